Background: an optimization exercise with open tools, aiming at small area, a short achievable clock period and few clock cycles. Do not read the settings as production practice.
Only simulation tests tie the RTL to the original design; equivalence was not proved.
Order is by start time. A run may have started before the one above it ended, and the first run may already hold edits.
Some runs may be left out. An edit can pass the tests and still lose a function that they never use.
Power figures rest on the tool's default switching activity, not on a simulated workload.

$ cat config.mk
export PLATFORM = sky130hd
export DESIGN_NAME = riscv_core
export DESIGN_NICKNAME = riscv_core
export VERILOG_FILES = /design/flow/design.v
export SDC_FILE = /design/flow/constraint.sdc
export NUM_CORES = 4
export LEC_CHECK = 0
export CAP_MARGIN = 20
export CORE_MARGIN = 2
export CORE_UTILIZATION = 40
export SLEW_MARGIN = 20
$ cat constraint.sdc
create_clock -name core_clock -period 12.0 [get_ports {clk}]
set_input_delay 2.4000 -clock core_clock [delete_from_list [all_inputs] [get_ports {clk}]]
set_output_delay 2.4000 -clock core_clock [all_outputs]
set_load 0.01 [all_outputs]
$ cat design.v
package rv_pkg;
    typedef enum logic [7-1:0] {
        OP_REG    = 7'b0110011,
        OP_IMM    = 7'b0010011,
        OP_LOAD   = 7'b0000011,
        OP_STORE  = 7'b0100011,
        OP_BRANCH = 7'b1100011,
        OP_JAL    = 7'b1101111,
        OP_JALR   = 7'b1100111,
        OP_LUI    = 7'b0110111
    } opcode_t;
    typedef enum logic [3:0] {
        ALU_ADD  = 4'b0000,
        ALU_SUB  = 4'b0001,
        ALU_AND  = 4'b0010,
        ALU_OR   = 4'b0011,
        ALU_XOR  = 4'b0100,
        ALU_SLL  = 4'b0101,
        ALU_SRL  = 4'b0110,
        ALU_SRA  = 4'b0111,
        ALU_SLT  = 4'b1000,
        ALU_SLTU = 4'b1001,
        ALU_BEQ  = 4'b1010,    
        ALU_BNE  = 4'b1011,
        ALU_BLT  = 4'b1100,
        ALU_BGE  = 4'b1101,
        ALU_BLTU = 4'b1110,
        ALU_BGEU = 4'b1111
    } alu_op_t;
    typedef enum logic [1:0] {
        WB_ALU = 2'd0,
        WB_MEM = 2'd1,
        WB_PC4 = 2'd2         
    } wb_src_t;
    typedef enum logic [1:0] {
        LSU_IDLE = 2'd0,
        LSU_WAIT = 2'd1,
        LSU_DONE = 2'd2
    } lsu_state_t;
endpackage
`timescale 1ns/1ns
module fetch_unit (
    input  logic                clk,
    input  logic                rst,
    input  logic                stall,
    input  logic                take_branch,
    input  logic [32-1:0] target,
    output logic [32-1:0] pc,
    output logic [32-1:0] pc_plus4
);
    logic [32-1:0] pc_next;
    assign pc_plus4 = pc + 32'd4;
    always_comb begin
        if (stall) begin
            pc_next = pc;
        end else if (take_branch) begin
            pc_next = target;
        end else begin
            pc_next = pc_plus4;
        end
    end
    always_ff @(posedge clk or posedge rst) begin
        if (rst) begin
            pc <= 32'h0000_0000;
        end else begin
            pc <= pc_next;
        end
    end
endmodule
`timescale 1ns/1ns
module decoder (
    input  logic [31:0]     instr,
    output rv_pkg::alu_op_t alu_op,
    output logic            reg_write,
    output logic            alu_src,
    output logic            mem_read,
    output logic            mem_write,
    output logic            branch,
    output logic            jump,
    output logic            jump_reg,
    output logic            use_zero_rs1,
    output rv_pkg::wb_src_t wb_src
);
    rv_pkg::opcode_t           opcode;
    logic [2:0]                funct3;
    logic                      funct7_b5;
    logic [5-1:0] rd;
    logic                      rd_write;
    assign opcode    = rv_pkg::opcode_t'(instr[7-1:0]);
    assign funct3    = instr[14:12];
    assign funct7_b5 = instr[30];      
    assign rd        = instr[11:7];
    assign reg_write = rd_write && (rd != '0);
    always_comb begin
        alu_op       = rv_pkg::ALU_ADD;
        rd_write     = 1'b0;
        alu_src      = 1'b0;
        mem_read     = 1'b0;
        mem_write    = 1'b0;
        branch       = 1'b0;
        jump         = 1'b0;
        jump_reg     = 1'b0;
        use_zero_rs1 = 1'b0;
        wb_src       = rv_pkg::WB_ALU;
        case (opcode)
            rv_pkg::OP_REG, rv_pkg::OP_IMM: begin
                rd_write = 1'b1;
                alu_src  = (opcode == rv_pkg::OP_IMM);
                case (funct3)
                    3'b000: alu_op = (opcode == rv_pkg::OP_REG && funct7_b5) ?
                                     rv_pkg::ALU_SUB : rv_pkg::ALU_ADD;
                    3'b001: alu_op = rv_pkg::ALU_SLL;
                    3'b010: alu_op = rv_pkg::ALU_SLT;
                    3'b011: alu_op = rv_pkg::ALU_SLTU;
                    3'b100: alu_op = rv_pkg::ALU_XOR;
                    3'b101: alu_op = funct7_b5 ? rv_pkg::ALU_SRA : rv_pkg::ALU_SRL;
                    3'b110: alu_op = rv_pkg::ALU_OR;
                    default: alu_op = rv_pkg::ALU_AND;
                endcase
            end
            rv_pkg::OP_LOAD: begin
                rd_write = 1'b1;
                alu_src  = 1'b1;       
                mem_read = 1'b1;
                wb_src   = rv_pkg::WB_MEM;
            end
            rv_pkg::OP_STORE: begin
                alu_src   = 1'b1;
                mem_write = 1'b1;
            end
            rv_pkg::OP_BRANCH: begin
                branch = 1'b1;
                case (funct3)
                    3'b000: alu_op = rv_pkg::ALU_BEQ;
                    3'b001: alu_op = rv_pkg::ALU_BNE;
                    3'b100: alu_op = rv_pkg::ALU_BLT;
                    3'b101: alu_op = rv_pkg::ALU_BGE;
                    3'b110: alu_op = rv_pkg::ALU_BLTU;
                    3'b111: alu_op = rv_pkg::ALU_BGEU;
                    default: alu_op = rv_pkg::ALU_ADD;    
                endcase
            end
            rv_pkg::OP_JAL: begin
                rd_write = 1'b1;
                jump     = 1'b1;
                wb_src   = rv_pkg::WB_PC4;
            end
            rv_pkg::OP_JALR: begin
                rd_write = 1'b1;
                alu_src  = 1'b1;
                jump     = 1'b1;
                jump_reg = 1'b1;       
                wb_src   = rv_pkg::WB_PC4;
            end
            rv_pkg::OP_LUI: begin
                rd_write     = 1'b1;
                alu_src      = 1'b1;
                use_zero_rs1 = 1'b1;   
            end
            default: ;                 
        endcase
    end
endmodule
`timescale 1ns/1ns
module imm_gen (
    input  logic [31:0]         instr,
    output logic [32-1:0] imm
);
    rv_pkg::opcode_t opcode;
    logic            sign;
    assign opcode = rv_pkg::opcode_t'(instr[7-1:0]);
    assign sign   = instr[31];
    always_comb begin
        case (opcode)
            rv_pkg::OP_IMM, rv_pkg::OP_LOAD, rv_pkg::OP_JALR: begin
                imm = {{20{sign}}, instr[31:20]};
            end
            rv_pkg::OP_STORE: begin
                imm = {{20{sign}}, instr[31:25], instr[11:7]};
            end
            rv_pkg::OP_BRANCH: begin
                imm = {{20{sign}}, instr[7], instr[30:25], instr[11:8], 1'b0};
            end
            rv_pkg::OP_JAL: begin
                imm = {{12{sign}}, instr[19:12], instr[20], instr[30:21], 1'b0};
            end
            rv_pkg::OP_LUI: begin
                imm = {instr[31:12], 12'b0};
            end
            default: begin
                imm = '0;              
            end
        endcase
    end
endmodule
`timescale 1ns/1ns
module alu (
    input  logic [32-1:0] op_a,
    input  logic [32-1:0] op_b,
    input  rv_pkg::alu_op_t     alu_op,
    output logic [32-1:0] result,
    output logic                branch_true
);
    logic signed [32-1:0] op_a_s;
    logic signed [32-1:0] op_b_s;
    logic [4:0]                 shamt;
    assign op_a_s = op_a;
    assign op_b_s = op_b;
    assign shamt  = op_b[4:0];
    always_comb begin
        result      = '0;
        branch_true = 1'b0;
        case (alu_op)
            rv_pkg::ALU_ADD:  result = op_a + op_b;
            rv_pkg::ALU_SUB:  result = op_a - op_b;
            rv_pkg::ALU_AND:  result = op_a & op_b;
            rv_pkg::ALU_OR:   result = op_a | op_b;
            rv_pkg::ALU_XOR:  result = op_a ^ op_b;
            rv_pkg::ALU_SLL:  result = op_a << shamt;
            rv_pkg::ALU_SRL:  result = op_a >> shamt;
            rv_pkg::ALU_SRA:  result = op_a_s >>> shamt;
            rv_pkg::ALU_SLT:  result = {{(32-1){1'b0}}, op_a_s < op_b_s};
            rv_pkg::ALU_SLTU: result = {{(32-1){1'b0}}, op_a < op_b};
            rv_pkg::ALU_BEQ:  branch_true = (op_a == op_b);
            rv_pkg::ALU_BNE:  branch_true = (op_a != op_b);
            rv_pkg::ALU_BLT:  branch_true = (op_a_s < op_b_s);
            rv_pkg::ALU_BGE:  branch_true = (op_a_s >= op_b_s);
            rv_pkg::ALU_BLTU: branch_true = (op_a < op_b);
            rv_pkg::ALU_BGEU: branch_true = (op_a >= op_b);
            default: ;
        endcase
    end
endmodule
`timescale 1ns/1ns
module reg_file (
    input  logic                      clk,
    input  logic                      rst,
    input  logic [5-1:0] rs1,
    input  logic [5-1:0] rs2,
    input  logic [5-1:0] rd,
    input  logic [32-1:0]       wdata,
    input  logic                      we,
    output logic [32-1:0]       rdata1,
    output logic [32-1:0]       rdata2
);
    logic [32-1:0] regs [32];
    assign rdata1 = regs[rs1];
    assign rdata2 = regs[rs2];
    always_ff @(posedge clk or posedge rst) begin
        if (rst) begin
            for (int i = 0; i < 32; i++) begin
                regs[i] <= '0;
            end
        end else if (we && rd != '0) begin
            regs[rd] <= wdata;
        end
    end
endmodule
`timescale 1ns/1ns
module lsu_wb (
    input  logic                clk,
    input  logic                rst,
    input  logic                mem_read,
    input  logic                mem_write,
    input  logic [32-1:0] addr,
    input  logic [32-1:0] wdata,
    output logic                stall,
    output logic [32-1:0] load_data,
    output logic                wb_cyc,
    output logic                wb_stb,
    output logic                wb_we,
    output logic [32-1:0] wb_adr,
    output logic [32-1:0] wb_dat_o,
    input  logic [32-1:0] wb_dat_i,
    input  logic                wb_ack
);
    rv_pkg::lsu_state_t  state;
    rv_pkg::lsu_state_t  state_nxt;
    logic                start;
    logic                we_q;
    logic [32-1:0] adr_q;
    logic [32-1:0] dat_q;
    logic [32-1:0] rdata_q;
    assign start = (state == rv_pkg::LSU_IDLE) && (mem_read || mem_write);
    assign stall = start || (state == rv_pkg::LSU_WAIT);
    always_comb begin
        case (state)
            rv_pkg::LSU_IDLE: state_nxt = start ? rv_pkg::LSU_WAIT : rv_pkg::LSU_IDLE;
            rv_pkg::LSU_WAIT: state_nxt = wb_ack ? rv_pkg::LSU_DONE : rv_pkg::LSU_WAIT;
            default:          state_nxt = rv_pkg::LSU_IDLE;    
        endcase
    end
    always_ff @(posedge clk or posedge rst) begin
        if (rst) begin
            state <= rv_pkg::LSU_IDLE;
            we_q  <= 1'b0;
        end else begin
            state <= state_nxt;
            if (start) we_q <= mem_write;
        end
    end
    always_ff @(posedge clk) begin
        if (start) begin
            adr_q <= addr;
            dat_q <= wdata;
        end
        if (state == rv_pkg::LSU_WAIT && wb_ack) rdata_q <= wb_dat_i;
    end
    assign wb_cyc    = (state == rv_pkg::LSU_WAIT);
    assign wb_stb    = wb_cyc;
    assign wb_we     = wb_cyc && we_q;
    assign wb_adr    = adr_q;
    assign wb_dat_o  = dat_q;
    assign load_data = rdata_q;
endmodule
`timescale 1ns/1ns
module riscv_core (
    input  logic                clk,
    input  logic                rst,
    output logic [32-1:0] imem_addr,
    input  logic [31:0]         imem_data,
    output logic                wb_cyc,
    output logic                wb_stb,
    output logic                wb_we,
    output logic [32-1:0] wb_adr,
    output logic [32-1:0] wb_dat_o,
    input  logic [32-1:0] wb_dat_i,
    input  logic                wb_ack
);
    logic [32-1:0]       pc;
    logic [32-1:0]       pc_plus4;
    logic [32-1:0]       target;
    logic                      take_branch;
    logic [5-1:0] rs1_addr;
    logic [5-1:0] rs2_addr;
    logic [5-1:0] rd_addr;
    logic [32-1:0]       rs1_data;
    logic [32-1:0]       rs2_data;
    logic [32-1:0]       rd_wdata;
    logic                      rf_we;
    logic [32-1:0]       imm;
    logic [32-1:0]       op_a;
    logic [32-1:0]       op_b;
    logic [32-1:0]       alu_result;
    logic                      branch_true;
    rv_pkg::alu_op_t           alu_op;
    rv_pkg::wb_src_t           wb_src;
    logic                      reg_write;
    logic                      alu_src;
    logic                      mem_read;
    logic                      mem_write;
    logic                      branch;
    logic                      jump;
    logic                      jump_reg;
    logic                      use_zero_rs1;
    logic                      stall;
    logic [32-1:0]       load_data;
    assign imem_addr = pc;
    assign rs1_addr  = imem_data[19:15];
    assign rs2_addr  = imem_data[24:20];
    assign rd_addr   = imem_data[11:7];
    fetch_unit u_fetch (
        .clk(clk), .rst(rst), .stall(stall), .take_branch(take_branch),
        .target(target), .pc(pc), .pc_plus4(pc_plus4)
    );
    decoder u_dec (
        .instr(imem_data), .alu_op(alu_op), .reg_write(reg_write), .alu_src(alu_src),
        .mem_read(mem_read), .mem_write(mem_write), .branch(branch), .jump(jump),
        .jump_reg(jump_reg), .use_zero_rs1(use_zero_rs1), .wb_src(wb_src)
    );
    imm_gen u_imm (.instr(imem_data), .imm(imm));
    reg_file u_rf (
        .clk(clk), .rst(rst), .rs1(rs1_addr), .rs2(rs2_addr), .rd(rd_addr),
        .wdata(rd_wdata), .we(rf_we), .rdata1(rs1_data), .rdata2(rs2_data)
    );
    assign op_a = use_zero_rs1 ? '0 : rs1_data;
    assign op_b = alu_src ? imm : rs2_data;
    alu u_alu (
        .op_a(op_a), .op_b(op_b), .alu_op(alu_op),
        .result(alu_result), .branch_true(branch_true)
    );
    assign take_branch = (branch && branch_true) || jump;
    assign target      = jump_reg ? {alu_result[32-1:1], 1'b0} : pc + imm;
    lsu_wb u_lsu (
        .clk(clk), .rst(rst), .mem_read(mem_read), .mem_write(mem_write),
        .addr(alu_result), .wdata(rs2_data), .stall(stall), .load_data(load_data),
        .wb_cyc(wb_cyc), .wb_stb(wb_stb), .wb_we(wb_we), .wb_adr(wb_adr),
        .wb_dat_o(wb_dat_o), .wb_dat_i(wb_dat_i), .wb_ack(wb_ack)
    );
    always_comb begin
        case (wb_src)
            rv_pkg::WB_MEM: rd_wdata = load_data;
            rv_pkg::WB_PC4: rd_wdata = pc_plus4;
            default:        rd_wdata = alu_result;
        endcase
    end
    assign rf_we = reg_write && !stall;    
endmodule
$ cat run.sh
#!/bin/bash
# synth_recipe.tcl (not shown) runs the flow's synth.tcl, then flattens the netlist and writes it again
# the make line also repeats each setting of config.mk as NAME=value (left out here)
make -C /OpenROAD-flow-scripts/flow DESIGN_CONFIG=/design/flow/config.mk WORK_HOME=/design/flow/orfs CLKGATE_MAP_FILE= SYNTH_SCRIPT=/design/flow/synth_recipe.tcl finish
==> run notes, run 1 <==
* Worst Setup Path Type: in2reg
* Share of post-route cells with drive strength above 1 at 0.102
* Pin count of the biggest net entering global routing at approximately 160
* Number of sinks handled by clock tree synthesis at 1,155
* Cell with the biggest individual delay on the critical path: nor2_4
* Overall routing resource usage at 0.455
* Number of slew-limit violations in the final report at 0
* Clk Latency, worst-skew pair at 0.83 ns
* Maximum root-to-sink buffer count at 3
* Number of top-level design ports at 166
* Arrival time at the worst endpoint at approximately 12 ns
* Syn Std Cell Area at 70,100 um2
* Total leakage power at 33.2 nW
* Peak ir drop on the vdd network at 0.147 mV
* Setup-violating endpoint count in the final report at 0
* Largest delay share family, worst path: compound AO/OA/AOI/OAI gates
* CP most frequent cell: a21oi_1
* Worst slack at placement at 0.778 ns
* Die Outline Area at roughly 180,000 um2
* Routed length on met3 at ~56 mm
* Overall power consumption at 9.98 mW
* Synth async-reset ratio at 0.917
* Leading post-synthesis cells by cell area: dfrtp_1 38%, o21ai_0 7.9%, nand3_1 6.9%, nand2_1 6.7%, a22oi_1 4.4%
* Crit path largest cell delay at roughly 1.1 ns
* Syn nets at 8,787
* Avg WL per Cell at 38.7 um
* Number of distinct library cell variants in the gate-level netlist after synthesis at 107
* Bufs and invs on worst path at 3
* Cell taking the most area after synthesis: dfrtp_1
* Number of CTS-inserted buffers at 138
* Met1 wire length at 162 mm
* Clock-pin transition on the worst setup and hold timing paths at around 0.06 ns
* First DRT Iteration DRCs at 14.2k
* Max_slew headroom at 0.112
* Initial cell density of the core at 0.403
* Area delta synth->final at 13.4%
* Syn_area_per_cell at 8.17 um2
* Sequential element share of the synthesized area at 0.419
* Hold Crit Class: reg2reg
* Num rows at 153
* Power per cell area at 126 nW/um2
* Unrepaired setup endpoints after global routing: false
* Number of global-route vias before repair at 70.5k
* Number of endpoints with negative hold slack in the final report at 0
* CP Cell Sequence: clkdlybuf4s50_1 -> nand2_1 -> nor2_4 -> buf_4 -> a22oi_1 -> nand2_1 -> nor4_1 -> a21oi_1 -> o21ai_0 -> ha_1 -> a21oi_1 -> o21ai_0 -> a21oi_1 -> o221ai_1 -> a311oi_1 -> nor3_1 -> o31ai_1 -> o21bai_1 -> a21oi_1 -> o211ai_1 -> a21oi_1 -> a31oi_2 -> buf_4 -> mux2_2
* Post-synthesis sequential element count at 1,155
* Slew at the pin with the worst max-slew slack at 1.33 ns
* Remaining number of nets flagged by the antenna check after routing at 0
* Upper clock frequency limit at 0.0901 GHz
* Post-route clock period utilization at 0.925
* Maximum clock skew at final layout at about 0.038 ns
* Clock period minus final worst setup slack at 11.10 ns
* Overall via count from detail_route at 76.5k
* Outcome: complete, no violations
* Number of synthesized flops with an enable pin at between 90 and 100
* Number of H-tree levels at 4
* Die height at 423 um
* Synth top area share at 0.378
* Final nets at around 8.6k
* Kind of start point of the critical path: input pin
* Synthesis warning total at 8
* Register cell area after layout at 29,400 um2
* Peak fanout along the critical path at 31
* Count of hold buffers inserted by post-cts repair at 0
* Type of destination of the critical path: flip-flop
* Sum of met2 wire segment lengths after detailed routing at 168 mm
* Post-synth top flop: dfrtp_1
* Dpl hpwl at 279 mm
* Clock Tree Root: clkbuf_16
* Initial antenna violation count at 29
* Multi-input combinational cell area at 37,500 um2
* Max-cap viol count at 0
* Cell count after synthesis at 8,582
* Crit path setup slack, layout at a little under 0.9 ns
* Final routed DRC violation total at 0
* Cts repair resizes at 0
* Drt via density at 7.06
* Number of fill cells at approximately 17k
* Port bufs at 165
* Routability-driven placement congestion ratio at 1.08
* # Post-CTS Setup Buffers at 0
* Final wirelength at 419 mm
* Clock tree from TritonCTS: done
* Pre-antenna DRT Iters at 12
* Data required time of the critical path at 12.70 ns
* CORE AREA at 174,000 um2
* Top routing layer used: met5
* Global route overflow at 0
* Hold_ws at 0.400 ns
* Die Wd at 423 um
* Wire length of the first global-routing pass at 577 mm
[worst reg2reg max path, stage by stage, from the launching register on]
cell and delay [ns]:
dfrtp_1 0.41, nand3_1 0.08, a2111oi_0 1.06, a2111oi_0 0.20
nand4_1 0.20, o22a_1 0.40, o21ai_4 0.18, ha_1 0.43
inv_1 0.17, a211oi_1 0.08, or2_2 0.41, a311oi_1 0.88
nor3_1 0.21, o31ai_1 0.58, o21bai_1 0.16, a21oi_1 0.18
o211ai_1 0.10, a21oi_1 0.63, a31oi_2 0.38, buf_4 0.35
mux2_2 0.32
[worst paths after layout]
path                             startpoint           endpoint  slack [ns]  depth (start not counted)
hold reg to reg            u_rf.regs[0][18]   u_rf.regs[0][18]        0.40                          0
max in group asynchronous               rst  u_rf.regs[29][12]        7.19                          5
hold / removal             u_rf.regs[0][18]   u_rf.regs[0][18]        0.40                          0
min in group asynchronous               rst  u_rf.regs[20][16]        2.11                          3
setup reg to reg           u_rf.regs[24][4]  u_rf.regs[14][29]        4.48                         20
setup / recovery              imem_data[21]  u_rf.regs[14][29]        0.90                         24
[synth_stat cells, types with 24 or more instances]
| cell | n |
|---|---|
| a32oi_1 | 34 |
| a21oi_1 | 375 |
| mux2_2 | 102 |
| a221oi_1 | 35 |
| xor2_1 | 25 |
| edfxtp_1 | 96 |
| buf_2 | 119 |
| o31ai_1 | 66 |
| o22ai_1 | 25 |
| and3_1 | 109 |
| a2111oi_0 | 27 |
| nand3_1 | 960 |
| nor3_1 | 194 |
| xnor2_1 | 54 |
| o21bai_1 | 24 |
| a211oi_1 | 99 |
| o21ai_0 | 1106 |
| ha_1 | 135 |
| a22o_1 | 28 |
| dfrtp_1 | 1059 |
| nor2_1 | 345 |
| buf_1 | 74 |
| a31oi_1 | 76 |
| nand4_1 | 265 |
| o21ai_1 | 43 |
| inv_1 | 155 |
| a221o_1 | 24 |
| nor4_1 | 92 |
| nand2_1 | 1255 |
| nand2b_1 | 33 |
| and2_1 | 26 |
| o211ai_1 | 49 |
| nor2b_1 | 30 |
| or3_1 | 25 |
| clkbuf_1 | 589 |
| a21o_1 | 38 |
| a22oi_1 | 415 |
| mux2i_1 | 47 |
[through the flow]
step	setup TNS [ns]	utilization	std cells	instance area (um2)
floorplan	-5298.71	-	8582	70100
global placement	0	0.430	10579	74900
detailed placement	0	0.430	10580	74900
CTS	0	0.456	10822	79400
global route	0	0.457	10825	79500
finish	0	0.457	10839	79500
[kinds of logic (layout without fill, tap and decap cells)]
family                   count (synthesis)  count (layout)  synth area share
adder cells (fa/ha/maj)                138             138            0.0249
buffers and inverters                  981             898            0.0569
XOR/XNOR                                79              79           0.00987
multiplexers                           151             151            0.0236
other                                    0              15                 0
AND/OR/NAND/NOR                       3443            3443             0.232
flip-flops                            1155            1155             0.419
AO/OA/AOI/OAI                         2635            2635             0.233
[layout by cell type (no fill, tap or decap), types with 33 or more instances in the layout]
cell and count:
a22oi_1 415, o211ai_1 49, dfrtp_1 1059, nor3_1 188, o31ai_1 65, a21o_1 38
nor2_1 301, o21ai_1 42, a211oi_1 99, clkbuf_16 141, mux2i_1 44, ha_1 134
a32oi_1 34, buf_12 35, nor4_1 91, buf_4 290, a31oi_1 71, mux2_2 102
clkdlybuf4s50_1 160, a21oi_1 365, nand2_2 34, nand2b_1 33, nand3_1 960, and3_1 108
xnor2_1 54, nand2_1 1220, edfxtp_1 96, a221oi_1 34, inv_1 154, nand4_1 265
o21ai_0 1094, nor2_4 34
[cell type report]
| type | instances | share of cell area |
|---|---|---|
| multi-input cells | 6446 | 0.472 |
| flip-flops and latches | 1155 | 0.370 |
| repair buffers | 492 | 0.0569 |
| clock buffers | 199 | 0.0509 |
| well taps | 2325 | 0.0366 |
| inverters | 164 | 0.00779 |
| clock inverters | 43 | 0.00595 |
| diodes | 15 | 0.000472 |
[power by group]
group	leakage, nW	internal (mW)	switching, mW
clock	2.23	2.48	1.86
sequential	15.5	4.03	0.164
combinational	15.5	0.403	1.05
[state kept, by name, summed over array words and instances (netlist names)]
| name | cells |
|---|---|
| u_fetch.pc | 32 |
| u_lsu.adr_q | 32 |
| u_lsu.dat_q | 32 |
| u_lsu.rdata_q | 32 |
| u_lsu.state | 2 |
| u_lsu.we_q | 1 |
| u_rf.regs | 1024 |
[routing by layer]
| metal | vias up | global-route usage |
|---|---|---|
| li1 | 31090 | - |
| met4 | 30 | 0.288 |
| met1 | 37220 | 0.599 |
| met3 | 1717 | 0.162 |
| met2 | 6479 | 0.631 |
| met5 | - | 0.00161 |
Testbench counts, summed over its fixed seeds: cycles 28,332.
==> run 2: changes to the inputs <==
==> design.v (replaced) <==
package rv_pkg;
    typedef enum logic [7-1:0] {
        OP_REG    = 7'b0110011,
        OP_IMM    = 7'b0010011,
        OP_LOAD   = 7'b0000011,
        OP_STORE  = 7'b0100011,
        OP_BRANCH = 7'b1100011,
        OP_JAL    = 7'b1101111,
        OP_JALR   = 7'b1100111,
        OP_LUI    = 7'b0110111
    } opcode_t;
    typedef enum logic [3:0] {
        ALU_ADD  = 4'b0000,
        ALU_SUB  = 4'b0001,
        ALU_AND  = 4'b0010,
        ALU_OR   = 4'b0011,
        ALU_XOR  = 4'b0100,
        ALU_SLL  = 4'b0101,
        ALU_SRL  = 4'b0110,
        ALU_SRA  = 4'b0111,
        ALU_SLT  = 4'b1000,
        ALU_SLTU = 4'b1001,
        ALU_BEQ  = 4'b1010,    
        ALU_BNE  = 4'b1011,
        ALU_BLT  = 4'b1100,
        ALU_BGE  = 4'b1101,
        ALU_BLTU = 4'b1110,
        ALU_BGEU = 4'b1111
    } alu_op_t;
    typedef enum logic [1:0] {
        WB_ALU = 2'd0,
        WB_MEM = 2'd1,
        WB_PC4 = 2'd2         
    } wb_src_t;
    typedef enum logic [1:0] {
        LSU_IDLE = 2'd0,
        LSU_WAIT = 2'd1,
        LSU_DONE = 2'd2
    } lsu_state_t;
endpackage
`timescale 1ns/1ns
module reg_file (
    input  logic                      clk,
    input  logic [5-1:0] rs1,
    input  logic [5-1:0] rs2,
    input  logic                      zero_rs1,
    input  logic [5-1:0] rd,
    input  logic [32-1:0]       wdata,
    input  logic                      we,
    output logic [32-1:0]       rdata1,
    output logic [32-1:0]       rdata2
);
    logic [32-1:1][32-1:0] regs;
    logic [32-1:1]               sel1, sel2, wsel;
    always_comb begin
        for (int i = 1; i < 32; i++) begin
            sel1[i] = (rs1 == 5'(i)) && !zero_rs1;
            sel2[i] = (rs2 == 5'(i));
            wsel[i] = (rd == 5'(i)) && we;
        end
    end
    always_comb begin
        rdata1 = '0;
        rdata2 = '0;
        for (int i = 1; i < 32; i++) begin
            rdata1 = rdata1 | (regs[i] & {32{sel1[i]}});
            rdata2 = rdata2 | (regs[i] & {32{sel2[i]}});
        end
    end
    always_ff @(posedge clk) begin
        for (int i = 1; i < 32; i++) begin
            if (wsel[i]) regs[i] <= wdata;
        end
    end
endmodule
`timescale 1ns/1ns
module riscv_core (
    input  logic                clk,
    input  logic                rst,
    output logic [32-1:0] imem_addr,
    input  logic [31:0]         imem_data,
    output logic                wb_cyc,
    output logic                wb_stb,
    output logic                wb_we,
    output logic [32-1:0] wb_adr,
    output logic [32-1:0] wb_dat_o,
    input  logic [32-1:0] wb_dat_i,
    input  logic                wb_ack
);
    logic [31:0] seq_pc;      
    logic [31:0] e_a;         
    logic [31:0] e_b;         
    logic [31:0] e_t;         
    logic [4:0]  e_rd;
    logic        e_wen;       
    logic        e_load, e_store;
    logic        e_jal, e_jalr;
    logic        e_beq, e_bne, e_blt, e_bge, e_bltu, e_bgeu;
    logic        e_inv;       
    logic        e_sel_sum, e_sel_slt, e_sel_sltu, e_sel_xor, e_sel_or, e_sel_and;
    logic        e_sel_sh, e_sh_left, e_sh_arith, e_sel_link;
    logic [32:0] sum33;
    logic [31:0] sum, b_x;
    logic        eq, lt, ltu, cond, take;
    logic [31:0] sh_in, sh_out, sh_rev;
    logic [31:0] res;
    logic        mem, adv, rf_we;
    assign b_x   = e_b ^ {32{e_inv}};
    assign sum33 = {1'b0, e_a} + {1'b0, b_x} + {32'b0, e_inv};
    assign sum   = sum33[31:0];
    assign eq    = (e_a == e_b);
    assign ltu   = !sum33[32];
    assign lt    = (e_a[31] ^ e_b[31]) ? e_a[31] : sum[31];
    assign cond = (e_beq & eq) | (e_bne & !eq) | (e_blt & lt) | (e_bge & !lt) |
                  (e_bltu & ltu) | (e_bgeu & !ltu);
    assign take = e_jal | e_jalr | cond;
    always_comb begin
        for (int i = 0; i < 32; i++) sh_in[i] = e_sh_left ? e_a[31-i] : e_a[i];
    end
    logic signed [32:0] sh_ext, sh_shr;
    assign sh_ext = {e_sh_arith & e_a[31], sh_in};
    assign sh_shr = sh_ext >>> e_b[4:0];
    assign sh_out = sh_shr[31:0];
    always_comb begin
        for (int i = 0; i < 32; i++) sh_rev[i] = e_sh_left ? sh_out[31-i] : sh_out[i];
    end
    assign res = ({32{e_sel_sum}}  & sum) |
                 ({32{e_sel_slt}}  & {31'b0, lt}) |
                 ({32{e_sel_sltu}} & {31'b0, ltu}) |
                 ({32{e_sel_xor}}  & (e_a ^ e_b)) |
                 ({32{e_sel_or}}   & (e_a | e_b)) |
                 ({32{e_sel_and}}  & (e_a & e_b)) |
                 ({32{e_sel_sh}}   & sh_rev) |
                 ({32{e_sel_link}} & seq_pc) |
                 ({32{e_load}}     & wb_dat_i);
    assign mem   = e_load | e_store;
    assign adv   = !mem || wb_ack;
    assign rf_we = e_wen && (!e_load || wb_ack);
    assign wb_cyc   = mem;
    assign wb_stb   = mem;
    assign wb_we    = e_store;
    assign wb_adr   = sum;
    assign wb_dat_o = e_t;
    assign imem_addr = take ? (e_jalr ? {sum[31:1], 1'b0} : e_t) : seq_pc;
    logic [31:0] ins;
    logic [6:0]  op;
    logic [2:0]  f3;
    logic        f7b5;
    logic [4:0]  rs1, rs2, rd;
    logic        is_op, is_opimm, is_load, is_store, is_br, is_jal, is_jalr, is_lui;
    logic [31:0] imm_i, imm_s, imm_u, imm_b, imm_j;
    logic [31:0] rf_rd1, rf_rd2, rs1_val, rs2_val;
    logic        fwd1, fwd2;
    assign ins  = imem_data;
    assign op   = ins[6:0];
    assign f3   = ins[14:12];
    assign f7b5 = ins[30];
    assign rs1  = ins[19:15];
    assign rs2  = ins[24:20];
    assign rd   = ins[11:7];
    assign is_op    = (op == 7'b0110011);
    assign is_opimm = (op == 7'b0010011);
    assign is_load  = (op == 7'b0000011);
    assign is_store = (op == 7'b0100011);
    assign is_br    = (op == 7'b1100011);
    assign is_jal   = (op == 7'b1101111);
    assign is_jalr  = (op == 7'b1100111);
    assign is_lui   = (op == 7'b0110111);
    assign imm_i = {{20{ins[31]}}, ins[31:20]};
    assign imm_s = {{20{ins[31]}}, ins[31:25], ins[11:7]};
    assign imm_u = {ins[31:12], 12'b0};
    assign imm_b = {{20{ins[31]}}, ins[7], ins[30:25], ins[11:8], 1'b0};
    assign imm_j = {{12{ins[31]}}, ins[19:12], ins[20], ins[30:21], 1'b0};
    reg_file u_rf (
        .clk(clk), .rs1(rs1), .rs2(rs2), .zero_rs1(is_lui), .rd(e_rd),
        .wdata(res), .we(rf_we), .rdata1(rf_rd1), .rdata2(rf_rd2)
    );
    assign fwd1    = e_wen && (e_rd == rs1) && !is_lui;
    assign fwd2    = e_wen && (e_rd == rs2);
    assign rs1_val = fwd1 ? res : rf_rd1;
    assign rs2_val = fwd2 ? res : rf_rd2;
    logic alu_rr, alu_ri, alu_any;
    assign alu_rr  = is_op;
    assign alu_ri  = is_opimm;
    assign alu_any = is_op | is_opimm;
    always_ff @(posedge clk or posedge rst) begin
        if (rst) begin
            seq_pc     <= 32'h0000_0000;
            e_wen      <= 1'b0;
            e_load     <= 1'b0;
            e_store    <= 1'b0;
            e_jal      <= 1'b0;
            e_jalr     <= 1'b0;
            e_beq      <= 1'b0;
            e_bne      <= 1'b0;
            e_blt      <= 1'b0;
            e_bge      <= 1'b0;
            e_bltu     <= 1'b0;
            e_bgeu     <= 1'b0;
        end else if (adv) begin
            seq_pc     <= imem_addr + 32'd4;
            e_wen      <= (rd != 5'd0) &&
                          (is_op || is_opimm || is_load || is_jal || is_jalr || is_lui);
            e_load     <= is_load;
            e_store    <= is_store;
            e_jal      <= is_jal;
            e_jalr     <= is_jalr;
            e_beq      <= is_br && (f3 == 3'b000);
            e_bne      <= is_br && (f3 == 3'b001);
            e_blt      <= is_br && (f3 == 3'b100);
            e_bge      <= is_br && (f3 == 3'b101);
            e_bltu     <= is_br && (f3 == 3'b110);
            e_bgeu     <= is_br && (f3 == 3'b111);
        end
    end
    always_ff @(posedge clk) begin
        if (adv) begin
            e_a        <= rs1_val;
            e_b        <= (is_op || is_br) ? rs2_val :
                          is_store         ? imm_s   :
                          is_lui           ? imm_u   : imm_i;
            e_t        <= is_store ? rs2_val : imem_addr + (is_jal ? imm_j : imm_b);
            e_rd       <= rd;
            e_inv      <= (alu_rr && f3 == 3'b000 && f7b5) ||
                          (alu_any && (f3 == 3'b010 || f3 == 3'b011)) || is_br;
            e_sel_sum  <= (alu_any && f3 == 3'b000) || is_lui;
            e_sel_slt  <= alu_any && (f3 == 3'b010);
            e_sel_sltu <= alu_any && (f3 == 3'b011);
            e_sel_xor  <= alu_any && (f3 == 3'b100);
            e_sel_or   <= alu_any && (f3 == 3'b110);
            e_sel_and  <= alu_any && (f3 == 3'b111);
            e_sel_sh   <= alu_any && (f3 == 3'b001 || f3 == 3'b101);
            e_sh_left  <= (f3 == 3'b001);
            e_sh_arith <= f7b5;
            e_sel_link <= is_jal || is_jalr;
        end
    end
endmodule
--- a/config.mk
+++ b/config.mk
@@ -8,4 +8,5 @@
 export CAP_MARGIN = 20
 export CORE_MARGIN = 2
 export CORE_UTILIZATION = 40
+export SETUP_SLACK_MARGIN = 5
 export SLEW_MARGIN = 20
==> run 2 against run 1 <==
Die area decreased by 17%. Hold slack improved by 0.13 ns. Highest routed layer unchanged. Via count decreased by 31%. Clock power decreased by 13%.
==> run notes, run 2 <==
* Pin count of the biggest net entering global routing at 87 (was 164)
* Number of CTS-inserted buffers at 118 (was 138)
* Maximum clock skew at final layout at 0.0968 ns (was 0.0376 ns)
* CORE AREA at 145,000 um2 (was 174,000 um2)
* Number of sinks handled by clock tree synthesis at 1,147 (was 1,155)
* Outcome: complete, no violations (unchanged)
* Number of distinct library cell variants in the gate-level netlist after synthesis at 108 (was 107)
* Die Outline Area at 149,000 um2 (was 179,000 um2)
* Syn Std Cell Area at 58,200 um2 (was 70,100 um2)
* Layer with the highest usage after global routing: met2 (unchanged)
* Cell taking the most area after synthesis: edfxtp_1 (was dfrtp_1)
* Syn_area_per_cell at 12.4 um2 (was 8.17 um2)
* Fin Setup TNS at 0 ns (unchanged)
* Post-route clock period utilization at 0.588 (was 0.925)
* Data required time of the critical path at 9.60 ns (was 12.70 ns)
* Number of top-level design ports at 166 (unchanged)
* Dpl hpwl at 181 mm (was 279 mm)
* Worst Setup Path Type: reg2out (was in2reg)
* Utilization of the core after routing at 0.477 (was 0.457)
* Met1 track demand over resource at 0.480 (was 0.599)
* Clk Latency, worst-skew pair at 0.80 ns (was 0.83 ns)
* Type of destination of the critical path: output pin (was flip-flop)
* Total leakage power at 23.9 nW (was 33.2 nW)
* Clock-pin transition on the worst setup and hold timing paths at 0.06 ns (about the same)
* Die height at 386 um (was 423 um)
* Met3 Track Usage GR at 0.165 (was 0.162)
* Die Wd at 386 um (was 423 um)
* Final routed DRC violation total at 0 (unchanged)
* Num rows at 140 (was 153)
* Global route overflow at 0 (unchanged)
* Hold Crit Class: reg2reg (unchanged)
* Final wirelength at 306 mm (was 419 mm)
* Number of synthesized flops with an enable pin at 1,104 (was 96)
* Post-synth top cells: 1,104 x edfxtp_1, 379 x nand2_1, 375 x a221oi_1 (was 1,255 x nand2_1, 1,106 x o21ai_0, 1,059 x dfrtp_1)
* Leading post-synthesis cells by cell area: edfxtp_1 57%, a221oi_1 5.6%, a22o_1 5.1%, a22oi_1 3.1%, ha_1 2.7% (was dfrtp_1 38%, o21ai_0 7.9%, nand3_1 6.9%, nand2_1 6.7%, a22oi_1 4.4%)
* Sequential element share of the synthesized area at 0.588 (was 0.419)
* Setup-violating endpoint count in the final report at 0 (unchanged)
* Wire length of the first global-routing pass at 407 mm (was 577 mm)
* Post-synthesis sequential element count at 1,147 (was 1,155)
* Final nets at 5,137 (was 8,602)
* Post-synth top flop: edfxtp_1 (was dfrtp_1)
* Overall power consumption at 12.3 mW (was 9.98 mW)
* Number of fill cells at 12.8k (was 17.2k)
* Max_slew headroom at 0.0274 (was 0.112)
* Share of post-route cells with drive strength above 1 at 0.172 (was 0.102)
* Worst slack at placement at 4.28 ns (was 0.778 ns)
* Total placed cells including tap cells at 6,605 (was 10.6k)
* Slew at the pin with the worst max-slew slack at 1.45 ns (was 1.33 ns)
* Clock period minus final worst setup slack at 7.05 ns (was 11.10 ns)
* Peak fanout along the critical path at 8 (was 31)
* First DRT Iteration DRCs at 12.1k (was 14.2k)
* Number of slew-limit violations in the final report at 0 (unchanged)
* Synth async-reset ratio at 0.0375 (was 0.917)
* Clock tree from TritonCTS: done (unchanged)
* Overall routing resource usage at 0.399 (was 0.455)
* Avg WL per Cell at 44.0 um (was 38.7 um)
* Power per cell area at 178 nW/um2 (was 126 nW/um2)
* Overall via count from detail_route at 53.0k (was 76.5k)
* Initial cell density of the core at 0.402 (was 0.403)
* Synth top area share at 0.569 (was 0.378)
* Remaining number of nets flagged by the antenna check after routing at 0 (unchanged)
* Initial antenna violation count at 23 (was 29)
* Kind of start point of the critical path: flip-flop (was input pin)
* Maximum root-to-sink buffer count at 3 (unchanged)
* Max-cap viol count at 0 (unchanged)
* Peak ir drop on the vdd network at 0.145 mV (was 0.147 mV)
* Number of endpoints with negative hold slack in the final report at 0 (unchanged)
* Drt via density at 7.61 (was 7.06)
* Number of global-route vias before repair at 48.7k (was 70.5k)
* Met2 Resource Use GR at 0.569 (was 0.631)
* Port bufs at 165 (unchanged)
* Syn nets at 4,876 (was 8,787)
* Most frequent cell after synthesis: edfxtp_1 (was nand2_1)
* Area delta synth->final at 18.7% (was 13.4%)
* Arrival time at the worst endpoint at 4.65 ns (was 11.80 ns)
* Register bank with the most flops: u_rf.regs (unchanged)
* Crit path setup slack, layout at 4.95 ns (was 0.895 ns)
* Flip-flop count of the largest register, all copies and words added at 992 (was 1,024)
* Pre-antenna DRT Iters at 12 (unchanged)
* Cell count after synthesis at 4,681 (was 8,582)
* Clock Tree Root: clkbuf_16 (unchanged)
* Most common library cell in the layout ignoring fill and taps: edfxtp_1 (was nand2_1)
* Upper clock frequency limit at 0.142 GHz (was 0.0901 GHz)
* Unrepaired setup endpoints after global routing: true (was false)
* Number of H-tree levels at 3 (was 4)
* Number of non-filler instances in the completed layout at 6,967 (was 10.8k)
* Routability-driven placement congestion ratio at 1.01 (was 1.08)
* Highest-count cells in the layout ignoring fill and taps: 1,104 x edfxtp_1, 379 x nand2_1, 374 x a221oi_1, 342 x a22o_1, 289 x buf_4 (was 1,220 x nand2_1, 1,094 x o21ai_0, 1,059 x dfrtp_1, 960 x nand3_1, 415 x a22oi_1)
* Synthesis warning total at 2 (was 8)
==> run 2: changes by cell type after synthesis, sizes merged, moves of 127 or more <==
cell    before   now
a21oi      377   158
a221oi      35   377
o21ai     1153   207
nand3      960    98
clkbuf     597   276
dfrtp     1059    43
edfxtp      96  1104
buf        220    65
a22o        28   342
nand2     1255   379
a22oi      415   239
nor3       195    68
==> run 2: metal layers <==
layer  share of wire  vias to the layer above
met4            0.10                       26
met5         0.00080                        -
met3            0.16                     1831
met2            0.41                     6061
li1                -                    19700
met1            0.33                    25367
==> run 2: metrics by stage <==
stage / hold WS (ns) / area [um2]
6_report: 0.528 / 69100
5_1_grt: 0.567 / 69100
4_1_cts: 0.522 / 68200
3_5_place_dp: 0.507 / 63100
3_3_place_gp: 0.506 / 63100
2_1_floorplan: 0.443 / 58300
==> run 2: what timing repair did <==
action	CTS	global route
gates cloned	10	1
gates resized for setup	197	87
pin swaps	33	36
setup endpoints to repair	59	50
hold buffers	0	0
setup buffers	61	60
==> run 2: where the power goes <==
| part | leakage, nW | total [mW] | switching [mW] | internal, mW |
|---|---|---|---|---|
| combinational | 11.1 | 3.54 | 2.14 | 1.40 |
| clock | 1.90 | 3.79 | 1.67 | 2.12 |
| sequential | 10.9 | 4.95 | 0.321 | 4.63 |
| total | 23.9 | 12.3 | 4.13 | 8.15 |
==> run 2: path summary, 6_finish.rpt <==
check	slack [ns]	to	cells past startpoint	start
max	4.95	wb_adr[23]	12	e_inv
min	0.53	seq_pc[3]	2	seq_pc[3]
max reg2reg	5.06	e_t[31]	32	e_inv
min reg2reg	0.53	seq_pc[3]	2	seq_pc[3]
max in group asynchronous	9.23	e_jalr	2	rst
min in group asynchronous	2.16	seq_pc[25]	2	rst
==> run 2: logic make-up (layout without fill, tap and decap cells) <==
group                      after synthesis  in the layout  share of synthesized area
adders and majority gates              128            128                     0.0278
DFF                                   1147           1147                      0.588
AOI/OAI and AO/OA                     1629           1633                      0.217
muxes                                  143            143                     0.0329
other                                    0             11                          0
buffers and inverters                  458            811                     0.0317
xor gates and xnor gates               107            107                     0.0161
and+or+nand+nor                       1069           1070                     0.0869
==> run 2: final cells by class <==
cell class,count,area (um2),area share
Multi-Input combinational cell,3081,23900,0.346
Timing Repair Buffer,477,4180,0.0604
Clock inverter,79,893,0.0129
Inverter,116,463,0.00670
Antenna cell,11,27.5,0.000398
Tap cell,1917,2400,0.0347
Timing Repair inverter,1,5.00,0.0000724
Clock buffer,138,3030,0.0438
Sequential cell,1147,34200,0.495
==> run 2: critical path, cell delays in order (launching register included) <==
cell,delay (ns)
edfxtp_1,0.48
buf_6,0.18
buf_16,0.15
xor2_2,0.18
ha_2,0.36
buf_4,0.13
nor2b_4,0.16
o2111a_2,0.24
o21ai_2,0.09
o2111ai_4,0.31
nand2_1,0.17
xnor2_1,0.78
clkdlybuf4s50_1,0.69
Testbench counts for the RTL of run 2, summed over its fixed seeds: cycles 21,036.
==> run 3: changes to the inputs <==
--- a/design.v
+++ b/design.v
@@ -43,7 +43,6 @@
     input  logic                      clk,
     input  logic [5-1:0] rs1,
     input  logic [5-1:0] rs2,
-    input  logic                      zero_rs1,
     input  logic [5-1:0] rd,
     input  logic [32-1:0]       wdata,
     input  logic                      we,
@@ -54,7 +53,7 @@
     logic [32-1:1]               sel1, sel2, wsel;
     always_comb begin
         for (int i = 1; i < 32; i++) begin
-            sel1[i] = (rs1 == 5'(i)) && !zero_rs1;
+            sel1[i] = (rs1 == 5'(i));
             sel2[i] = (rs2 == 5'(i));
             wsel[i] = (rd == 5'(i)) && we;
         end
@@ -87,7 +86,7 @@
     input  logic [32-1:0] wb_dat_i,
     input  logic                wb_ack
 );
-    logic [31:0] seq_pc;      
+    logic [31:0] pc_e;        
     logic [31:0] e_a;         
     logic [31:0] e_b;         
     logic [31:0] e_t;         
@@ -96,21 +95,53 @@
     logic        e_load, e_store;
     logic        e_jal, e_jalr;
     logic        e_beq, e_bne, e_blt, e_bge, e_bltu, e_bgeu;
-    logic        e_inv;       
-    logic        e_sel_sum, e_sel_slt, e_sel_sltu, e_sel_xor, e_sel_or, e_sel_and;
+    logic        e_sel_add, e_sel_b, e_sel_sub, e_sel_slt, e_sel_sltu, e_sel_xor, e_sel_or, e_sel_and;
     logic        e_sel_sh, e_sh_left, e_sh_arith, e_sel_link;
-    logic [32:0] sum33;
-    logic [31:0] sum, b_x;
+    logic [31:0] sum, diff, link, btgt;
     logic        eq, lt, ltu, cond, take;
     logic [31:0] sh_in, sh_out, sh_rev;
     logic [31:0] res;
     logic        mem, adv, rf_we;
-    assign b_x   = e_b ^ {32{e_inv}};
-    assign sum33 = {1'b0, e_a} + {1'b0, b_x} + {32'b0, e_inv};
-    assign sum   = sum33[31:0];
-    assign eq    = (e_a == e_b);
-    assign ltu   = !sum33[32];
-    assign lt    = (e_a[31] ^ e_b[31]) ? e_a[31] : sum[31];
+    function automatic logic [31:0] ks_add(input logic [31:0] a, input logic [31:0] b);
+        logic [31:0] p, g, gp, pp, gn, pn;
+        p  = a ^ b;
+        g  = a & b;
+        gp = g;
+        pp = p;
+        for (int d = 1; d < 32; d = d * 2) begin
+            for (int i = 0; i < 32; i++) begin
+                if (i >= d) begin
+                    gn[i] = gp[i] | (pp[i] & gp[i-d]);
+                    pn[i] = pp[i] & pp[i-d];
+                end else begin
+                    gn[i] = gp[i];
+                    pn[i] = pp[i];
+                end
+            end
+            gp = gn;
+            pp = pn;
+        end
+        ks_add = p ^ {gp[30:0], 1'b0};
+    endfunction
+    function automatic logic lt_u(input logic [31:0] a, input logic [31:0] b);
+        logic [31:0] l, e;
+        l = ~a & b;
+        e = ~(a ^ b);
+        for (int w = 1; w < 32; w = w * 2) begin
+            for (int i = 0; i < 32; i = i + 2 * w) begin
+                l[i] = l[i+w] | (e[i+w] & l[i]);
+                e[i] = e[i+w] & e[i];
+            end
+        end
+        lt_u = l[0];
+    endfunction
+    assign sum    = ks_add(e_a, e_b);
+    assign diff   = e_a - e_b;
+    assign eq     = (e_a == e_b);
+    assign ltu    = lt_u(e_a, e_b);
+    assign lt     = (e_a[31] ^ e_b[31]) ? e_a[31] : ltu;
+    assign link   = pc_e + 32'd4;
+    assign btgt   = ks_add(pc_e, e_t);
     assign cond = (e_beq & eq) | (e_bne & !eq) | (e_blt & lt) | (e_bge & !lt) |
                   (e_bltu & ltu) | (e_bgeu & !ltu);
     assign take = e_jal | e_jalr | cond;
@@ -124,14 +155,16 @@
     always_comb begin
         for (int i = 0; i < 32; i++) sh_rev[i] = e_sh_left ? sh_out[31-i] : sh_out[i];
     end
-    assign res = ({32{e_sel_sum}}  & sum) |
+    assign res = ({32{e_sel_add}}  & sum) |
+                 ({32{e_sel_b}}    & e_b) |
+                 ({32{e_sel_sub}}  & diff) |
                  ({32{e_sel_slt}}  & {31'b0, lt}) |
                  ({32{e_sel_sltu}} & {31'b0, ltu}) |
                  ({32{e_sel_xor}}  & (e_a ^ e_b)) |
                  ({32{e_sel_or}}   & (e_a | e_b)) |
                  ({32{e_sel_and}}  & (e_a & e_b)) |
                  ({32{e_sel_sh}}   & sh_rev) |
-                 ({32{e_sel_link}} & seq_pc) |
+                 ({32{e_sel_link}} & link) |
                  ({32{e_load}}     & wb_dat_i);
     assign mem   = e_load | e_store;
     assign adv   = !mem || wb_ack;
@@ -141,7 +174,7 @@
     assign wb_we    = e_store;
     assign wb_adr   = sum;
     assign wb_dat_o = e_t;
-    assign imem_addr = take ? (e_jalr ? {sum[31:1], 1'b0} : e_t) : seq_pc;
+    assign imem_addr = !take ? link : e_jalr ? {sum[31:1], 1'b0} : btgt;
     logic [31:0] ins;
     logic [6:0]  op;
     logic [2:0]  f3;
@@ -172,10 +205,10 @@
     assign imm_b = {{20{ins[31]}}, ins[7], ins[30:25], ins[11:8], 1'b0};
     assign imm_j = {{12{ins[31]}}, ins[19:12], ins[20], ins[30:21], 1'b0};
     reg_file u_rf (
-        .clk(clk), .rs1(rs1), .rs2(rs2), .zero_rs1(is_lui), .rd(e_rd),
+        .clk(clk), .rs1(rs1), .rs2(rs2), .rd(e_rd),
         .wdata(res), .we(rf_we), .rdata1(rf_rd1), .rdata2(rf_rd2)
     );
-    assign fwd1    = e_wen && (e_rd == rs1) && !is_lui;
+    assign fwd1    = e_wen && (e_rd == rs1);
     assign fwd2    = e_wen && (e_rd == rs2);
     assign rs1_val = fwd1 ? res : rf_rd1;
     assign rs2_val = fwd2 ? res : rf_rd2;
@@ -185,7 +218,7 @@
     assign alu_any = is_op | is_opimm;
     always_ff @(posedge clk or posedge rst) begin
         if (rst) begin
-            seq_pc     <= 32'h0000_0000;
+            pc_e       <= 32'h0000_0000 - 32'd4;
             e_wen      <= 1'b0;
             e_load     <= 1'b0;
             e_store    <= 1'b0;
@@ -198,7 +231,7 @@
             e_bltu     <= 1'b0;
             e_bgeu     <= 1'b0;
         end else if (adv) begin
-            seq_pc     <= imem_addr + 32'd4;
+            pc_e       <= imem_addr;
             e_wen      <= (rd != 5'd0) &&
                           (is_op || is_opimm || is_load || is_jal || is_jalr || is_lui);
             e_load     <= is_load;
@@ -219,11 +252,11 @@
             e_b        <= (is_op || is_br) ? rs2_val :
                           is_store         ? imm_s   :
                           is_lui           ? imm_u   : imm_i;
-            e_t        <= is_store ? rs2_val : imem_addr + (is_jal ? imm_j : imm_b);
+            e_t        <= is_store ? rs2_val : is_jal ? imm_j : imm_b;
             e_rd       <= rd;
-            e_inv      <= (alu_rr && f3 == 3'b000 && f7b5) ||
-                          (alu_any && (f3 == 3'b010 || f3 == 3'b011)) || is_br;
-            e_sel_sum  <= (alu_any && f3 == 3'b000) || is_lui;
+            e_sel_add  <= alu_any && f3 == 3'b000 && !(alu_rr && f7b5);
+            e_sel_b    <= is_lui;
+            e_sel_sub  <= alu_rr && f3 == 3'b000 && f7b5;
             e_sel_slt  <= alu_any && (f3 == 3'b010);
             e_sel_sltu <= alu_any && (f3 == 3'b011);
             e_sel_xor  <= alu_any && (f3 == 3'b100);
==> flow/run.sh (new file) <==
#!/bin/bash
set -euo pipefail
bash standard.sh \
    SETUP_SLACK_MARGIN=6 \
    MATCH_CELL_FOOTPRINT=0 \
    "BUFFER_PORTS_ARGS=-buffer_cell sky130_fd_sc_hd__buf_4" \
    finish > flow_make.log 2>&1
==> standard.sh (new file) <==
#!/bin/bash
# synth_recipe.tcl (not shown) runs the flow's synth.tcl, then flattens the netlist and writes it again
# the make line also repeats each setting of config.mk as NAME=value (left out here)
make -C /OpenROAD-flow-scripts/flow DESIGN_CONFIG=/design/flow/config.mk WORK_HOME=/design/flow/orfs CLKGATE_MAP_FILE= SYNTH_SCRIPT=/design/flow/synth_recipe.tcl "${@:-finish}"
--- a/config.mk
+++ b/config.mk
@@ -8,5 +8,4 @@
 export CAP_MARGIN = 20
 export CORE_MARGIN = 2
 export CORE_UTILIZATION = 40
-export SETUP_SLACK_MARGIN = 5
 export SLEW_MARGIN = 20
removed: run.sh
==> run 3 against run 2 <==
Largest cell class unchanged. Sequential share of layout area is 1.4 points lower. Non-clock buffer count up 37. Worst setup slack better by 0.53 ns. Maximum frequency is 8.2% higher. Total power down 1.4%. Critical path type unchanged. First-iteration DRC count down 4.5%. Sequential cell count is 1 higher. Synthesized area grew 2.4%. Largest power group unchanged. Sequential power decreased by 3%.
==> run notes, run 3 <==
* Outcome: complete, no violations (unchanged)
* Worst Setup Path Type: reg2out (unchanged)
* Post-synthesis sequential element count at 1,148 (was 1,147)
* Upper clock frequency limit at 0.153 GHz (was 0.142 GHz)
* Number of distinct library cell variants in the gate-level netlist after synthesis at 101 (was 108)
* Num rows at 141 (was 140)
* Power share of the combinational group at 0.285 (was 0.288)
* Pre-antenna DRT Iters at 13 (was 12)
* Synth async-reset ratio at 0.0375 (about the same)
* Synthesis warning total at 2 (unchanged)
* Portion of total power attributed to the clock network at 0.318 (was 0.309)
* Post-route clock period utilization at 0.543 (was 0.588)
* Clock-pin transition on the worst setup and hold timing paths at 0.06 ns (about the same)
* Maximum clock skew at final layout at 0.0773 ns (was 0.0968 ns)
* Overall via count from detail_route at 55.1k (was 53.0k)
* Cell taking the most area after synthesis: edfxtp_1 (unchanged)
* Internal Dissipation at 8.03 mW (was 8.15 mW)
* Worst setup path endpoint: imem_addr[11] (was wb_adr[23])
* Syn Std Cell Area at 59,600 um2 (was 58,200 um2)
* Final wirelength at 321 mm (was 306 mm)
* Total leakage power at 24.8 nW (was 23.9 nW)
* Die Wd at 390 um (was 386 um)
* First DRT Iteration DRCs at 11.6k (was 12.1k)
* Arrival time at the worst endpoint at 4.12 ns (was 4.65 ns)
* Critical register-to-register path endpoint: e_b[13] (was e_t[31])
* Power per cell area at 170 nW/um2 (was 178 nW/um2)
* Port bufs at 165 (unchanged)
* Most frequent cell after synthesis: edfxtp_1 (unchanged)
* Peak ir drop on the vdd network at 0.147 mV (was 0.145 mV)
* Area delta synth->final at 19.6% (was 18.7%)
* Worst r2r path cells at 14 (was 32)
* Initial antenna violation count at 18 (was 23)
* Highest-count cells in the layout ignoring fill and taps: 1,105 x edfxtp_1, 567 x a22oi_1, 453 x buf_4, 312 x nand2_1 (was 1,104 x edfxtp_1, 379 x nand2_1, 374 x a221oi_1, 342 x a22o_1, 289 x buf_4)
* Clock period minus final worst setup slack at 6.52 ns (was 7.05 ns)
* Total net switching power at 4.08 mW (was 4.13 mW)
* Placement Cell Area at 63,900 um2 (was 63,100 um2)
* Wire length of the first global-routing pass at 426 mm (was 407 mm)
* Syn_area_per_cell at 12.1 um2 (was 12.4 um2)
* Cell count after synthesis at 4,914 (was 4,681)
* Final nets at 5,430 (was 5,137)
* Post-synth top cells: 1,105 x edfxtp_1, 568 x a22oi_1, 318 x nand2_1 (was 1,104 x edfxtp_1, 379 x nand2_1, 375 x a221oi_1)
* Initial cell density of the core at 0.403 (was 0.402)
* Count of hold buffers inserted by post-cts repair at 0 (unchanged)
* Type of destination of the critical path: output pin (unchanged)
* Number of slew-limit violations in the final report at 0 (unchanged)
* Multi-input combinational cell area at 25,500 um2 (was 23,900 um2)
* Avg WL per Cell at 44.3 um (was 44.0 um)
* Number of sinks handled by clock tree synthesis at 1,148 (was 1,147)
* Most common library cell in the layout ignoring fill and taps: edfxtp_1 (unchanged)
* R2r setup slk at 5.95 ns (was 5.06 ns)
* Clock Tree Root: clkbuf_16 (unchanged)
* Share of post-route cells with drive strength above 1 at 0.217 (was 0.172)
* Number of top-level design ports at 166 (unchanged)
* Dpl hpwl at 192 mm (was 181 mm)
* Number of global-route vias before repair at 50.7k (was 48.7k)
* Register bank with the most flops: u_rf.regs (unchanged)
* Reg2reg start: e_b[3] (was e_inv)
* Synth top area share at 0.556 (was 0.569)
* Sequential element share of the synthesized area at 0.575 (was 0.588)
* Register cell area after layout at 34,300 um2 (was 34,200 um2)
* Hold_ws at 0.484 ns (was 0.528 ns)
* Max_slew headroom at 0.165 (was 0.0274)
* Kind of start point of the critical path: flip-flop (unchanged)
* Remaining number of nets flagged by the antenna check after routing at 0 (unchanged)
* Unrepaired setup endpoints after global routing: true (unchanged)
* Clock tree from TritonCTS: done (unchanged)
* Data required time of the critical path at 9.60 ns (about the same)
* Peak fanout along the critical path at 6 (was 8)
* Routability-driven placement congestion ratio at 0.999 (was 1.01)
* Finished layout cell area at 71,300 um2 (was 69,100 um2)
* Fin Setup TNS at 0 ns (unchanged)
* Syn nets at 5,143 (was 4,876)
* Setup-violating endpoint count in the final report at 0 (unchanged)
* Post-synth top flop: edfxtp_1 (unchanged)
* Number of H-tree levels at 3 (unchanged)
* Sequential cell fraction of total power at 0.397 (was 0.403)
* Launch point of the worst path: e_a[6] (was e_inv)
* Die height at 390 um (was 386 um)
* Switching share of power at 0.337 (about the same)
* Crit path setup slack, layout at 5.48 ns (was 4.95 ns)
* CORE AREA at 148,000 um2 (was 145,000 um2)
* Overall routing resource usage at 0.406 (was 0.399)
* Number of endpoints with negative hold slack in the final report at 0 (unchanged)
* Clk Latency, worst-skew pair at 0.79 ns (was 0.80 ns)
* Number of fill cells at 13.1k (was 12.8k)
* Number of synthesized flops with an enable pin at 1,105 (was 1,104)
* Max-cap viol count at 0 (unchanged)
* Die Outline Area at 152,000 um2 (was 149,000 um2)
* Maximum root-to-sink buffer count at 3 (unchanged)
* Global route overflow at 0 (unchanged)
* Flip-flop count of the largest register, all copies and words added at 992 (unchanged)
* Pin count of the biggest net entering global routing at 82 (was 87)
* Hold Crit Class: reg2reg (unchanged)
* Final routed DRC violation total at 0 (unchanged)
* Worst slack at placement at 4.34 ns (was 4.28 ns)
* Number of CTS-inserted buffers at 120 (was 118)
* Drt via density at 7.61 (about the same)
* Slew at the pin with the worst max-slew slack at 1.24 ns (was 1.45 ns)
* Leading post-synthesis cells by cell area: edfxtp_1 56%, a22oi_1 7.1%, ha_1 3.3%, a22o_1 2.8%, a221oi_1 2.5% (was edfxtp_1 57%, a221oi_1 5.6%, a22o_1 5.1%, a22oi_1 3.1%, ha_1 2.7%)
## run 3: repair_timing
item / 4_1_cts / 5_1_grt
pin swaps: 46 / 53
resized for setup: 242 / 116
gates cloned: 13 / 3
setup buffers: 108 / 65
setup endpoints to repair: 97 / 50
## run 3: per-stage QoR
stage	total power [mW]	utilization	std cells
2_1_floorplan	6.37	-	4914
3_3_place_gp	7.64	0.432	6819
3_5_place_dp	7.63	0.432	6819
4_1_cts	11.7	0.475	7164
5_1_grt	12.4	0.482	7233
6_report	12.1	0.482	7244
## run 3: cells by family (layout without fill, tap and decap cells)
family          after synthesis  in the layout  share of synthesized area
flops                      1148           1148                      0.575
mux                         142            142                     0.0331
xor+xnor                    106            106                     0.0156
compound gates             1736           1736                      0.219
simple gates               1130           1130                     0.0906
other cells                   0             11                          0
buf+inv                     490            879                     0.0319
fa+ha+maj                   162            162                     0.0344
## run 3: how the worst min path moves through the flow
stage | endpoint | cells past startpoint | slack, ns | startpoint
4_1_cts | pc_e[3] | 2 | 0.49 | pc_e[3]
5_1_grt | pc_e[11] | 2 | 0.51 | pc_e[11]
3_3_place_gp | pc_e[3] | 2 | 0.47 | pc_e[3]
2_1_floorplan | e_beq | 2 | 0.44 | e_beq
6_report | pc_e[11] | 2 | 0.48 | pc_e[11]
3_5_place_dp | e_bgeu | 2 | 0.48 | e_bgeu
## run 3: power groups by stage
stage / combinational, mW / sequential, mW / clock (mW)
after detailed placement: 2.72 / 4.91 / 0
after floorplan: 1.54 / 4.82 / 0
final: 3.45 / 4.81 / 3.85
after CTS: 3.10 / 4.79 / 3.85
after global routing: 3.55 / 4.81 / 4.00
after global placement: 2.74 / 4.91 / 0
## run 3: area by class of cell
| type | count | share of cell area |
|---|---|---|
| sequential | 1148 | 0.481 |
| multi-input combinational | 3276 | 0.358 |
| timing repair buffer | 514 | 0.0610 |
| clock buffer | 134 | 0.0431 |
| tap | 1930 | 0.0339 |
| clock inverter | 90 | 0.0132 |
| inverter | 137 | 0.00868 |
| timing repair inverter | 4 | 0.000632 |
| antenna | 11 | 0.000386 |
## run 3: critical path: stages (launching register included)
cell and delay [ns]:
edfxtp_1 0.49, inv_2 0.10, ha_4 0.31, nor3b_1 0.05
a211o_1 0.25, a311o_1 0.31, a211oi_4 0.36, o211ai_1 0.15
buf_4 0.17, mux2i_4 0.20, nor2_4 0.19, buf_12 0.14
buf_12 0.10, clkbuf_16 0.17, mux2i_2 0.23, buf_4 0.16
## run 3: metal layers
layer,part of all wire,routed length [um],GRT usage,up-vias
met5,0.00027,88,0,-
met1,0.32,104000,0.482,26716
li1,-,-,-,20587
met2,0.41,133000,0.591,5955
met4,0.10,33000,0.316,10
met3,0.16,50500,0.157,1831
Testbench counts for the RTL of run 3, summed over its fixed seeds: cycles 21,036.
==> run 4: changes to the inputs <==
--- a/design.v
+++ b/design.v
@@ -86,26 +86,12 @@
     input  logic [32-1:0] wb_dat_i,
     input  logic                wb_ack
 );
-    logic [31:0] pc_e;        
-    logic [31:0] e_a;         
-    logic [31:0] e_b;         
-    logic [31:0] e_t;         
-    logic [4:0]  e_rd;
-    logic        e_wen;       
-    logic        e_load, e_store;
-    logic        e_jal, e_jalr;
-    logic        e_beq, e_bne, e_blt, e_bge, e_bltu, e_bgeu;
-    logic        e_sel_add, e_sel_b, e_sel_sub, e_sel_slt, e_sel_sltu, e_sel_xor, e_sel_or, e_sel_and;
-    logic        e_sel_sh, e_sh_left, e_sh_arith, e_sel_link;
-    logic [31:0] sum, diff, link, btgt;
-    logic        eq, lt, ltu, cond, take;
-    logic [31:0] sh_in, sh_out, sh_rev;
-    logic [31:0] res;
-    logic        mem, adv, rf_we;
-    function automatic logic [31:0] ks_add(input logic [31:0] a, input logic [31:0] b);
+    function automatic logic [31:0] ks_addc(input logic [31:0] a, input logic [31:0] b,
+                                            input logic ci);
         logic [31:0] p, g, gp, pp, gn, pn;
         p  = a ^ b;
         g  = a & b;
+        g[0] = g[0] | (p[0] & ci);
         gp = g;
         pp = p;
         for (int d = 1; d < 32; d = d * 2) begin
@@ -121,7 +107,10 @@
             gp = gn;
             pp = pn;
         end
-        ks_add = p ^ {gp[30:0], 1'b0};
+        ks_addc = p ^ {gp[30:0], ci};
+    endfunction
+    function automatic logic [31:0] ks_add(input logic [31:0] a, input logic [31:0] b);
+        ks_add = ks_addc(a, b, 1'b0);
     endfunction
     function automatic logic lt_u(input logic [31:0] a, input logic [31:0] b);
         logic [31:0] l, e;
@@ -135,22 +124,52 @@
         end
         lt_u = l[0];
     endfunction
-    assign sum    = ks_add(e_a, e_b);
-    assign diff   = e_a - e_b;
-    assign eq     = (e_a == e_b);
-    assign ltu    = lt_u(e_a, e_b);
-    assign lt     = (e_a[31] ^ e_b[31]) ? e_a[31] : ltu;
-    assign link   = pc_e + 32'd4;
-    assign btgt   = ks_add(pc_e, e_t);
+    logic [31:0] fpc;         
+    logic [31:0] e_a;         
+    logic [31:0] e_b;         
+    logic [31:0] e_t;         
+    logic [31:0] e_alt;       
+    logic [4:0]  e_rd;
+    logic [4:0]  e_shamt;     
+    logic        e_wen;       
+    logic        e_load, e_store, e_jalr, e_pred;
+    logic        e_beq, e_bne, e_blt, e_bge, e_bltu, e_bgeu, e_br;
+    logic        e_sel_add, e_sel_b, e_sel_sub, e_sel_slt, e_sel_sltu;
+    logic        e_sel_xor, e_sel_or, e_sel_and, e_sel_sh, e_sh_left, e_sh_arith, e_sel_link;
+    logic [31:0] m_val;       
+    logic [31:0] m_dat;       
+    logic [4:0]  m_rd;
+    logic        m_wen, m_load, m_store;
+    logic        m_mem, stall, rf_we;
+    logic [31:0] m_res;
+    assign m_mem  = m_load | m_store;
+    assign stall  = m_mem & !wb_ack;
+    assign m_res  = m_load ? wb_dat_i : m_val;
+    assign rf_we  = m_wen & (!m_load | wb_ack);
+    assign wb_cyc   = m_mem;
+    assign wb_stb   = m_mem;
+    assign wb_we    = m_store;
+    assign wb_adr   = m_val;
+    assign wb_dat_o = m_dat;
+    logic [31:0] sum, diff, res;
+    logic        eq, lt, ltu, cond, mispredict;
+    logic [31:0] redirect;
+    logic [31:0] sh_in, sh_out, sh_rev;
+    assign sum  = ks_add(e_a, e_b);
+    assign diff = ks_addc(e_a, ~e_b, 1'b1);
+    assign eq   = (e_a == e_b);
+    assign ltu  = lt_u(e_a, e_b);
+    assign lt   = (e_a[31] ^ e_b[31]) ? e_a[31] : ltu;
     assign cond = (e_beq & eq) | (e_bne & !eq) | (e_blt & lt) | (e_bge & !lt) |
                   (e_bltu & ltu) | (e_bgeu & !ltu);
-    assign take = e_jal | e_jalr | cond;
+    assign mispredict = e_jalr | (e_br & (cond != e_pred));
+    assign redirect   = e_jalr ? {sum[31:1], 1'b0} : e_alt;
     always_comb begin
         for (int i = 0; i < 32; i++) sh_in[i] = e_sh_left ? e_a[31-i] : e_a[i];
     end
     logic signed [32:0] sh_ext, sh_shr;
     assign sh_ext = {e_sh_arith & e_a[31], sh_in};
-    assign sh_shr = sh_ext >>> e_b[4:0];
+    assign sh_shr = sh_ext >>> e_shamt;
     assign sh_out = sh_shr[31:0];
     always_comb begin
         for (int i = 0; i < 32; i++) sh_rev[i] = e_sh_left ? sh_out[31-i] : sh_out[i];
@@ -164,26 +183,19 @@
                  ({32{e_sel_or}}   & (e_a | e_b)) |
                  ({32{e_sel_and}}  & (e_a & e_b)) |
                  ({32{e_sel_sh}}   & sh_rev) |
-                 ({32{e_sel_link}} & link) |
-                 ({32{e_load}}     & wb_dat_i);
-    assign mem   = e_load | e_store;
-    assign adv   = !mem || wb_ack;
-    assign rf_we = e_wen && (!e_load || wb_ack);
-    assign wb_cyc   = mem;
-    assign wb_stb   = mem;
-    assign wb_we    = e_store;
-    assign wb_adr   = sum;
-    assign wb_dat_o = e_t;
-    assign imem_addr = !take ? link : e_jalr ? {sum[31:1], 1'b0} : btgt;
+                 ({32{e_sel_link}} & e_alt);
     logic [31:0] ins;
     logic [6:0]  op;
     logic [2:0]  f3;
     logic        f7b5;
     logic [4:0]  rs1, rs2, rd;
     logic        is_op, is_opimm, is_load, is_store, is_br, is_jal, is_jalr, is_lui;
+    logic        alu_rr, alu_any, use_rs1, use_rs2, hazard, pred;
     logic [31:0] imm_i, imm_s, imm_u, imm_b, imm_j;
+    logic [31:0] pc4, tgt_b, tgt_j, fpc_pred;
     logic [31:0] rf_rd1, rf_rd2, rs1_val, rs2_val;
-    logic        fwd1, fwd2;
+    logic        fe1, fe2, fm1, fm2;
+    assign imem_addr = fpc;
     assign ins  = imem_data;
     assign op   = ins[6:0];
     assign f3   = ins[14:12];
@@ -199,61 +211,90 @@
     assign is_jal   = (op == 7'b1101111);
     assign is_jalr  = (op == 7'b1100111);
     assign is_lui   = (op == 7'b0110111);
+    assign alu_rr   = is_op;
+    assign alu_any  = is_op | is_opimm;
+    assign use_rs1  = is_op | is_opimm | is_load | is_store | is_br | is_jalr;
+    assign use_rs2  = is_op | is_store | is_br;
     assign imm_i = {{20{ins[31]}}, ins[31:20]};
     assign imm_s = {{20{ins[31]}}, ins[31:25], ins[11:7]};
     assign imm_u = {ins[31:12], 12'b0};
     assign imm_b = {{20{ins[31]}}, ins[7], ins[30:25], ins[11:8], 1'b0};
     assign imm_j = {{12{ins[31]}}, ins[19:12], ins[20], ins[30:21], 1'b0};
+    assign pc4      = fpc + 32'd4;
+    assign tgt_b    = ks_add(fpc, imm_b);
+    assign tgt_j    = ks_add(fpc, imm_j);
+    assign pred     = is_br & ins[31];
+    assign fpc_pred = is_jal ? tgt_j : pred ? tgt_b : pc4;
     reg_file u_rf (
-        .clk(clk), .rs1(rs1), .rs2(rs2), .rd(e_rd),
-        .wdata(res), .we(rf_we), .rdata1(rf_rd1), .rdata2(rf_rd2)
+        .clk(clk), .rs1(rs1), .rs2(rs2), .rd(m_rd),
+        .wdata(m_res), .we(rf_we), .rdata1(rf_rd1), .rdata2(rf_rd2)
     );
-    assign fwd1    = e_wen && (e_rd == rs1);
-    assign fwd2    = e_wen && (e_rd == rs2);
-    assign rs1_val = fwd1 ? res : rf_rd1;
-    assign rs2_val = fwd2 ? res : rf_rd2;
-    logic alu_rr, alu_ri, alu_any;
-    assign alu_rr  = is_op;
-    assign alu_ri  = is_opimm;
-    assign alu_any = is_op | is_opimm;
+    assign fe1     = e_wen && (e_rd == rs1);
+    assign fe2     = e_wen && (e_rd == rs2);
+    assign fm1     = m_wen && (m_rd == rs1);
+    assign fm2     = m_wen && (m_rd == rs2);
+    assign rs1_val = fe1 ? res : fm1 ? m_res : rf_rd1;
+    assign rs2_val = fe2 ? res : fm2 ? m_res : rf_rd2;
+    assign hazard = e_load && e_wen &&
+                    ((use_rs1 && e_rd == rs1) || (use_rs2 && e_rd == rs2));
     always_ff @(posedge clk or posedge rst) begin
         if (rst) begin
-            pc_e       <= 32'h0000_0000 - 32'd4;
-            e_wen      <= 1'b0;
-            e_load     <= 1'b0;
-            e_store    <= 1'b0;
-            e_jal      <= 1'b0;
-            e_jalr     <= 1'b0;
-            e_beq      <= 1'b0;
-            e_bne      <= 1'b0;
-            e_blt      <= 1'b0;
-            e_bge      <= 1'b0;
-            e_bltu     <= 1'b0;
-            e_bgeu     <= 1'b0;
-        end else if (adv) begin
-            pc_e       <= imem_addr;
-            e_wen      <= (rd != 5'd0) &&
-                          (is_op || is_opimm || is_load || is_jal || is_jalr || is_lui);
-            e_load     <= is_load;
-            e_store    <= is_store;
-            e_jal      <= is_jal;
-            e_jalr     <= is_jalr;
-            e_beq      <= is_br && (f3 == 3'b000);
-            e_bne      <= is_br && (f3 == 3'b001);
-            e_blt      <= is_br && (f3 == 3'b100);
-            e_bge      <= is_br && (f3 == 3'b101);
-            e_bltu     <= is_br && (f3 == 3'b110);
-            e_bgeu     <= is_br && (f3 == 3'b111);
+            fpc     <= 32'h0000_0000;
+            e_wen   <= 1'b0;
+            e_load  <= 1'b0;
+            e_store <= 1'b0;
+            e_jalr  <= 1'b0;
+            e_br    <= 1'b0;
+            e_pred  <= 1'b0;
+            m_wen   <= 1'b0;
+            m_load  <= 1'b0;
+            m_store <= 1'b0;
+        end else if (!stall) begin
+            m_wen   <= e_wen;
+            m_load  <= e_load;
+            m_store <= e_store;
+            if (mispredict) begin
+                fpc <= redirect;
+            end else if (!hazard) begin
+                fpc <= fpc_pred;
+            end
+            if (mispredict || hazard) begin
+                e_wen   <= 1'b0;
+                e_load  <= 1'b0;
+                e_store <= 1'b0;
+                e_jalr  <= 1'b0;
+                e_br    <= 1'b0;
+                e_pred  <= 1'b0;
+            end else begin
+                e_wen   <= (rd != 5'd0) &&
+                           (is_op || is_opimm || is_load || is_jal || is_jalr || is_lui);
+                e_load  <= is_load;
+                e_store <= is_store;
+                e_jalr  <= is_jalr;
+                e_br    <= is_br;
+                e_pred  <= pred;
+            end
         end
     end
     always_ff @(posedge clk) begin
-        if (adv) begin
+        if (!stall) begin
+            m_val      <= (e_load || e_store) ? sum : res;
+            m_dat      <= e_t;
+            m_rd       <= e_rd;
             e_a        <= rs1_val;
             e_b        <= (is_op || is_br) ? rs2_val :
                           is_store         ? imm_s   :
                           is_lui           ? imm_u   : imm_i;
-            e_t        <= is_store ? rs2_val : is_jal ? imm_j : imm_b;
+            e_t        <= rs2_val;
+            e_alt      <= (is_br && !pred) ? tgt_b : pc4;
             e_rd       <= rd;
+            e_shamt    <= is_op ? rs2_val[4:0] : ins[24:20];
+            e_beq      <= (f3 == 3'b000);
+            e_bne      <= (f3 == 3'b001);
+            e_blt      <= (f3 == 3'b100);
+            e_bge      <= (f3 == 3'b101);
+            e_bltu     <= (f3 == 3'b110);
+            e_bgeu     <= (f3 == 3'b111);
             e_sel_add  <= alu_any && f3 == 3'b000 && !(alu_rr && f7b5);
             e_sel_b    <= is_lui;
             e_sel_sub  <= alu_rr && f3 == 3'b000 && f7b5;
==> flow/run.sh (replaced) <==
#!/bin/bash
set -euo pipefail
bash standard.sh \
    SETUP_SLACK_MARGIN=8 \
    MATCH_CELL_FOOTPRINT=0 \
    "BUFFER_PORTS_ARGS=-buffer_cell sky130_fd_sc_hd__buf_4" \
    finish > flow_make.log 2>&1
==> run 4 against run 3 <==
Maximum frequency is 42% higher. Clock skew down 0.034 ns. Clock power grew 11%. Critical path depth fell by 1. Die area rose by 9.6%. Register-to-register slack better by 1.9 ns. Worst setup slack better by 1.9 ns. Count of clock-buffer cells in the layout up 33. Hold slack worse by 0.066 ns. Synthesized area rose by 9.7%. Still clean on timing, DRC and antenna. Sequential share of layout area is 5.2 points lower.
==> run notes, run 4 <==
* Outcome: complete, no violations (unchanged)
* Highest-count cells in the layout ignoring fill and taps: 1,216 x edfxtp_1, 634 x a22oi_1, 627 x buf_4, 330 x nand2_1, 231 x nor2_1 (was 1,105 x edfxtp_1, 567 x a22oi_1, 453 x buf_4, 312 x nand2_1)
* Placement Cell Area at 70,700 um2 (was 63,900 um2)
* Post-synth top flop: edfxtp_1 (unchanged)
* Share of post-route cells with drive strength above 1 at 0.330 (was 0.217)
* Syn Std Cell Area at 65,400 um2 (was 59,600 um2)
* Synth async-reset ratio at 0.0326 (was 0.0375)
* Syn nets at 5,709 (was 5,143)
* Die Outline Area at 167,000 um2 (was 152,000 um2)
* Hold Crit Class: reg2reg (unchanged)
* Most common library cell in the layout ignoring fill and taps: edfxtp_1 (unchanged)
* Wire length of the first global-routing pass at 475 mm (was 426 mm)
* Final routed DRC violation total at 0 (unchanged)
* CP Cell Sequence: buf_16 -> or3b_4 -> buf_4 -> buf_4 -> nor2_4 -> buf_12 -> a221oi_1 -> nand3_1 -> nor4_4 -> nand2_2 -> o211ai_1 -> buf_4 -> buf_4 -> o221ai_2 (was inv_2 -> ha_4 -> nor3b_1 -> a211o_1 -> a311o_1 -> a211oi_4 -> o211ai_1 -> buf_4 -> mux2i_4 -> nor2_4 -> buf_12 -> buf_12 -> clkbuf_16 -> mux2i_2 -> buf_4)
* Synthesis warning total at 2 (unchanged)
* Routed length on met3 at 62.8 mm (was 50.5 mm)
* Count of hold buffers inserted by post-cts repair at 0 (unchanged)
* Remaining number of nets flagged by the antenna check after routing at 0 (unchanged)
* Overall via count from detail_route at 65.0k (was 55.1k)
* Cell taking the most area after synthesis: edfxtp_1 (unchanged)
* Number of fill cells at 13.4k (was 13.1k)
* Initial cell density of the core at 0.403 (about the same)
* Setup-violating endpoint count in the final report at 0 (unchanged)
* Routability-driven placement congestion ratio at 1.00 (was 0.999)
* Arrival time at the worst endpoint at 5.24 ns (was 4.12 ns)
* Clock-pin transition on the worst setup and hold timing paths at 0.06 ns (about the same)
* Top routing layer used: met5 (unchanged)
* Kind of start point of the critical path: input pin (was flip-flop)
* Number of H-tree levels at 4 (was 3)
* Register bank with the most flops: u_rf.regs (unchanged)
* Maximum clock skew at final layout at 0.0438 ns (was 0.0773 ns)
* Finished layout cell area at 87,600 um2 (was 71,300 um2)
* Initial antenna violation count at 29 (was 18)
* CP most frequent cell: buf_4
* Global route overflow at 0 (unchanged)
* Slew at the pin with the worst max-slew slack at 1.25 ns (was 1.24 ns)
* Avg WL per Cell at 43.4 um (was 44.3 um)
* Number of synthesized flops with an enable pin at 1,216 (was 1,105)
* Overall routing resource usage at 0.409 (was 0.406)
* Final wirelength at 369 mm (was 321 mm)
* Clock Tree Root: clkbuf_16 (unchanged)
* Utilization of the core after routing at 0.539 (was 0.482)
* Overall power consumption at 14.0 mW (was 12.1 mW)
* Number of top-level design ports at 166 (unchanged)
* Final nets at 6,426 (was 5,430)
* Register cell area after layout at 37,600 um2 (was 34,300 um2)
* R2r setup slk at 7.84 ns (was 5.95 ns)
* Total leakage power at 31.1 nW (was 24.8 nW)
* Sequential element share of the synthesized area at 0.574 (was 0.575)
* Fin Setup TNS at 0 ns (unchanged)
* Synth top area share at 0.558 (was 0.556)
* Leading post-synthesis cells by cell area: edfxtp_1 56%, a22oi_1 8.2%, ha_1 3.3%, nor2_1 2.0%, nand2_1 2.0% (was edfxtp_1 56%, a22oi_1 7.1%, ha_1 3.3%, a22o_1 2.8%, a221oi_1 2.5%)
* Area delta synth->final at 33.8% (was 19.6%)
* Number of non-filler instances in the completed layout at 8,489 (was 7,244)
* Pre-antenna DRT Iters at 17 (was 13)
* Number of sinks handled by clock tree synthesis at 1,257 (was 1,148)
* Post-synth top cells: 1,216 x edfxtp_1, 711 x a22oi_1, 354 x nor2_1 (was 1,105 x edfxtp_1, 568 x a22oi_1, 318 x nand2_1)
* Worst Setup Path Type: in2reg (was reg2out)
* Cell with the biggest individual delay on the critical path: nor2_4 (was edfxtp_1)
* First DRT Iteration DRCs at 15.1k (was 11.6k)
* Clock period minus final worst setup slack at 4.60 ns (was 6.52 ns)
* Drt via density at 7.66 (was 7.61)
* Syn_area_per_cell at 12.0 um2 (was 12.1 um2)
* Reg2reg start: e_a[25] (was e_b[3])
* Max-cap viol count at 0 (unchanged)
* Number of endpoints with negative hold slack in the final report at 0 (unchanged)
* Num rows at 148 (was 141)
* Met1 wire length at 116 mm (was 104 mm)
* Peak ir drop on the vdd network at 0.156 mV (was 0.147 mV)
* Number of global-route vias before repair at 57.9k (was 50.7k)
* Clock tree from TritonCTS: done (unchanged)
* Start point of the worst min-delay path: e_t[6] (was pc_e[11])
* Post-route clock period utilization at 0.384 (was 0.543)
* Most frequent cell after synthesis: edfxtp_1 (unchanged)
* Type of destination of the critical path: flip-flop (was output pin)
* Number of CTS-inserted buffers at 138 (was 120)
* Pin count of the biggest net entering global routing at 102 (was 82)
* Multi-input combinational cell area at 31,500 um2 (was 25,500 um2)
* Number of slew-limit violations in the final report at 0 (unchanged)
* Crit path largest cell delay at 0.53 ns (was 0.49 ns)
* Power per cell area at 160 nW/um2 (was 170 nW/um2)
* Peak fanout along the critical path at 7 (was 6)
* Port bufs at 165 (unchanged)
* Die Wd at 408 um (was 390 um)
* Unrepaired setup endpoints after global routing: true (unchanged)
* Die height at 408 um (was 390 um)
* Flip-flop count of the largest register, all copies and words added at 992 (unchanged)
* Sum of met2 wire segment lengths after detailed routing at 146 mm (was 133 mm)
* Cell count after synthesis at 5,467 (was 4,914)
* Clk Latency, worst-skew pair at 0.82 ns (was 0.79 ns)
* Data required time of the critical path at 12.64 ns (was 9.60 ns)
* Launch point of the worst path: imem_data[23] (was e_a[6])
* Number of distinct library cell variants in the gate-level netlist after synthesis at 87 (was 101)
* Maximum root-to-sink buffer count at 3 (unchanged)
* Max_slew headroom at 0.159 (was 0.165)
* CORE AREA at 163,000 um2 (was 148,000 um2)
* Post-synthesis sequential element count at 1,257 (was 1,148)
* Upper clock frequency limit at 0.217 GHz (was 0.153 GHz)
* Dpl hpwl at 195 mm (was 192 mm)
* Total placed cells including tap cells at 7,554 (was 6,819)
==> run 4: cell count changes after synthesis, sizes merged, moves of 39 or more <==
cell	change
a22oi	+143
edfxtp	+111
a22o	-80
clkbuf	+72
nor2	+68
nand3	+61
a221o	-39
==> run 4: timing repair <==
item                                    in CTS  in global routing
pin swaps                                  272                293
resized for setup                          804                374
setup buffers                              376                224
endpoints found under the setup margin     204                454
cloned                                      37                 27
==> run 4: path summary, 6_finish.rpt <==
path / to / depth (start not counted)
worst max register to register: e_shamt[0] / 12
max in group asynchronous: fpc[12] / 2
worst min register to register: m_dat[6] / 0
worst max-delay path: e_b[0] / 14
worst min-delay path: m_dat[6] / 0
min in group asynchronous: m_load / 2
==> run 4: layout make-up <==
| class | count | share of cell area |
|---|---|---|
| inverter | 137 | 0.00620 |
| multi-input combinational | 3682 | 0.359 |
| timing repair inverter | 1 | 0.0000857 |
| timing repair buffer | 967 | 0.124 |
| tap | 2175 | 0.0311 |
| clock buffer | 167 | 0.0419 |
| antenna | 30 | 0.000857 |
| clock inverter | 73 | 0.00827 |
| sequential | 1257 | 0.429 |
==> run 4: critical path: cells and delay by family <==
family,cells,cell delay (ns)
buf+inv,6,1.00
simple gates,5,1.35
compound gates,3,0.45
==> run 4: logic make-up (layout without fill, tap and decap cells) <==
kind of cell / Yosys count / in the layout / synth area share
and+or+nand+nor: 1287 / 1296 / 0.0928
AOI/OAI and AO/OA: 1882 / 1882 / 0.209
muxes: 191 / 191 / 0.0406
other: 0 / 30 / 0
adders and majority gates: 175 / 175 / 0.0339
xor gates and xnor gates: 138 / 138 / 0.0185
DFF: 1257 / 1257 / 0.574
buffers and inverters: 537 / 1345 / 0.0316
==> run 4: routing by layer <==
| metal | global-route usage | vias to the layer above |
|---|---|---|
| met3 | 0.187 | 2633 |
| met1 | 0.475 | 31186 |
| met5 | 0.0144 | - |
| li1 | - | 23569 |
| met4 | 0.329 | 40 |
| met2 | 0.578 | 7560 |
==> run 4: metrics by stage <==
step                      hold slack (ns)  setup slack (ns)
after detailed placement            0.407              5.79
after global routing                0.427              7.48
after CTS                           0.419              7.73
after floorplan                     0.400              7.25
after global placement              0.403              5.83
final                               0.418              7.40
==> run 4: report_power, final <==
group	switching [mW]	internal [mW]
Clock	1.89	2.37
Sequential	0.384	5.18
Combinational	2.49	1.72
Total	4.77	9.27
Testbench counts for the RTL of run 4, summed over its fixed seeds: cycles 22,798.
==> run 5: changes to the inputs <==
--- a/design.v
+++ b/design.v
@@ -140,23 +140,27 @@
     logic [31:0] m_dat;       
     logic [4:0]  m_rd;
     logic        m_wen, m_load, m_store;
-    logic        m_mem, stall, rf_we;
-    logic [31:0] m_res;
+    logic        m_mem, stall, rf_we, e_early, e_go;
+    logic [4:0]  rf_waddr;
+    logic [31:0] m_res, rf_wdata;
     assign m_mem  = m_load | m_store;
     assign stall  = m_mem & !wb_ack;
     assign m_res  = m_load ? wb_dat_i : m_val;
-    assign rf_we  = m_wen & (!m_load | wb_ack);
+    assign e_early  = m_store & !wb_ack & !(e_load | e_store);
+    assign e_go     = !stall | e_early;
+    assign rf_we    = m_store ? (e_early & e_wen) : (m_wen & (!m_load | wb_ack));
+    assign rf_waddr = m_store ? e_rd : m_rd;
+    assign rf_wdata = m_store ? res : m_res;
     assign wb_cyc   = m_mem;
     assign wb_stb   = m_mem;
     assign wb_we    = m_store;
     assign wb_adr   = m_val;
     assign wb_dat_o = m_dat;
-    logic [31:0] sum, diff, res;
+    logic [31:0] sum, res;
     logic        eq, lt, ltu, cond, mispredict;
     logic [31:0] redirect;
     logic [31:0] sh_in, sh_out, sh_rev;
-    assign sum  = ks_add(e_a, e_b);
-    assign diff = ks_addc(e_a, ~e_b, 1'b1);
+    assign sum  = ks_addc(e_a, e_b, e_sel_sub);
     assign eq   = (e_a == e_b);
     assign ltu  = lt_u(e_a, e_b);
     assign lt   = (e_a[31] ^ e_b[31]) ? e_a[31] : ltu;
@@ -176,7 +180,6 @@
     end
     assign res = ({32{e_sel_add}}  & sum) |
                  ({32{e_sel_b}}    & e_b) |
-                 ({32{e_sel_sub}}  & diff) |
                  ({32{e_sel_slt}}  & {31'b0, lt}) |
                  ({32{e_sel_sltu}} & {31'b0, ltu}) |
                  ({32{e_sel_xor}}  & (e_a ^ e_b)) |
@@ -226,8 +229,8 @@
     assign pred     = is_br & ins[31];
     assign fpc_pred = is_jal ? tgt_j : pred ? tgt_b : pc4;
     reg_file u_rf (
-        .clk(clk), .rs1(rs1), .rs2(rs2), .rd(m_rd),
-        .wdata(m_res), .we(rf_we), .rdata1(rf_rd1), .rdata2(rf_rd2)
+        .clk(clk), .rs1(rs1), .rs2(rs2), .rd(rf_waddr),
+        .wdata(rf_wdata), .we(rf_we), .rdata1(rf_rd1), .rdata2(rf_rd2)
     );
     assign fe1     = e_wen && (e_rd == rs1);
     assign fe2     = e_wen && (e_rd == rs2);
@@ -239,13 +242,6 @@
                     ((use_rs1 && e_rd == rs1) || (use_rs2 && e_rd == rs2));
     always_ff @(posedge clk or posedge rst) begin
         if (rst) begin
-            fpc     <= 32'h0000_0000;
-            e_wen   <= 1'b0;
-            e_load  <= 1'b0;
-            e_store <= 1'b0;
-            e_jalr  <= 1'b0;
-            e_br    <= 1'b0;
-            e_pred  <= 1'b0;
             m_wen   <= 1'b0;
             m_load  <= 1'b0;
             m_store <= 1'b0;
@@ -253,6 +249,18 @@
             m_wen   <= e_wen;
             m_load  <= e_load;
             m_store <= e_store;
+        end
+    end
+    always_ff @(posedge clk or posedge rst) begin
+        if (rst) begin
+            fpc     <= 32'h0000_0000;
+            e_wen   <= 1'b0;
+            e_load  <= 1'b0;
+            e_store <= 1'b0;
+            e_jalr  <= 1'b0;
+            e_br    <= 1'b0;
+            e_pred  <= 1'b0;
+        end else if (e_go) begin
             if (mispredict) begin
                 fpc <= redirect;
             end else if (!hazard) begin
@@ -278,11 +286,16 @@
     end
     always_ff @(posedge clk) begin
         if (!stall) begin
-            m_val      <= (e_load || e_store) ? sum : res;
+            m_val      <= res;
             m_dat      <= e_t;
             m_rd       <= e_rd;
+        end
+    end
+    always_ff @(posedge clk) begin
+        if (e_go) begin
             e_a        <= rs1_val;
-            e_b        <= (is_op || is_br) ? rs2_val :
+            e_b        <= (alu_rr && f3 == 3'b000 && f7b5) ? ~rs2_val :
+                          (is_op || is_br) ? rs2_val :
                           is_store         ? imm_s   :
                           is_lui           ? imm_u   : imm_i;
             e_t        <= rs2_val;
@@ -295,7 +308,7 @@
             e_bge      <= (f3 == 3'b101);
             e_bltu     <= (f3 == 3'b110);
             e_bgeu     <= (f3 == 3'b111);
-            e_sel_add  <= alu_any && f3 == 3'b000 && !(alu_rr && f7b5);
+            e_sel_add  <= (alu_any && f3 == 3'b000) || is_load || is_store;
             e_sel_b    <= is_lui;
             e_sel_sub  <= alu_rr && f3 == 3'b000 && f7b5;
             e_sel_slt  <= alu_any && (f3 == 3'b010);
--- a/config.mk
+++ b/config.mk
@@ -8,4 +8,5 @@
 export CAP_MARGIN = 20
 export CORE_MARGIN = 2
 export CORE_UTILIZATION = 40
+export PLACE_DENSITY = 0.5
 export SLEW_MARGIN = 20
==> run 5 against run 4 <==
Total power fell by 2.7%. Count of clock-buffer cells in the layout rose by 9. Cell area rose by 2.4%. Largest power group unchanged. Combinational power fell by 14%. Sequential share of layout area fell by 1.0 points. Maximum frequency rose by 2.8%. Highest routed layer unchanged. Non-clock buffer count rose by 174. Register-to-register slack got worse by 0.25 ns. Largest cell class unchanged. Worst setup slack improved by 0.13 ns. Die area fell by 2.0%. Hold slack improved by 0.0028 ns. Critical endpoint is now fpc[25]. Utilization rose by 2.6 points.
==> run notes, run 5 <==
* Number of sinks handled by clock tree synthesis at 1,257 (unchanged)
* Most common library cell in the layout ignoring fill and taps: edfxtp_1 (unchanged)
* Die Wd at 404 um (was 408 um)
* Max_slew headroom at 0.165 (was 0.159)
* Syn_area_per_cell at 12.1 um2 (was 12.0 um2)
* Hold Crit Class: reg2reg (unchanged)
* Clock period minus final worst setup slack at 4.48 ns (was 4.60 ns)
* Wire length of the first global-routing pass at 499 mm (was 475 mm)
* Worst r2r path cells at 14 (was 12)
* Number of slew-limit violations in the final report at 0 (unchanged)
* Syn nets at 5,531 (was 5,709)
* Number of H-tree levels at 4 (unchanged)
* Worst Setup Path Type: in2reg (unchanged)
* Routability-driven placement congestion ratio at 1.00 (about the same)
* Max-cap viol count at 0 (unchanged)
* Cell taking the most area after synthesis: edfxtp_1 (unchanged)
* Number of top-level design ports at 166 (unchanged)
* Post-synth top cells: 1,216 x edfxtp_1, 689 x a22oi_1, 395 x nor2_1 (was 1,216 x edfxtp_1, 711 x a22oi_1, 354 x nor2_1)
* Final nets at 6,463 (was 6,426)
* Num rows at 146 (was 148)
* Power per cell area at 152 nW/um2 (was 160 nW/um2)
* Initial cell density of the core at 0.404 (was 0.403)
* Sequential element share of the synthesized area at 0.585 (was 0.574)
* Clock tree from TritonCTS: done (unchanged)
* Die Outline Area at 164,000 um2 (was 167,000 um2)
* Final wirelength at 392 mm (was 369 mm)
* Area delta synth->final at 39.8% (was 33.8%)
* Crit path setup slack, layout at 7.52 ns (was 7.40 ns)
* Peak fanout along the critical path at 4 (was 7)
* Arrival time at the worst endpoint at 5.20 ns (was 5.24 ns)
* Number of distinct library cell variants in the gate-level netlist after synthesis at 93 (was 87)
* Dpl hpwl at 203 mm (was 195 mm)
* Number of global-route vias before repair at 56.9k (was 57.9k)
* Overall via count from detail_route at 63.4k (was 65.0k)
* Register bank with the most flops: u_rf.regs (unchanged)
* Number of fill cells at 12.7k (was 13.4k)
* Utilization of the core after routing at 0.565 (was 0.539)
* Cell count after synthesis at 5,320 (was 5,467)
* Avg WL per Cell at 46.4 um (was 43.4 um)
* Most frequent cell after synthesis: edfxtp_1 (unchanged)
* Syn Std Cell Area at 64,100 um2 (was 65,400 um2)
* Worst slack at placement at 5.50 ns (was 5.79 ns)
* Port bufs at 165 (unchanged)
* Cell with the biggest individual delay on the critical path: a41oi_4 (was nor2_4)
* CORE AREA at 159,000 um2 (was 163,000 um2)
* Type of destination of the critical path: flip-flop (unchanged)
* Number of synthesized flops with an enable pin at 1,216 (unchanged)
* Final routed DRC violation total at 0 (unchanged)
* Data required time of the critical path at 12.72 ns (was 12.64 ns)
* Upper clock frequency limit at 0.223 GHz (was 0.217 GHz)
* Overall routing resource usage at 0.451 (was 0.409)
* Synth top area share at 0.569 (was 0.558)
* Number of endpoints with negative hold slack in the final report at 0 (unchanged)
* Crit path largest cell delay at 0.35 ns (was 0.53 ns)
* Kind of start point of the critical path: input pin (unchanged)
* Maximum clock skew at final layout at 0.0610 ns (was 0.0438 ns)
* Reg2reg start: e_b[30] (was e_a[25])
* Leading post-synthesis cells by cell area: edfxtp_1 57%, a22oi_1 8.1%, ha_1 2.7%, nor2_1 2.3%, nand2_1 2.1% (was edfxtp_1 56%, a22oi_1 8.2%, ha_1 3.3%, nor2_1 2.0%, nand2_1 2.0%)
* Synth async-reset ratio at 0.0326 (unchanged)
* Initial antenna violation count at 20 (was 29)
* R2r setup slk at 7.59 ns (was 7.84 ns)
* Fin Setup TNS at 0 ns (unchanged)
* Global route overflow at 0 (unchanged)
* Pin count of the biggest net entering global routing at 81 (was 102)
* Die height at 404 um (was 408 um)
* Number of CTS-inserted buffers at 141 (was 138)
* Total leakage power at 32.7 nW (was 31.1 nW)
* Drt via density at 7.49 (was 7.66)
* Synthesis warning total at 2 (unchanged)
* Flip-flop count of the largest register, all copies and words added at 992 (unchanged)
* Highest-count cells in the layout ignoring fill and taps: 1,216 x edfxtp_1, 663 x buf_4, 573 x a22oi_1, 336 x nand2_1, 256 x nor2_1 (was 1,216 x edfxtp_1, 634 x a22oi_1, 627 x buf_4, 330 x nand2_1, 231 x nor2_1)
* Count of hold buffers inserted by post-cts repair at 0 (unchanged)
* Worst Hold Depth at 0 (unchanged)
* Critical register-to-register path endpoint: e_load (was e_shamt[0])
* First DRT Iteration DRCs at 14.4k (was 15.1k)
* Peak ir drop on the vdd network at 0.165 mV (was 0.156 mV)
* Post-synthesis sequential element count at 1,257 (unchanged)
* Clock Tree Root: clkbuf_16 (unchanged)
* Slew at the pin with the worst max-slew slack at 1.25 ns (about the same)
* Post-route clock period utilization at 0.373 (was 0.384)
* Start point of the worst min-delay path: e_t[9] (was e_t[6])
* Outcome: complete, no violations (unchanged)
* Clk Latency, worst-skew pair at 0.86 ns (was 0.82 ns)
* Post-synth top flop: edfxtp_1 (unchanged)
* Unrepaired setup endpoints after global routing: true (unchanged)
* Share of post-route cells with drive strength above 1 at 0.371 (was 0.330)
* Setup-violating endpoint count in the final report at 0 (unchanged)
* Min-Delay Endpoint: m_dat[9] (was m_dat[6])
* CP Cell Sequence: buf_12 -> ha_4 -> inv_2 -> fa_2 -> nor2b_2 -> o31a_1 -> buf_6 -> nor4b_4 -> o21ai_4 -> a41oi_4 -> o31ai_2 -> xor2_1 -> o221ai_2 -> nor3_2 -> a221oi_1 -> o21ai_1 (was buf_16 -> or3b_4 -> buf_4 -> buf_4 -> nor2_4 -> buf_12 -> a221oi_1 -> nand3_1 -> nor4_4 -> nand2_2 -> o211ai_1 -> buf_4 -> buf_4 -> o221ai_2)
* Pre-antenna DRT Iters at 13 (was 17)
* Remaining number of nets flagged by the antenna check after routing at 0 (unchanged)
* Maximum root-to-sink buffer count at 3 (unchanged)
* Clock-pin transition on the worst setup and hold timing paths at 0.06 ns (about the same)
[run 5: cell families after synthesis]
logic type      Yosys count  share of synthesized area
buf+inv                 553                     0.0337
compound gates         1803                      0.206
simple gates           1256                     0.0907
flops                  1257                      0.585
xor+xnor                116                     0.0161
fa+ha+maj               144                     0.0286
mux                     191                     0.0397
[run 5: timing repair]
item,CTS,global route
endpoints found under the setup margin,1316,969
resized for setup,959,441
setup buffers,487,241
pin swaps,311,341
hold endpoints to repair,0,0
gates cloned,73,25
[run 5: how the worst max path moves through the flow]
| stage | end | from | cells after the start | slack (ns) |
|---|---|---|---|---|
| floorplan | e_a[0] | wb_ack | 3 | 5.93 |
| global route | fpc[25] | imem_data[8] | 16 | 7.40 |
| detailed placement | e_b[22] | imem_data[24] | 12 | 5.50 |
| global placement | e_b[22] | imem_data[24] | 12 | 5.47 |
| finish | fpc[25] | imem_data[8] | 16 | 7.52 |
| CTS | fpc[25] | imem_data[8] | 16 | 7.52 |
[run 5: power breakdown]
group / internal (mW) / total, mW / switching [mW]
sequential: 5.13 / 5.49 / 0.358
clock: 2.59 / 4.52 / 1.94
combinational: 1.46 / 3.64 / 2.18
[run 5: metrics by stage]
| step | total power [mW] | hold WS [ns] | cells | cell area, um2 |
|---|---|---|---|---|
| 2_1_floorplan | 7.10 | 0.400 | 5320 | 66800 |
| 3_3_place_gp | 8.27 | 0.403 | 7354 | 69800 |
| 3_5_place_dp | 8.28 | 0.407 | 7355 | 69900 |
| 4_1_cts | 13.2 | 0.421 | 8168 | 84900 |
| 5_1_grt | 13.9 | 0.425 | 8438 | 89600 |
| 6_report | 13.6 | 0.421 | 8459 | 89700 |
[run 5: worst max-delay path: cells and delay by family]
kind / cells / cell delay, ns
AO/OA/AOI/OAI: 7 / 1.22
XOR/XNOR: 1 / 0.33
adder cells (fa/ha/maj): 2 / 0.37
buffers and inverters: 3 / 0.30
AND/OR/NAND/NOR: 3 / 0.54
[run 5: area by class of cell]
class | instances | area (um2) | area share
Sequential cell | 1257 | 37600 | 0.419
Clock buffer | 176 | 3800 | 0.0423
Multi-Input combinational cell | 3542 | 30700 | 0.342
Clock inverter | 77 | 905 | 0.0101
Inverter | 169 | 658 | 0.00734
Tap cell | 2072 | 2590 | 0.0289
Timing Repair Buffer | 1141 | 13500 | 0.150
Antenna cell | 25 | 62.6 | 0.000697
[run 5: per-layer routing]
layer	up-vias	GRT usage	wire length [um]
li1	23388	-	-
met1	30796	0.515	125000
met2	6842	0.635	157000
met3	2291	0.205	63600
met4	34	0.395	45600
met5	-	0.0178	794
Testbench counts for the RTL of run 5, summed over its fixed seeds: cycles 22,321.

-- separate check: timing with driven ports --
How much do the figures lean on ideal ports? The routed layouts below were timed once more, with nothing changed but the port constraints.
Step 1 (the two cells are an assumption about what drives the block):
set clk [get_ports {clk}]
set_driving_cell -lib_cell sky130_fd_sc_hd__clkbuf_16 $clk
set_driving_cell -lib_cell sky130_fd_sc_hd__buf_2 [delete_from_list [all_inputs] $clk]
Step 2 times the ports against the registers' clock, not the clock port: input delays grow and output delays shrink by t, the midpoint of the rising clock arrivals with the driver on.
a / b / c = ideal / step 1 / step 2; a / b = the first two.
run	t, ns	setup slack, ns	worst register clock-pin slew, ns
run 1	0.915	0.895 / 0.971 / 0.055	0.07 / 0.07
run 2	0.825	4.948 / 4.871 / 4.300	0.07 / 0.07
run 3	0.834	5.481 / 5.403 / 5.129	0.08 / 0.08
run 4	0.886	7.395 / 7.287 / 6.401	0.07 / 0.07
run 5	0.909	7.523 / 7.314 / 6.404	0.07 / 0.07
After both steps every run listed still meets setup and hold. For run 5, which loses most, drivers alone change the setup slack by -0.209 ns; drivers and shift together by -1.119 ns.
